This design comes from an exercise in tuning for small area and a short achievable clock period on the open sky130 flow, not from production work. RTL that was checked went through simulation tests only; none was proved equivalent to the original. The runs stand in the order in which they began. Some may have run side by side, so a run need not build on the results above it, and the first need not be the original design. Not every run is shown, and edits may drop behaviour that the tests do not exercise. Only the layout flow was run in runs 1, 9, 10 and 12; the RTL was not checked for function there. In runs 8 to 14 the design's own scripts or RTL, not TritonCTS, make the clock network. The clock input has no modelled driver; a real chip could not lean on it and would need a root buffer or a full tree. Power and IR drop assume default switching activity.

## design.v

```verilog
module wb_trace_fifo #(
  parameter int XLEN  = 32,
  parameter int DEPTH = 16,
  parameter int CNT_W = 32
) (
  input  logic                     clk,
  input  logic                     rst_n,
  input  logic                     wb_have_inst,
  input  logic [XLEN-1:0]          wb_pc,
  input  logic                     wb_ena,
  input  logic [4:0]               wb_reg,
  input  logic [XLEN-1:0]          wb_value,
  input  logic [1:0]               trace_mode,
  input  logic                     flush,
  input  logic                     clr_ovf,
  output logic                     out_valid,
  input  logic                     out_ready,
  output logic [CNT_W-1:0]         out_seq,
  output logic [XLEN-1:0]          out_pc,
  output logic                     out_ena,
  output logic [4:0]               out_reg,
  output logic [XLEN-1:0]          out_value,
  output logic [$clog2(DEPTH):0]   level,
  output logic                     overflow,
  output logic [CNT_W-1:0]         drop_cnt,
  output logic [CNT_W-1:0]         retired
);
  localparam int AW = $clog2(DEPTH);
  typedef struct packed {
    logic [CNT_W-1:0] seq;
    logic [XLEN-1:0]  pc;
    logic             ena;
    logic [4:0]       rd;
    logic [XLEN-1:0]  value;
  } entry_t;
  localparam int EW = CNT_W + XLEN + 1 + 5 + XLEN;
  logic [EW-1:0] mem [DEPTH];
  logic [AW:0] wr_ptr;
  logic [AW:0] rd_ptr;
  logic qual;
  logic full;
  logic pop;
  logic push;
  logic drop;
  always_comb begin
    qual = 1'b0;
    case (trace_mode)
      2'd1:    qual = wb_have_inst;
      2'd2:    qual = wb_have_inst & wb_ena;
      2'd3:    qual = wb_have_inst & wb_ena & (wb_reg != 5'd0);
      default: qual = 1'b0;
    endcase
  end
  assign level     = wr_ptr - rd_ptr;
  assign out_valid = (level != '0);
  assign full      = (wr_ptr[AW] != rd_ptr[AW]) &&
                     (wr_ptr[AW-1:0] == rd_ptr[AW-1:0]);
  assign pop  = out_valid & out_ready & ~flush;
  assign push = qual & (~full | pop) & ~flush;
  assign drop = qual & ~push & ~flush;
  always_ff @(posedge clk or negedge rst_n) begin
    if (!rst_n) begin
      wr_ptr <= '0;
      rd_ptr <= '0;
    end else if (flush) begin
      wr_ptr <= '0;
      rd_ptr <= '0;
    end else begin
      if (push) wr_ptr <= wr_ptr + 1'b1;
      if (pop)  rd_ptr <= rd_ptr + 1'b1;
    end
  end
  always_ff @(posedge clk) begin
    if (push) begin
      mem[wr_ptr[AW-1:0]] <= {retired, wb_pc, wb_ena, wb_reg, wb_value};
    end
  end
  always_ff @(posedge clk or negedge rst_n) begin
    if (!rst_n) begin
      retired <= '0;
    end else if (wb_have_inst) begin
      retired <= retired + 1'b1;
    end
  end
  always_ff @(posedge clk or negedge rst_n) begin
    if (!rst_n) begin
      overflow <= 1'b0;
      drop_cnt <= '0;
    end else if (clr_ovf) begin
      overflow <= drop;
      drop_cnt <= drop ? {{(CNT_W-1){1'b0}}, 1'b1} : '0;
    end else if (drop) begin
      overflow <= 1'b1;
      if (drop_cnt != '1) drop_cnt <= drop_cnt + 1'b1;
    end
  end
  entry_t head;
  assign head      = mem[rd_ptr[AW-1:0]];
  assign out_seq   = head.seq;
  assign out_pc    = head.pc;
  assign out_ena   = head.ena;
  assign out_reg   = head.rd;
  assign out_value = head.value;
endmodule
```

## run.sh

```bash
#!/bin/bash
# synth_recipe.tcl (not shown) runs the flow's synth.tcl, then flattens the netlist and writes it again
# the make line also repeats each setting of config.mk as NAME=value (left out here)
make -C /OpenROAD-flow-scripts/flow DESIGN_CONFIG=/design/flow/config.mk WORK_HOME=/design/flow/orfs CLKGATE_MAP_FILE= SYNTH_SCRIPT=/design/flow/synth_recipe.tcl finish
```

## config.mk

```make
export PLATFORM = sky130hd
export DESIGN_NAME = wb_trace_fifo
export DESIGN_NICKNAME = wb_trace_fifo
export VERILOG_FILES = /design/flow/design.v
export SDC_FILE = /design/flow/constraint.sdc
export NUM_CORES = 4
export LEC_CHECK = 0
export CAP_MARGIN = 20
export CORE_MARGIN = 2
export CORE_UTILIZATION = 40
export SLEW_MARGIN = 20
```

## constraint.sdc

```tcl
create_clock -name core_clock -period 4.5 [get_ports {clk}]
set_input_delay 0.9000 -clock core_clock [delete_from_list [all_inputs] [get_ports {clk}]]
set_output_delay 0.9000 -clock core_clock [all_outputs]
set_load 0.01 [all_outputs]
```

==> results.txt, run 1 <==
largest net degree at the start of global routing=105; CTS Buffer Depth=3; number of flops mapped to enable cells by yosys=approximately 1600; Hold Worst Slack=~0.19 ns; first-pass GRT wire length=219400 um; num ports=251; initial antenna violation count=21; Hold WC Path Type=input pin to asynchronous set/reset pin; status=timing/DRC/antenna clean; Post-Place Worst Slack=0.5440 ns; TritonCTS buffer count=around 180; Finish-stage setup viols=0; Worst Path Buf+Inv=3; clock skew=0.06312 ns; Routed wire per std cell=about 28 um; Remaining Overflow, GRT=0; root buffer cell=clkbuf_16; share of cells above drive strength 1=28.10%; CP startpoint=rd_ptr[0]; Multi-input gate area=13680 um^2; worst-path cell chain=buf_12 > buf_16 > mux4_2 > mux4_2 > clkdlybuf4s50_1; fin nets=approximately 3100; crit path kind=flip-flop to output pin; PD cells=approximately 520 nW/um^2; kind of end point of the critical path=output pin; total track usage=18.38%; Worst slew margin=39.09%; final instance area=approximately 77000 um^2; # DRC=0; die area=165700 um^2; Period minus WS final=about 4.4 ns; fillcell total=12767; vias in the first global route=31371; Die W=just over 400 um; sequential share of the synthesized area=78.31%; Die H=407.0 um; placer congestion estimate=about 0.77; CP Data Required Time=3.60 ns; RSZ-0062 raised after global routing=yes; Pleak=23.95 nW; Iter 0 DRT Violations=~2600; Top delay family on crit path=multiplexers; most used cell, CP=mux4_2; Synth area leader=edfxtp_1; Final Cycle Share=97.27%; routed vias=29458; Syn Inst Count=approximately 2700; Slowest cell on crit path=dfrtp_4; Most used DFF post-synth=edfxtp_1; Ys Warns=1; Worst Tran Pin Value=0.9136 ns; crit-path max cell delay=0.59 ns; worst-path fanout max=32; Core Util, Final=47.93%; 1st-pass router iterations=7; Synthesized Nets=2751; final WL=150400 um; f_max=228.5 MHz; final hold vios=0; peak supply drop=between 0.4 and 0.5 mV; maxcap violations=0; non-filler instance count after layout=5355; area growth from synthesis to layout=18.72%; synth top area cells=edfxtp_1 (75%), mux4_2 (18%), dfrtp_1 (2.9%); #FFs+latches synth=1707; most frequent cells after synthesis=edfxtp_1 (1632), mux4_2 (510), dfrtp_1 (75), clkbuf_1 (69), buf_2 (45); Yosys cell types=50; # placed instances=5021; setup ws final=roughly 0.12 ns; worst-skew pair later-pin latency=a little over 0.8 ns; Starting Density=40.37%; clock sinks=1707; Post-Syn Area=64970 um^2; Register Area=50900 um^2; FF-to-FF Start=wr_ptr[3]; TNS Setup=0 ns; Post-synth ARST share=4.394%; top-count cell post-synth=edfxtp_1; num rows=147; number of routed nets with antenna violations=0; detailed-placement wirelength estimate=approximately 80000 um; H-Tree Depth=4; Placed Instance Area=between 70000 and 80000 um^2; clock tree from TritonCTS=done; fin. max-slew vios=0; Yosys top cell area share=75.43%; # port buffers=250; vias per cell=about 5.5; Core ar.=approximately 160000 um^2; Syn Area/Cell=24.42 um^2; Critical Path Source Type=flip-flop; critical path arrival=roughly 3.5 ns; CTS clock-pin slew for the worst setup and hold paths=0.06 ns; Total Power=slightly above 40 mW
==> registers in the layout, summed over array words and instances, names as in the netlist <==
name / count
overflow: 1
retired: 32
mem: 1632
drop_cnt: 32
rd_ptr: 5
wr_ptr: 5
==> cells in the final DEF, fill, tap and decap left out, drive strengths merged, types with 28 or more instances in the layout <==
master / instances
buf: 82
clkbuf: 211
clkdlybuf4s50: 231
clkinv: 81
dfrtp: 75
edfxtp: 1632
mux4: 510
nor2: 41
xnor2: 28
xor2: 36
==> report_power, final <==
part           internal, mW  total (mW)  switching, mW
Sequential             17.6        17.8          0.208
Clock                  8.48        14.5           6.06
Combinational          4.46        8.15           3.69
Total                  30.5        40.5           9.96
==> final timing paths <==
check	endpoint	slack, ns	cells after the start
max in group asynchronous	retired[26]	3.42	2
max reg2reg	mem[1][99]	1.55	8
min reg2reg	overflow	0.55	2
min	retired[12]	0.19	1
max	out_seq[9]	0.12	5
min in group core_clock	overflow	0.55	2
==> logic make-up (layout without fill, tap and decap cells) <==
family	after synthesis	in the layout	synth area share, %
xor gates and xnor gates	64	64	0.8627
and+or+nand+nor	174	174	1.456
muxes	513	513	17.73
AOI/OAI and AO/OA	51	51	0.4834
DFF	1707	1707	78.31
adders and majority gates	12	12	0.2426
other	0	3	0
buffers and inverters	140	671	0.9128
==> final cells by class <==
| type | count | area share (%) |
|---|---|---|
| sequential | 1707 | 65.98 |
| multi-input combinational | 814 | 17.73 |
| clock buffer | 209 | 5.992 |
| timing repair buffer | 333 | 5.117 |
| tap | 2160 | 3.504 |
| clock inverter | 116 | 1.594 |
| inverter | 13 | 0.07299 |
| antenna | 3 | 0.009732 |
==> routing by layer <==
layer	track usage, %	vias to the layer above	wire [um]
met5	0	-	117
met3	3.533	209	9363
met4	4.314	22	2529
met1	24.63	16077	61470
li1	-	12253	-
met2	31.14	897	76940
==> what timing repair did <==
action	CTS	global route
resized for setup	7	21
setup buffers	3	0
hold endpoints to repair	0	0
hold buffers	0	0
cloned	1	2
setup endpoints to repair	45	23
==> run 2: changes to the inputs <==
--- a/design.v
+++ b/design.v
@@ -26,22 +26,17 @@
   output logic [CNT_W-1:0]         retired
 );
   localparam int AW = $clog2(DEPTH);
-  typedef struct packed {
-    logic [CNT_W-1:0] seq;
-    logic [XLEN-1:0]  pc;
-    logic             ena;
-    logic [4:0]       rd;
-    logic [XLEN-1:0]  value;
-  } entry_t;
   localparam int EW = CNT_W + XLEN + 1 + 5 + XLEN;
-  logic [EW-1:0] mem [DEPTH];
-  logic [AW:0] wr_ptr;
-  logic [AW:0] rd_ptr;
-  logic qual;
-  logic full;
-  logic pop;
-  logic push;
-  logic drop;
+  localparam int SD = DEPTH - 1;           
+  logic [EW-1:0] mem [SD];
+  logic [EW-1:0] hd;
+  logic [EW-1:0] din;
+  logic [EW-1:0] rdata;
+  logic [SD-1:0] wr_oh;
+  logic [SD-1:0] rd_oh;
+  logic qual, full, pop, push, drop;
+  logic le1;                               
+  logic st_push, st_pop;
   always_comb begin
     qual = 1'b0;
     case (trace_mode)
@@ -51,30 +46,55 @@
       default: qual = 1'b0;
     endcase
   end
-  assign level     = wr_ptr - rd_ptr;
-  assign out_valid = (level != '0);
-  assign full      = (wr_ptr[AW] != rd_ptr[AW]) &&
-                     (wr_ptr[AW-1:0] == rd_ptr[AW-1:0]);
+  assign full = level[AW];
   assign pop  = out_valid & out_ready & ~flush;
   assign push = qual & (~full | pop) & ~flush;
   assign drop = qual & ~push & ~flush;
+  assign din = {retired, wb_pc, wb_ena, wb_reg, wb_value};
+  assign st_push = push & ~(~out_valid | (le1 & pop));
+  assign st_pop  = pop & ~le1;
   always_ff @(posedge clk or negedge rst_n) begin
     if (!rst_n) begin
-      wr_ptr <= '0;
-      rd_ptr <= '0;
+      level     <= '0;
+      out_valid <= 1'b0;
+      le1       <= 1'b1;
+      wr_oh     <= {{(SD-1){1'b0}}, 1'b1};
+      rd_oh     <= {{(SD-1){1'b0}}, 1'b1};
     end else if (flush) begin
-      wr_ptr <= '0;
-      rd_ptr <= '0;
+      level     <= '0;
+      out_valid <= 1'b0;
+      le1       <= 1'b1;
+      wr_oh     <= {{(SD-1){1'b0}}, 1'b1};
+      rd_oh     <= {{(SD-1){1'b0}}, 1'b1};
     end else begin
-      if (push) wr_ptr <= wr_ptr + 1'b1;
-      if (pop)  rd_ptr <= rd_ptr + 1'b1;
+      if (push & ~pop) begin
+        level     <= level + 1'b1;
+        out_valid <= 1'b1;
+        le1       <= ~out_valid;
+      end else if (pop & ~push) begin
+        level     <= level - 1'b1;
+        out_valid <= (level != 5'd1);
+        le1       <= (level <= 5'd2);
+      end
+      if (st_push) wr_oh <= {wr_oh[SD-2:0], wr_oh[SD-1]};
+      if (st_pop)  rd_oh <= {rd_oh[SD-2:0], rd_oh[SD-1]};
     end
   end
   always_ff @(posedge clk) begin
-    if (push) begin
-      mem[wr_ptr[AW-1:0]] <= {retired, wb_pc, wb_ena, wb_reg, wb_value};
+    for (int i = 0; i < SD; i++) begin
+      if (wr_oh[i] & (~full | out_ready)) mem[i] <= din;
     end
   end
+  always_comb begin
+    rdata = '0;
+    for (int i = 0; i < SD; i++) begin
+      rdata = rdata | ({EW{rd_oh[i]}} & mem[i]);
+    end
+  end
+  always_ff @(posedge clk) begin
+    if (~out_valid | out_ready) hd <= le1 ? din : rdata;
+  end
+  assign {out_seq, out_pc, out_ena, out_reg, out_value} = hd;
   always_ff @(posedge clk or negedge rst_n) begin
     if (!rst_n) begin
       retired <= '0;
@@ -94,11 +114,4 @@
       if (drop_cnt != '1) drop_cnt <= drop_cnt + 1'b1;
     end
   end
-  entry_t head;
-  assign head      = mem[rd_ptr[AW-1:0]];
-  assign out_seq   = head.seq;
-  assign out_pc    = head.pc;
-  assign out_ena   = head.ena;
-  assign out_reg   = head.rd;
-  assign out_value = head.value;
 endmodule
==> run 2 against run 1 <==
Effect of this change:
- still clean
- power is 16% lower
- final area fell by 3.3%
- register-to-register slack improved by 0.25 ns
- clock skew decreased by 0.037 ns
- critical endpoint is now retired[13]
==> results.txt, run 2 <==
vias in the first global route=36857 (was 31371); CP Data Required Time=3.60 ns (about the same); clock sinks=1734 (was 1707); Hold WC Path Type=input pin to asynchronous set/reset pin (unchanged); Critical Path Source Type=flip-flop (unchanged); #FFs+latches synth=1734 (was 1707); vias per cell=5.900 (was 5.501); number of flip-flops in the largest register=1530 (was 1632); Syn Inst Count=3676 (was 2661); worst-path fanout max=21 (was 32); Yosys cell types=63 (was 50); Register Area=51620 um^2 (was 50900 um^2); commonest non-fill, non-tap cell in the layout=edfxtp_1 (unchanged); largest net degree at the start of global routing=103 (was 105); switching part of the total power=21.48% (was 24.61%); top-count cell post-synth=edfxtp_1 (unchanged); fin. max-slew vios=0 (unchanged); # resized after CTS=0 (was 7); fillcell total=13324 (was 12767); critical path arrival=2.53 ns (was 3.48 ns); Remaining Overflow, GRT=0 (unchanged); Iter 0 DRT Violations=3772 (was 2648); area growth from synthesis to layout=17.66% (was 18.72%); Synthesized Nets=3760 (was 2751); most frequent cells in the layout=edfxtp_1 (1632), a22oi_1 (674), clkdlybuf4s50_1 (249) (was edfxtp_1 (1632), mux4_2 (510), clkdlybuf4s50_1 (231)); number of flops mapped to enable cells by yosys=1632 (unchanged); Most used DFF post-synth=edfxtp_1 (unchanged); Clock power frac=41.3% (was 35.9%); f_max=292.0 MHz (was 228.5 MHz); crit-path max cell delay=0.95 ns (was 0.59 ns); Core ar.=157800 um^2 (was 160900 um^2); worst-skew pair later-pin latency=0.81 ns (was 0.82 ns); TNS Setup=0 ns (unchanged); fin nets=4087 (was 3136); final WL=181600 um (was 150400 um); Hold Worst Slack=0.1399 ns (was 0.1875 ns); Period minus WS final=3.425 ns (was 4.377 ns); Yosys top cell area share=77.31% (was 75.43%); peak supply drop=0.4393 mV (was 0.4092 mV); 1st-pass router iterations=5 (was 7); kind of end point of the critical path=output pin (unchanged); Total Power=33.84 mW (was 40.48 mW); # port buffers=250 (unchanged); share of cells above drive strength 1=10.29% (was 28.10%); Post-Syn Area=63390 um^2 (was 64970 um^2); Gate power share=4.1% (was 20.1%); num ports=251 (unchanged); placer congestion estimate=0.7878 (was 0.7724); Post-synth ARST share=5.882% (was 4.394%); die area=161700 um^2 (was 165700 um^2); Routed wire per std cell=29.17 um (was 28.09 um); Setup Buffers After CTS=0 (was 3); clock skew=0.02658 ns (was 0.06312 ns); Slowest cell on crit path=dfrtp_1 (was dfrtp_4); crit path kind=flip-flop to output pin (unchanged); num rows=146 (was 147); CTS clock-pin slew for the worst setup and hold paths=0.06 ns (about the same); Ys Warns=2 (was 1); Syn Area/Cell=17.24 um^2 (was 24.42 um^2); root buffer cell=clkbuf_16 (unchanged); Final Cycle Share=76.11% (was 97.27%); number of routed nets with antenna violations=0 (unchanged); Top delay family on crit path=flip-flops (was multiplexers); sequential share of the synthesized area=81.35% (was 78.31%); Worst Tran Pin Value=1.190 ns (was 0.9136 ns); switching power total=7.268 mW (was 9.961 mW); Pleak=23.74 nW (was 23.95 nW); most frequent cells after synthesis=edfxtp_1 (1632), a22oi_1 (674), a21oi_1 (213), nand4_1 (205), clkbuf_1 (196) (was edfxtp_1 (1632), mux4_2 (510), dfrtp_1 (75), clkbuf_1 (69), buf_2 (45)); detailed-placement wirelength estimate=97410 um (was 79970 um); RSZ-0062 raised after global routing=no (was yes); # DRC=0 (unchanged); first-pass GRT wire length=262000 um (was 219400 um); H-Tree Depth=4 (unchanged); PD cells=453.7 nW/um^2 (was 524.8 nW/um^2); Worst Path Buf+Inv=1 (was 3); CTS Buffer Depth=3 (unchanged); Die W=402.1 um (was 407.0 um); power share of the sequential group=54.6% (was 44.0%); Worst slew margin=20.70% (was 39.09%); synth top area cells=edfxtp_1 (77%), a22oi_1 (8.0%), dfrtp_1 (3.9%) (was edfxtp_1 (75%), mux4_2 (18%), dfrtp_1 (2.9%)); maxcap violations=0 (unchanged); Die H=402.1 um (was 407.0 um); total track usage=22.18% (was 18.38%); Starting Density=40.16% (was 40.37%); Cell Int Power=26.57 mW (was 30.52 mW); initial antenna violation count=3 (was 21); clock tree from TritonCTS=done (unchanged); final hold vios=0 (unchanged); Synth area leader=edfxtp_1 (unchanged); worst-path cell chain=clkdlybuf4s50_1 (was buf_12 > buf_16 > mux4_2 > mux4_2 > clkdlybuf4s50_1); status=timing/DRC/antenna clean (unchanged); R2R cell count=6 (was 8); routed vias=36736 (was 29458); # hold bufs at CTS=0 (unchanged); Finish-stage setup viols=0 (unchanged); Multi-input gate area=10590 um^2 (was 13680 um^2); TritonCTS buffer count=176 (was 177); CP Depth=1 (was 5)
==> run 2: final timing paths <==
check	startpoint	end	slack, ns
setup / recovery	retired[13]	retired[13]	1.07
hold / removal	rst_n	drop_cnt[22]	0.14
setup reg to reg	rd_oh[1]	hd[77]	1.80
hold reg to reg	retired[15]	retired[15]	0.52
max in group asynchronous	rst_n	rd_oh[2]	3.43
min in group core_clock	retired[15]	retired[15]	0.52
==> run 2: power by group through the flow <==
stage,sequential [mW],clock (mW),combinational (mW)
after floorplan,18.7,0,0.435
after global placement,18.8,0,1.39
after detailed placement,18.8,0,1.39
after CTS,18.5,14.2,1.40
after global routing,18.5,14.8,1.49
final,18.5,14.0,1.37
==> run 2: cells by family (layout without fill, tap and decap cells) <==
logic type	count (synthesis)	in the layout	synth area share (%)
DFF	1734	1734	81.35
AOI/OAI and AO/OA	981	981	10.81
adders and majority gates	6	6	0.1184
muxes	5	5	0.09475
xor gates and xnor gates	60	60	0.8290
buffers and inverters	330	805	2.037
and+or+nand+nor	560	560	4.769
other	0	3	0
==> run 2: final cells by class <==
type / count / share of cell area, %
Clock buffer: 222 / 6.262
Multi-Input combinational cell: 1612 / 14.20
Inverter: 109 / 0.5486
Antenna cell: 3 / 0.01007
Sequential cell: 1734 / 69.21
Clock inverter: 104 / 1.095
Tap cell: 2072 / 3.476
Timing Repair Buffer: 370 / 5.197
==> run 2: stage by stage <==
step	worst slack, ns	cell area, um^2	instances	utilization [%]
floorplan	0.1176	63390	3676	-
finish	1.075	74580	6226	47.26
global route	0.9975	74580	6224	47.25
CTS	1.045	74580	6223	47.25
detailed placement	0.7565	69090	5897	43.77
global placement	0.7554	69090	5897	43.77
==> run 2: routing by layer <==
| metal | up-vias | track usage, % | routed length, um |
|---|---|---|---|
| li1 | 15525 | - | - |
| met4 | 0 | 5.652 | 3867 |
| met3 | 237 | 4.916 | 16060 |
| met2 | 1781 | 35.02 | 86120 |
| met1 | 19193 | 31.26 | 75570 |
| met5 | - | 0 | 0 |
==> run 3: changes to the inputs <==
--- a/config.mk
+++ b/config.mk
@@ -5,7 +5,9 @@
 export SDC_FILE = /design/flow/constraint.sdc
 export NUM_CORES = 4
 export LEC_CHECK = 0
+export ABC_CLOCK_PERIOD_IN_PS = 2000
 export CAP_MARGIN = 20
 export CORE_MARGIN = 2
 export CORE_UTILIZATION = 40
+export SETUP_SLACK_MARGIN = 2.0
 export SLEW_MARGIN = 20
==> run 3 against run 2 <==
Effect of this change:
- largest power group unchanged
- sequential power about the same
- largest cell class unchanged
- core utilization up 0.71 points
- synthesized area stayed put
==> results.txt, run 3 <==
Top delay family on crit path=flip-flops (unchanged); CTS clock-pin slew for the worst setup and hold paths=0.06 ns (about the same); clock tree from TritonCTS=done (unchanged); area share of and/or/nand/nor cells after synthesis=4.769% (unchanged); kind of end point of the critical path=output pin (unchanged); number of flip-flops in the largest register=1530 (unchanged); Hold WC Path Type=input pin to asynchronous set/reset pin (unchanged); share of cells above drive strength 1=14.11% (was 10.29%); # hold bufs at CTS=0 (unchanged); Worst Path Buf+Inv=1 (unchanged); RSZ-0062 raised after global routing=yes (was no); Syn Area/Cell=17.24 um^2 (unchanged); worst-path cell chain=clkdlybuf4s15_2 (was clkdlybuf4s50_1); die area=161700 um^2 (unchanged); #FFs+latches synth=1734 (unchanged); adder-cell share of the synthesized area=0.1184% (unchanged); worst-path fanout max=11 (was 21); largest net degree at the start of global routing=103 (unchanged); peak supply drop=0.3999 mV (was 0.4393 mV); vias in the first global route=37278 (was 36857); # DRC=0 (unchanged); Slowest cell on crit path=dfrtp_4 (was dfrtp_1); CP startpoint=retired[19] (was retired[13]); number of routed nets with antenna violations=0 (unchanged); CP Data Required Time=3.60 ns (about the same); Core ar.=157800 um^2 (unchanged); synth top area cells=edfxtp_1 (77%), a22oi_1 (8.0%), dfrtp_1 (3.9%) (unchanged); clock skew=0.02247 ns (was 0.02658 ns); mux share of post-synthesis cell area=0.09475% (unchanged); most frequent cells after synthesis=edfxtp_1 (1632), a22oi_1 (674), a21oi_1 (213), nand4_1 (205), clkbuf_1 (196) (unchanged); Total Power=34.27 mW (was 33.84 mW); final hold vios=0 (unchanged); Die H=402.1 um (unchanged); FF-to-FF End=retired[16] (was hd[77]); routed vias=37990 (was 36736); # port buffers=250 (unchanged); f_max=383.0 MHz (was 292.0 MHz); largest family of logic cells by synthesized area=compound AO/OA/AOI/OAI gates (unchanged); Synth area leader=edfxtp_1 (unchanged); total track usage=23.84% (was 22.18%); Most used DFF post-synth=edfxtp_1 (unchanged); most frequent cells in the layout=edfxtp_1 (1632), a22oi_1 (674), a21oi_1 (212) (was edfxtp_1 (1632), a22oi_1 (674), clkdlybuf4s50_1 (249)); Worst Tran Pin Value=1.008 ns (was 1.190 ns); fin. max-slew vios=0 (unchanged); compound-cell area share of the yosys netlist=10.81% (unchanged); sequential share of the synthesized area=81.35% (unchanged); CP endpoint=retired[19] (was retired[13]); maxcap violations=0 (unchanged); area growth from synthesis to layout=19.43% (was 17.66%); crit path kind=flip-flop to output pin (unchanged); XOR/XNOR share of the synthesized area=0.8290% (unchanged); detailed-placement wirelength estimate=96430 um (was 97410 um); Post-Syn Area=63390 um^2 (unchanged); PD cells=452.6 nW/um^2 (was 453.7 nW/um^2); Die W=402.1 um (unchanged); number of flops mapped to enable cells by yosys=1632 (unchanged); Top Metal Used=met5 (was met4); 1st-pass router iterations=5 (unchanged); TNS Setup=0 ns (unchanged); met3 wire len=19120 um (was 16060 um); Routed wire per std cell=31.22 um (was 29.17 um); root buffer cell=clkbuf_16 (unchanged); Remaining Overflow, GRT=0 (unchanged); Post-synth ARST share=5.882% (unchanged); top-count cell post-synth=edfxtp_1 (unchanged); worst-skew pair later-pin latency=0.82 ns (was 0.81 ns); commonest non-fill, non-tap cell in the layout=edfxtp_1 (unchanged); Ys Warns=2 (unchanged); Syn Inst Count=3676 (unchanged); num rows=146 (unchanged); CTS Buffer Depth=3 (unchanged); Final Cycle Share=58.02% (was 76.11%); clock sinks=1734 (unchanged); Synthesized Nets=3760 (unchanged); Starting Density=40.16% (unchanged); TritonCTS buffer count=177 (was 176); fin nets=4191 (was 4087); met1 WL=79300 um (was 75570 um); Pleak=24.72 nW (was 23.74 nW); first-pass GRT wire length=276900 um (was 262000 um); FF-to-FF Start=retired[5] (was rd_oh[1]); Iter 0 DRT Violations=4929 (was 3772); vias per cell=5.999 (was 5.900); Worst slew margin=32.78% (was 20.70%); placer congestion estimate=0.7872 (was 0.7878); Period minus WS final=2.611 ns (was 3.425 ns); CP Depth=1 (unchanged); crit-path max cell delay=0.57 ns (was 0.95 ns); H-Tree Depth=4 (unchanged); Finish-stage setup viols=0 (unchanged); initial antenna violation count=7 (was 3); R2R cell count=8 (was 6); status=timing/DRC/antenna clean (unchanged); num ports=251 (unchanged); Yosys top cell area share=77.31% (unchanged); R2R Setup Slk=1.98 ns (was 1.80 ns); Yosys cell types=63 (unchanged); critical path arrival=1.71 ns (was 2.53 ns); wire length on met2=93700 um (was 86120 um); Critical Path Source Type=flip-flop (unchanged); final WL=197700 um (was 181600 um)
run 3: power breakdown:
part / internal [mW] / switching, mW
registers: 18.1 / 0.148
logic: 0.614 / 1.10
clock network: 8.16 / 6.12
total: 26.9 / 7.37
run 3: final cells by class:
class	count	area, um^2
antenna	2	5.005
tap	2072	2592
clock buffer	241	4825
fill	13297	82130
multi-input combinational	1621	10700
clock inverter	90	792.0
timing repair buffer	464	4667
sequential	1734	51720
inverter	109	409.1
run 3: per-layer routing:
metal | GRT usage (%) | vias up
met3 | 5.361 | 274
met2 | 38.06 | 2067
met4 | 7.024 | 2
met1 | 32.76 | 19913
li1 | - | 15734
met5 | 0 | -
run 3: how the worst min path moves through the flow:
stage                   from          to  slack, ns
finish                 rst_n  retired[3]       0.23
global route           rst_n  retired[6]       0.29
CTS                    rst_n  retired[6]       0.24
detailed placement  wr_oh[5]    wr_oh[6]       0.50
global placement    wr_oh[2]    wr_oh[3]       0.49
floorplan           wr_oh[9]   wr_oh[10]       0.47
run 3: cell families after synthesis:
family | after synthesis
flip-flops | 1734
XOR/XNOR | 60
multiplexers | 5
adder cells (fa/ha/maj) | 6
AO/OA/AOI/OAI | 981
buffers and inverters | 330
AND/OR/NAND/NOR | 560
run 3: what timing repair did:
| item | in CTS | in global routing |
|---|---|---|
| pin swaps | 6 | 6 |
| resized for setup | 355 | 12 |
| gates cloned | 6 | 5 |
| setup buffers | 74 | 20 |
| endpoints found under the setup margin | 384 | 442 |
run 3: stage by stage:
stage               cells  worst slack [ns]  hold slack (ns)  instance area [um^2]  utilization (%)
floorplan            3676             1.994           0.4707                 63460                -
global placement     5895            0.9104           0.4882                 68980            43.71
detailed placement   5895            0.8740           0.4975                 68980            43.71
CTS                  6306             1.766           0.2379                 75390            47.77
global route         6332             1.871           0.2928                 75700            47.96
finish               6333             1.889           0.2287                 75700            47.97
==> run 4: changes to the inputs <==
--- a/config.mk
+++ b/config.mk
@@ -5,7 +5,6 @@
 export SDC_FILE = /design/flow/constraint.sdc
 export NUM_CORES = 4
 export LEC_CHECK = 0
-export ABC_CLOCK_PERIOD_IN_PS = 2000
 export CAP_MARGIN = 20
 export CORE_MARGIN = 2
 export CORE_UTILIZATION = 40
==> run 4 against run 3 <==
Effect of this change:
- worst hold slack unchanged
- cell count unchanged
- setup slack did not move
==> results.txt, run 4 <==
TNS Setup=0 ns (unchanged); Synth area leader=edfxtp_1 (unchanged); CP startpoint=retired[19] (unchanged); number of flip-flops in the largest register=1530 (unchanged); final WL=197700 um (unchanged); number of routed nets with antenna violations=0 (unchanged); initial antenna violation count=7 (unchanged); H-Tree Depth=4 (unchanged); largest net degree at the start of global routing=103 (unchanged); final hold vios=0 (unchanged); total track usage=23.84% (unchanged); most frequent cells after synthesis=edfxtp_1 (1632), a22oi_1 (674), a21oi_1 (213), nand4_1 (205), clkbuf_1 (196) (unchanged); Top Metal Used=met5 (unchanged); Finish-stage setup viols=0 (unchanged); PD cells=452.6 nW/um^2 (unchanged); synth top area cells=edfxtp_1 (77%), a22oi_1 (8.0%), dfrtp_1 (3.9%) (unchanged); Routed wire per std cell=31.22 um (unchanged); Remaining Overflow, GRT=0 (unchanged); CTS clock-pin slew for the worst setup and hold paths=0.06 ns (about the same); area growth from synthesis to layout=19.43% (unchanged); setup ws final=1.889 ns (unchanged); Cell Int Power=26.89 mW (unchanged); Slowest cell on crit path=dfrtp_4 (unchanged); wire length on met2=93700 um (unchanged); fin nets=4191 (unchanged); Pleak=24.72 nW (unchanged); Yosys top cell area share=77.31% (unchanged); num ports=251 (unchanged); power share of the sequential group=53.3% (about the same); vias in the first global route=37278 (unchanged); # DRC=0 (unchanged); Register Area=51720 um^2 (unchanged); CTS Buffer Depth=3 (unchanged); final instance area=75700 um^2 (unchanged); f_max=383.0 MHz (unchanged); root buffer cell=clkbuf_16 (unchanged); Worst slew margin=32.78% (unchanged); clock tree from TritonCTS=done (unchanged); switching part of the total power=21.52% (unchanged); Die W=402.1 um (unchanged); Final Cycle Share=58.02% (unchanged); kind of end point of the critical path=output pin (unchanged); first-pass GRT wire length=276900 um (unchanged); Ys Warns=2 (unchanged); routed vias=37990 (unchanged); CP Data Required Time=3.60 ns (about the same); Worst Path Buf+Inv=1 (unchanged); Syn Area/Cell=17.24 um^2 (unchanged); sequential share of the synthesized area=81.35% (unchanged); crit path kind=flip-flop to output pin (unchanged); most frequent cells in the layout=edfxtp_1 (1632), a22oi_1 (674), a21oi_1 (212) (unchanged); fin. max-slew vios=0 (unchanged); Critical Path Source Type=flip-flop (unchanged); # port buffers=250 (unchanged); Core ar.=157800 um^2 (unchanged); vias per cell=5.999 (unchanged); Worst Tran Pin Value=1.008 ns (unchanged); Syn Inst Count=3676 (unchanged); Clock power frac=41.7% (about the same); switching power total=7.373 mW (unchanged); Hold WC Path Type=input pin to asynchronous set/reset pin (unchanged); Iter 0 DRT Violations=4929 (unchanged); Most used DFF post-synth=edfxtp_1 (unchanged); Multi-input gate area=10700 um^2 (unchanged); Post-synth ARST share=5.882% (unchanged); 1st-pass router iterations=5 (unchanged); Synthesized Nets=3760 (unchanged); Top delay family on crit path=flip-flops (unchanged); Placed Instance Area=68980 um^2 (unchanged); FF-to-FF Start=retired[5] (unchanged); met1 WL=79300 um (unchanged); top-count cell post-synth=edfxtp_1 (unchanged); worst-skew pair later-pin latency=0.82 ns (about the same); share of cells above drive strength 1=14.11% (unchanged); met3 wire len=19120 um (unchanged); Hold Worst Slack=0.2287 ns (unchanged); peak supply drop=0.3999 mV (unchanged); detailed-placement wirelength estimate=96430 um (unchanged); Die H=402.1 um (unchanged); num rows=146 (unchanged); maxcap violations=0 (unchanged); clock sinks=1734 (unchanged); die area=161700 um^2 (unchanged); commonest non-fill, non-tap cell in the layout=edfxtp_1 (unchanged); clock skew=0.02247 ns (unchanged); worst-path cell chain=clkdlybuf4s15_2 (unchanged); Post-Place Worst Slack=0.8740 ns (unchanged); number of flops mapped to enable cells by yosys=1632 (unchanged); Starting Density=40.16% (unchanged); placer congestion estimate=0.7872 (unchanged); Yosys cell types=63 (unchanged); Gate power share=5.0% (about the same); Period minus WS final=2.611 ns (unchanged); crit-path max cell delay=0.57 ns (about the same); TritonCTS buffer count=177 (unchanged); #FFs+latches synth=1734 (unchanged); Post-Syn Area=63390 um^2 (unchanged); critical path arrival=1.71 ns (about the same); worst-path fanout max=11 (unchanged); fillcell total=13297 (unchanged); RSZ-0062 raised after global routing=yes (unchanged); status=timing/DRC/antenna clean (unchanged)
-- run 4: final timing paths --
kind	endpoint	cells after the start	slack [ns]
worst min register to register	wr_oh[11]	2	0.52
max in group asynchronous	drop_cnt[14]	2	3.17
worst max register to register	retired[16]	8	1.98
worst min-delay path	retired[3]	1	0.23
min in group core_clock	wr_oh[11]	2	0.52
worst max-delay path	retired[19]	1	1.89
-- run 4: power groups by stage --
| stage | registers (mW) | logic, mW | clock network (mW) |
|---|---|---|---|
| floorplan | 18.7 | 0.439 | 0 |
| global placement | 18.7 | 1.44 | 0 |
| detailed placement | 18.7 | 1.45 | 0 |
| CTS | 18.3 | 1.70 | 14.5 |
| global route | 18.3 | 1.82 | 15.1 |
| finish | 18.3 | 1.71 | 14.3 |
-- run 4: final cells by class --
| type | instances | area share [%] |
|---|---|---|
| flip-flops and latches | 1734 | 68.31 |
| inverters | 109 | 0.5405 |
| diodes | 2 | 0.006611 |
| clock buffers | 241 | 6.373 |
| clock inverters | 90 | 1.046 |
| multi-input cells | 1621 | 14.13 |
| repair buffers | 464 | 6.165 |
| well taps | 2072 | 3.425 |
-- run 4: stage by stage --
stage,power (mW),std cells,utilization (%)
5_1_grt,35.19,6332,47.96
3_5_place_dp,20.18,5895,43.71
3_3_place_gp,20.16,5895,43.71
2_1_floorplan,19.17,3676,-
4_1_cts,34.45,6306,47.77
6_report,34.27,6333,47.97
-- run 4: layer usage --
layer / vias to the layer above / global-route usage [%]
li1: 15734 / -
met5: - / 0
met3: 274 / 5.361
met4: 2 / 7.024
met1: 19913 / 32.76
met2: 2067 / 38.06
-- run 4: cells by family (layout without fill, tap and decap cells) --
| logic type | Yosys count | count (layout) | synth area share, % |
|---|---|---|---|
| DFF | 1734 | 1734 | 81.35 |
| AOI/OAI and AO/OA | 981 | 981 | 10.81 |
| and+or+nand+nor | 560 | 569 | 4.769 |
| buffers and inverters | 330 | 904 | 2.037 |
| xor gates and xnor gates | 60 | 60 | 0.8290 |
| adders and majority gates | 6 | 6 | 0.1184 |
| muxes | 5 | 5 | 0.09475 |
| other | 0 | 2 | 0 |
-- run 4: what timing repair did --
item | 4_1_cts | 5_1_grt
pin swaps | 6 | 6
gates resized for setup | 355 | 12
setup endpoints to repair | 384 | 442
hold buffers | 0 | 0
setup buffers | 74 | 20
cloned | 6 | 5
==> run 5: changes to the inputs <==
--- a/config.mk
+++ b/config.mk
@@ -7,6 +7,7 @@
 export LEC_CHECK = 0
 export CAP_MARGIN = 20
 export CORE_MARGIN = 2
-export CORE_UTILIZATION = 40
-export SETUP_SLACK_MARGIN = 2.0
+export CORE_UTILIZATION = 60
+export PLACE_DENSITY = 0.7
+export SETUP_SLACK_MARGIN = 2.5
 export SLEW_MARGIN = 20
==> run 5 against run 4 <==
Effect of this change:
- still clean on timing, DRC and antenna
- critical path depth unchanged
- clock skew up 0.0045 ns
- via count up 4.9%
- wire length down 1.1%
- fmax up 11%
- worst hold slack worse by 0.19 ns
- sequential share of layout area down 0.51 points
- clock power down 7%
- critical endpoint is now retired[10]
==> results.txt, run 5 <==
total track usage=36.09% (was 23.84%); GRT busiest layer=met2 (unchanged); #FFs+latches synth=1734 (unchanged); # DRC=0 (unchanged); Post-synth ARST share=5.882% (unchanged); kind of end point of the critical path=output pin (unchanged); clock sinks=1734 (unchanged); largest net degree at the start of global routing=55 (was 103); TNS Setup=0 ns (unchanged); fin nets=4318 (was 4191); Hold WC Path Type=input pin to asynchronous set/reset pin (unchanged); RSZ-0062 raised after global routing=yes (unchanged); Core Util, Final=72.69% (was 47.97%); number of flip-flops in the largest register=1530 (unchanged); sequential share of the synthesized area=81.35% (unchanged); Placed Instance Area=68200 um^2 (was 68980 um^2); GR Layer Usage met3=7.955% (was 5.361%); crit path kind=flip-flop to output pin (unchanged); worst-skew pair later-pin latency=0.79 ns (was 0.82 ns); initial antenna violation count=9 (was 7); fillcell total=6330 (was 13297); worst-path fanout max=4 (was 11); Syn Area/Cell=17.24 um^2 (unchanged); Die H=329.0 um (was 402.1 um); Yosys top cell area share=77.31% (unchanged); PD cells=436.9 nW/um^2 (was 452.6 nW/um^2); first-pass GRT wire length=276500 um (was 276900 um); Core ar.=105000 um^2 (was 157800 um^2); Synthesized Nets=3760 (unchanged); synth top area cells=edfxtp_1 (77%), a22oi_1 (8.0%), dfrtp_1 (3.9%) (unchanged); clock tree from TritonCTS=done (unchanged); CTS Buffer Depth=3 (unchanged); H-Tree Depth=4 (unchanged); Critical Path Source Type=flip-flop (unchanged); placer congestion estimate=0.8149 (was 0.7872); vias per cell=6.907 (was 5.999); CP startpoint=retired[10] (was retired[19]); Top delay family on crit path=flip-flops (unchanged); met1 GRT Util=49.62% (was 32.76%); most frequent cells after synthesis=edfxtp_1 (1632), a22oi_1 (674), a21oi_1 (213), nand4_1 (205), clkbuf_1 (196) (unchanged); Iter 0 DRT Violations=5955 (was 4929); num ports=251 (unchanged); Routed wire per std cell=33.88 um (was 31.22 um); peak supply drop=0.3469 mV (was 0.3999 mV); maxcap violations=0 (unchanged); Finish-stage setup viols=0 (unchanged); clock skew=0.02702 ns (was 0.02247 ns); final WL=195500 um (was 197700 um); Die W=329.0 um (was 402.1 um); detailed-placement wirelength estimate=89260 um (was 96430 um); routed vias=39863 (was 37990); Final Cycle Share=52.27% (was 58.02%); area growth from synthesis to layout=20.37% (was 19.43%); top-count cell post-synth=edfxtp_1 (unchanged); FF-to-FF Start=rd_oh[13] (was retired[5]); crit-path max cell delay=0.53 ns (was 0.57 ns); # port buffers=250 (unchanged); Synth area leader=edfxtp_1 (unchanged); number of routed nets with antenna violations=0 (unchanged); Syn Inst Count=3676 (unchanged); Remaining Overflow, GRT=0 (unchanged); worst-path cell chain=buf_6 (was clkdlybuf4s15_2); CTS clock-pin slew for the worst setup and hold paths=0.06 ns (about the same); fin. max-slew vios=0 (unchanged); Starting Density=60.39% (was 40.16%); CP Data Required Time=3.60 ns (about the same); Pleak=25.23 nW (was 24.72 nW); Slowest cell on crit path=dfrtp_4 (unchanged); most frequent cells in the layout=edfxtp_1 (1632), a22oi_1 (673), buf_4 (216) (was edfxtp_1 (1632), a22oi_1 (674), a21oi_1 (212)); TritonCTS buffer count=168 (was 177); GR Util met2=57.02% (was 38.06%); share of cells above drive strength 1=21.94% (was 14.11%); die area=108300 um^2 (was 161700 um^2); status=timing/DRC/antenna clean (unchanged); final instance area=76300 um^2 (was 75700 um^2); # hold bufs at CTS=0 (unchanged); root buffer cell=clkbuf_16 (unchanged); non-filler instance count after layout=5771 (was 6333); Yosys cell types=63 (unchanged); commonest non-fill, non-tap cell in the layout=edfxtp_1 (unchanged); Worst Path Buf+Inv=1 (unchanged); Ys Warns=2 (unchanged); f_max=425.1 MHz (was 383.0 MHz); final hold vios=0 (unchanged); Period minus WS final=2.352 ns (was 2.611 ns); # placed instances=5200 (was 5895); num rows=119 (was 146); Hold Worst Slack=0.03920 ns (was 0.2287 ns); number of flops mapped to enable cells by yosys=1632 (unchanged); vias in the first global route=39060 (was 37278); Worst Tran Pin Value=0.8583 ns (was 1.008 ns); 1st-pass router iterations=6 (was 5); critical path arrival=1.45 ns (was 1.71 ns); Most used DFF post-synth=edfxtp_1 (unchanged); Worst slew margin=42.78% (was 32.78%); Post-Syn Area=63390 um^2 (unchanged)
## run 5: cell types whose count changed in the layout (fill, tap and decap cells not counted), sizes merged, moves of 2 or more
cell           before  now
clkdlybuf4s50      73   66
clkdlybuf4s15      14    3
diode               2    8
dlymetal6s2s        2    0
bufbuf              1    3
nand3              46   48
inv               117  114
dlygate4sd2       135    2
bufinv             11    6
buf               238  522
clkbuf            242  234
clkinv             67   60
## run 5: cells by family after synthesis
logic type      synth area share (%)
compound gates                 10.81
xor+xnor                      0.8290
fa+ha+maj                     0.1184
buf+inv                        2.037
flops                          81.35
mux                          0.09475
simple gates                   4.769
## run 5: layout make-up
| class | instances | area, um^2 | area share [%] |
|---|---|---|---|
| tap | 1391 | 1740 | 2.281 |
| timing repair buffer | 597 | 5968 | 7.822 |
| inverter | 109 | 416.7 | 0.5461 |
| clock inverter | 75 | 639.4 | 0.8379 |
| sequential | 1734 | 51740 | 67.80 |
| clock buffer | 233 | 4498 | 5.895 |
| multi-input combinational | 1624 | 11280 | 14.79 |
| antenna | 8 | 20.02 | 0.02624 |
## run 5: routing by layer
layer,vias to the layer above,wire length [um]
met5,-,82
met4,8,8851
met3,546,25400
met2,3089,92450
met1,20201,68730
li1,16019,-
## run 5: worst paths after layout
path                               end  slack (ns)  depth (start not counted)
max reg2reg                     hd[89]        2.39                          5
max                        retired[10]        2.15                          1
min in group core_clock    mem[12][36]        0.51                          1
min reg2reg                  wr_oh[11]        0.52                          2
min                        drop_cnt[7]        0.04                          1
max in group asynchronous   retired[4]        3.48                          2
## run 5: timing repair
action,CTS,global route
pin swaps,33,38
gates resized for setup,924,91
endpoints found under the setup margin,1784,237
cloned,14,2
setup buffers,185,54
## run 5: power by group
part,switching (mW),leakage [nW],internal (mW)
sequential,0.162,16.1,18.1
combinational,1.13,6.59,0.635
clock,5.92,2.50,7.37
total,7.20,25.2,26.1
## run 5: metrics by stage
stage | setup WS (ns) | total power, mW
floorplan | 2.002 | 19.19
global placement | 1.010 | 20.11
detailed placement | 0.9929 | 20.14
CTS | 2.130 | 33.31
global route | 2.131 | 34.12
finish | 2.148 | 33.33
==> run 6: changes to the inputs <==
--- a/design.v
+++ b/design.v
@@ -49,7 +49,7 @@
   assign full = level[AW];
   assign pop  = out_valid & out_ready & ~flush;
   assign push = qual & (~full | pop) & ~flush;
-  assign drop = qual & ~push & ~flush;
+  assign drop = qual & full & ~out_ready & ~flush;
   assign din = {retired, wb_pc, wb_ena, wb_reg, wb_value};
   assign st_push = push & ~(~out_valid | (le1 & pop));
   assign st_pop  = pop & ~le1;
@@ -102,16 +102,20 @@
       retired <= retired + 1'b1;
     end
   end
+  logic [CNT_W-1:0] dc_nodrop, dc_drop;
+  always_comb begin
+    dc_nodrop = clr_ovf ? '0 : drop_cnt;
+    if (clr_ovf)                dc_drop = {{(CNT_W-1){1'b0}}, 1'b1};
+    else if (drop_cnt == '1)    dc_drop = drop_cnt;
+    else                        dc_drop = drop_cnt + 1'b1;
+  end
   always_ff @(posedge clk or negedge rst_n) begin
     if (!rst_n) begin
       overflow <= 1'b0;
       drop_cnt <= '0;
-    end else if (clr_ovf) begin
-      overflow <= drop;
-      drop_cnt <= drop ? {{(CNT_W-1){1'b0}}, 1'b1} : '0;
-    end else if (drop) begin
-      overflow <= 1'b1;
-      if (drop_cnt != '1) drop_cnt <= drop_cnt + 1'b1;
+    end else begin
+      overflow <= drop | (overflow & ~clr_ovf);
+      drop_cnt <= drop ? dc_drop : dc_nodrop;
     end
   end
 endmodule
--- a/config.mk
+++ b/config.mk
@@ -7,7 +7,9 @@
 export LEC_CHECK = 0
 export CAP_MARGIN = 20
 export CORE_MARGIN = 2
-export CORE_UTILIZATION = 60
-export PLACE_DENSITY = 0.7
-export SETUP_SLACK_MARGIN = 2.5
+export CORE_UTILIZATION = 72
+export CTS_CLUSTER_DIAMETER = 100
+export CTS_CLUSTER_SIZE = 25
+export PLACE_DENSITY = 0.8
+export SETUP_SLACK_MARGIN = 2.3
 export SLEW_MARGIN = 20
==> run 6 against run 5 <==
Effect of this change:
- fmax is 0.61% lower
- combinational power is 8% lower
- global-route usage is 7.0 points higher
- synthesized area is 0.23% lower
- power is 16% lower
- register-to-register slack worse by 0.24 ns
- clock power is 39% lower
- sequential cell count stayed put
- via count is 0.93% higher
- critical path type unchanged
- largest cell class unchanged
- largest power group unchanged
==> results.txt, run 6 <==
status=timing/DRC/antenna clean (unchanged); f_max=422.5 MHz (was 425.1 MHz); Synth area leader=edfxtp_1 (unchanged); critical path arrival=1.47 ns (was 1.45 ns); crit path kind=flip-flop to output pin (unchanged); Die W=300.4 um (was 329.0 um); root buffer cell=clkbuf_16 (unchanged); # placed instances=4956 (was 5200); largest net degree at the start of global routing=85 (was 55); Synthesized Nets=3745 (was 3760); most frequent cells in the layout=edfxtp_1 (1632), a22oi_1 (661), a21oi_1 (210) (was edfxtp_1 (1632), a22oi_1 (673), buf_4 (216)); H-Tree Depth=3 (was 4); number of flops mapped to enable cells by yosys=1632 (unchanged); Iter 0 DRT Violations=7333 (was 5955); TNS Setup=0 ns (unchanged); Pleak=23.09 nW (was 25.23 nW); kind of end point of the critical path=output pin (unchanged); Core ar.=86890 um^2 (was 105000 um^2); fillcell total=4026 (was 6330); Syn Inst Count=3661 (was 3676); Remaining Overflow, GRT=0 (unchanged); vias per cell=7.652 (was 6.907); CTS clock-pin slew for the worst setup and hold paths=0.11 ns (was 0.06 ns); num rows=108 (was 119); detailed-placement wirelength estimate=94450 um (was 89260 um); worst-path fanout max=1 (was 4); # DRC=0 (unchanged); Period minus WS final=2.367 ns (was 2.352 ns); most frequent cells after synthesis=edfxtp_1 (1632), a22oi_1 (662), a21oi_1 (211), nand4_1 (199), clkbuf_1 (187) (was edfxtp_1 (1632), a22oi_1 (674), a21oi_1 (213), nand4_1 (205), clkbuf_1 (196)); Total Power=27.95 mW (was 33.33 mW); CTS Buffer Depth=3 (unchanged); share of cells above drive strength 1=16.61% (was 21.94%); Yosys top cell area share=77.49% (was 77.31%); Worst slew margin=35.53% (was 42.78%); synth top area cells=edfxtp_1 (77%), a22oi_1 (7.9%), dfrtp_1 (3.9%) (was edfxtp_1 (77%), a22oi_1 (8.0%), dfrtp_1 (3.9%)); Placed Instance Area=67800 um^2 (was 68200 um^2); non-filler instance count after layout=5258 (was 5771); die area=90220 um^2 (was 108300 um^2); CP Data Required Time=3.60 ns (about the same); worst-path cell chain=buf_6 (unchanged); final instance area=71870 um^2 (was 76300 um^2); Syn Area/Cell=17.27 um^2 (was 17.24 um^2); Finish-stage setup viols=0 (unchanged); vias in the first global route=39717 (was 39060); first-pass GRT wire length=274200 um (was 276500 um); #FFs+latches synth=1734 (unchanged); # port buffers=250 (unchanged); Ys Warns=2 (unchanged); placer congestion estimate=0.8730 (was 0.8149); Starting Density=72.78% (was 60.39%); RSZ-0062 raised after global routing=yes (unchanged); Top delay family on crit path=flip-flops (unchanged); fin nets=4149 (was 4318); Post-synth ARST share=5.882% (unchanged); Slowest cell on crit path=edfxtp_1 (was dfrtp_4); Hold WC Path Type=input pin to asynchronous set/reset pin (unchanged); total track usage=43.09% (was 36.09%); num ports=251 (unchanged); routed vias=40233 (was 39863); commonest non-fill, non-tap cell in the layout=edfxtp_1 (unchanged); Yosys cell types=56 (was 63); Post-Syn Area=63240 um^2 (was 63390 um^2); Worst Path Buf+Inv=1 (unchanged); area growth from synthesis to layout=13.65% (was 20.37%); worst-skew pair later-pin latency=0.69 ns (was 0.79 ns); Post-Place Worst Slack=0.5863 ns (was 0.9929 ns); number of flip-flops in the largest register=1530 (unchanged); clock skew=0.04701 ns (was 0.02702 ns); crit-path max cell delay=0.58 ns (was 0.53 ns); sequential share of the synthesized area=81.54% (was 81.35%); final WL=194500 um (was 195500 um); 1st-pass router iterations=10 (was 6); clock sinks=1734 (unchanged); final hold vios=0 (unchanged); Critical Path Source Type=flip-flop (unchanged); initial antenna violation count=8 (was 9); fin. max-slew vios=0 (unchanged); Core Util, Final=82.72% (was 72.69%); maxcap violations=0 (unchanged); Final Cycle Share=52.59% (was 52.27%); PD cells=388.9 nW/um^2 (was 436.9 nW/um^2); setup ws final=2.133 ns (was 2.148 ns); Routed wire per std cell=36.99 um (was 33.88 um); Die H=300.4 um (was 329.0 um); clock tree from TritonCTS=done (unchanged); peak supply drop=0.3567 mV (was 0.3469 mV); Worst Tran Pin Value=0.9670 ns (was 0.8583 ns); Most used DFF post-synth=edfxtp_1 (unchanged); TritonCTS buffer count=79 (was 168); Hold Worst Slack=0.3317 ns (was 0.03920 ns); top-count cell post-synth=edfxtp_1 (unchanged); number of routed nets with antenna violations=0 (unchanged)
==> run 6: cell types whose count changed in the layout (fill, tap and decap cells not counted), sizes merged, moves of 7 or more <==
| cell | change |
|---|---|
| clkdlybuf4s15 | +21 |
| clkbuf | -99 |
| xor2 | -8 |
| clkinv | -59 |
| or3 | +7 |
| nand4 | -7 |
| nor2 | -9 |
| buf | -113 |
| a22oi | -12 |
==> run 6: power breakdown <==
part           total [mW]  internal [mW]  leakage, nW  switching (mW)
Combinational        1.62          0.573         6.09            1.05
Clock                8.14           3.43         1.08            4.71
Sequential           18.2           18.0         15.9           0.144
==> run 6: cells by family after synthesis <==
kind of cell / share of synthesized area, %
adders and majority gates: 0.1187
muxes: 0.1088
AOI/OAI and AO/OA: 10.82
xor gates and xnor gates: 0.7617
and+or+nand+nor: 4.715
buffers and inverters: 1.941
DFF: 81.54
==> run 6: layer usage <==
metal / share of wire, % / global-route usage (%)
met1: 31 / 57.13
met2: 47 / 67.52
met3: 16 / 9.777
met4: 6.4 / 24.04
met5: 0.032 / 0
==> run 6: cell type report <==
| class | instances | area [um^2] | share of cell area [%] |
|---|---|---|---|
| Multi-Input combinational cell | 1611 | 10890 | 15.15 |
| Tap cell | 1155 | 1445 | 2.011 |
| Clock buffer | 106 | 2185 | 3.040 |
| Antenna cell | 10 | 25.02 | 0.03482 |
| Clock inverter | 3 | 41.29 | 0.05745 |
| Inverter | 108 | 405.4 | 0.5640 |
| Sequential cell | 1734 | 51750 | 72.00 |
| Timing Repair Buffer | 531 | 5134 | 7.143 |
==> run 6: what timing repair did <==
action	in CTS	in global routing
endpoints found under the hold margin	0	0
endpoints found under the setup margin	1878	155
setup buffers	146	28
hold buffers	0	0
resized for setup	769	94
gates cloned	8	1
pin swaps	19	15
==> run 6: worst paths after layout <==
path	start	endpoint	slack, ns	cells after the start
worst max-delay path	hd[25]	out_value[25]	2.13	1
worst min-delay path	rst_n	drop_cnt[28]	0.33	1
worst max register to register	rd_oh[11]	hd[85]	2.15	6
worst min register to register	overflow	overflow	0.50	1
max in group asynchronous	rst_n	retired[8]	3.19	2
min in group core_clock	overflow	overflow	0.50	1
==> run 7: changes to the inputs <==
--- a/config.mk
+++ b/config.mk
@@ -7,9 +7,9 @@
 export LEC_CHECK = 0
 export CAP_MARGIN = 20
 export CORE_MARGIN = 2
-export CORE_UTILIZATION = 72
+export CORE_UTILIZATION = 60
 export CTS_CLUSTER_DIAMETER = 100
 export CTS_CLUSTER_SIZE = 25
-export PLACE_DENSITY = 0.8
+export PLACE_DENSITY = 0.7
 export SETUP_SLACK_MARGIN = 2.3
 export SLEW_MARGIN = 20
==> run 7 against run 6 <==
Effect of this change:
- die area up 20%
- cell count rose by 4.7%
- sequential cell count stayed put
- still clean on timing, DRC and antenna
- synthesized cell count did not move
- sequential power about the same
- final area grew 0.57%
- register-to-register slack better by 0.15 ns
- via count fell by 3.9%
==> results.txt, run 7 <==
wire length on met2=88520 um (was 90910 um); met3 wire len=23900 um (was 31100 um); setup ws final=2.211 ns (was 2.133 ns); H-Tree Depth=3 (unchanged); initial antenna violation count=5 (was 8); Synth area leader=edfxtp_1 (unchanged); Post-synth ARST share=5.882% (unchanged); Register Area=51740 um^2 (was 51750 um^2); Final Cycle Share=50.87% (was 52.59%); kind of end point of the critical path=output pin (unchanged); # port buffers=250 (unchanged); Post-Place Worst Slack=0.6386 ns (was 0.5863 ns); Period minus WS final=2.289 ns (was 2.367 ns); worst-path cell chain=buf_12 > buf_6 (was buf_6); Remaining Overflow, GRT=0 (unchanged); CTS clock-pin slew for the worst setup and hold paths=0.10 ns (was 0.11 ns); num ports=251 (unchanged); Yosys top cell area share=77.49% (unchanged); clock tree from TritonCTS=done (unchanged); peak supply drop=0.2393 mV (was 0.3567 mV); Worst Tran Pin Value=0.8482 ns (was 0.9670 ns); Die H=328.7 um (was 300.4 um); Top Metal Used=met5 (unchanged); sequential share of the synthesized area=81.54% (unchanged); PD cells=387.2 nW/um^2 (was 388.9 nW/um^2); worst-path fanout max=3 (was 1); Slowest cell on crit path=dfrtp_2 (was edfxtp_1); switching power total=5.919 mW (was 5.905 mW); f_max=436.8 MHz (was 422.5 MHz); most frequent cells after synthesis=edfxtp_1 (1632), a22oi_1 (662), a21oi_1 (211), nand4_1 (199), clkbuf_1 (187) (unchanged); crit path kind=flip-flop to output pin (unchanged); Synthesized Nets=3745 (unchanged); TritonCTS buffer count=79 (unchanged); die area=108000 um^2 (was 90220 um^2); Routed wire per std cell=34.20 um (was 36.99 um); 1st-pass router iterations=6 (was 10); total track usage=34.71% (was 43.09%); num rows=119 (was 108); CTS Buffer Depth=3 (unchanged); Hold WC Path Type=input pin to asynchronous set/reset pin (unchanged); Syn Inst Count=3661 (unchanged); Cell Int Power=22.07 mW (was 22.05 mW); met1 WL=69410 um (was 60020 um); commonest non-fill, non-tap cell in the layout=edfxtp_1 (unchanged); worst-skew pair later-pin latency=0.70 ns (was 0.69 ns); maxcap violations=0 (unchanged); Multi-input gate area=10800 um^2 (was 10890 um^2); Gate power share=5.8% (about the same); fillcell total=6720 (was 4026); power share of the sequential group=64.9% (was 65.1%); Finish-stage setup viols=0 (unchanged); final WL=188300 um (was 194500 um); vias in the first global route=37344 (was 39717); top-count cell post-synth=edfxtp_1 (unchanged); CP Data Required Time=3.60 ns (about the same); number of flip-flops in the largest register=1530 (unchanged); number of routed nets with antenna violations=0 (unchanged); critical path arrival=1.39 ns (was 1.47 ns); placer congestion estimate=0.8017 (was 0.8730); status=timing/DRC/antenna clean (unchanged); detailed-placement wirelength estimate=90180 um (was 94450 um); number of flops mapped to enable cells by yosys=1632 (unchanged); Die W=328.7 um (was 300.4 um); Post-Syn Area=63240 um^2 (unchanged); fin nets=4158 (was 4149); Core ar.=105000 um^2 (was 86890 um^2); Pleak=23.20 nW (was 23.09 nW); RSZ-0062 raised after global routing=yes (unchanged); final hold vios=0 (unchanged); Starting Density=60.25% (was 72.78%); Ys Warns=2 (unchanged); fin. max-slew vios=0 (unchanged); routed vias=38652 (was 40233); largest net degree at the start of global routing=80 (was 85); crit-path max cell delay=0.44 ns (was 0.58 ns); Yosys cell types=56 (unchanged); vias per cell=7.019 (was 7.652); # DRC=0 (unchanged); clock skew=0.03648 ns (was 0.04701 ns); Iter 0 DRT Violations=6236 (was 7333); area growth from synthesis to layout=14.30% (was 13.65%); first-pass GRT wire length=267400 um (was 274200 um); share of cells above drive strength 1=17.23% (was 16.61%); # hold bufs at CTS=0 (unchanged); TNS Setup=0 ns (unchanged); Core Util, Final=68.86% (was 82.72%); synth top area cells=edfxtp_1 (77%), a22oi_1 (7.9%), dfrtp_1 (3.9%) (unchanged); switching part of the total power=21.15% (was 21.13%); Critical Path Source Type=flip-flop (unchanged); Clock power frac=29.3% (was 29.1%); root buffer cell=clkbuf_16 (unchanged); Worst slew margin=43.27% (was 35.53%); #FFs+latches synth=1734 (unchanged); clock sinks=1734 (unchanged); Syn Area/Cell=17.27 um^2 (unchanged); most frequent cells in the layout=edfxtp_1 (1632), a22oi_1 (662), a21oi_1 (209) (was edfxtp_1 (1632), a22oi_1 (661), a21oi_1 (210)); Most used DFF post-synth=edfxtp_1 (unchanged)
## run 7: cell counts after synthesis
No cell type changed its count.
## run 7: layout make-up
| cell class | instances | area share (%) |
|---|---|---|
| flip-flops and latches | 1734 | 71.58 |
| inverters | 108 | 0.5608 |
| clock buffers | 111 | 3.048 |
| repair buffers | 541 | 7.384 |
| well taps | 1391 | 2.408 |
| clock inverters | 5 | 0.06404 |
| diodes | 7 | 0.02423 |
| multi-input cells | 1610 | 14.93 |
## run 7: power groups by stage
stage,logic [mW],clock network (mW),registers [mW]
4_1_cts,1.55,8.21,18.2
2_1_floorplan,0.402,0,18.7
3_5_place_dp,1.28,0,18.7
6_report,1.61,8.20,18.2
5_1_grt,1.71,8.73,18.2
3_3_place_gp,1.28,0,18.7
## run 7: timing repair
item	CTS	global route
hold endpoints to repair	0	0
cloned	11	0
endpoints found under the setup margin	1876	93
gates resized for setup	862	60
pin swaps	22	19
setup buffers	160	32
## run 7: per-stage QoR
step	power (mW)	cell area [um^2]	hold WS [ns]	std cells
final	27.99	72280	0.2838	5507
after global routing	28.63	72270	0.3412	5500
after CTS	27.92	71790	0.3073	5468
after detailed placement	19.98	68060	0.5171	5181
after global placement	19.96	68060	0.5041	5181
after floorplan	19.05	63410	0.4724	3661
## run 7: layer usage
layer / up-vias / GRT usage, %
met3: 401 / 6.561
met5: - / 0
met4: 4 / 11.89
met2: 2925 / 54.55
met1: 19763 / 49.61
li1: 15559 / -
## run 7: path summary, 6_finish.rpt
kind                              from      endpoint  slack, ns  cells after the start
hold / removal                   rst_n  drop_cnt[31]       0.28                      1
setup reg to reg           drop_cnt[0]  drop_cnt[23]       2.30                      9
hold reg to reg               wr_oh[9]     wr_oh[10]       0.54                      2
max in group asynchronous        rst_n    retired[3]       3.36                      2
min in group core_clock      wb_reg[3]    mem[1][35]       0.46                      1
setup / recovery           retired[10]   retired[10]       2.21                      2
## run 7: critical path, delay by kind of cell, from the launching register on
kind	cells	cell delay, ns
DFF	1	0.44
buffers and inverters	2	0.26
## run 7: cell families (layout without fill, tap and decap cells)
| kind of cell | Yosys count | in the layout | share of synthesized area [%] |
|---|---|---|---|
| multiplexers | 6 | 6 | 0.1088 |
| XOR/XNOR | 55 | 55 | 0.7617 |
| flip-flops | 1734 | 1734 | 81.54 |
| adder cells (fa/ha/maj) | 6 | 6 | 0.1187 |
| AO/OA/AOI/OAI | 980 | 980 | 10.82 |
| AND/OR/NAND/NOR | 557 | 563 | 4.715 |
| buffers and inverters | 323 | 765 | 1.941 |
| other | 0 | 7 | 0 |
==> run 8: changes to the inputs <==
--- a/design.v
+++ b/design.v
@@ -53,29 +53,44 @@
   assign din = {retired, wb_pc, wb_ena, wb_reg, wb_value};
   assign st_push = push & ~(~out_valid | (le1 & pop));
   assign st_pop  = pop & ~le1;
+  logic [AW:0]      lvl_inc, lvl_dec;
+  logic             ov_inc, le1_dec;
+  logic [CNT_W-1:0] dc_sat, ret_inc;
+  wb_trace_fifo_cand #(.AW(AW), .CNT_W(CNT_W)) u_cand (
+    .level(level), .drop_cnt(drop_cnt), .retired(retired),
+    .lvl_inc(lvl_inc), .lvl_dec(lvl_dec), .ov_inc(ov_inc), .le1_dec(le1_dec),
+    .dc_sat(dc_sat), .ret_inc(ret_inc)
+  );
+  logic inc, dec;
+  assign inc = push & ~pop;
+  assign dec = pop & ~push;
   always_ff @(posedge clk or negedge rst_n) begin
     if (!rst_n) begin
       level     <= '0;
       out_valid <= 1'b0;
       le1       <= 1'b1;
-      wr_oh     <= {{(SD-1){1'b0}}, 1'b1};
-      rd_oh     <= {{(SD-1){1'b0}}, 1'b1};
     end else if (flush) begin
       level     <= '0;
       out_valid <= 1'b0;
       le1       <= 1'b1;
-      wr_oh     <= {{(SD-1){1'b0}}, 1'b1};
-      rd_oh     <= {{(SD-1){1'b0}}, 1'b1};
+    end else if (inc) begin
+      level     <= lvl_inc;
+      out_valid <= 1'b1;
+      le1       <= ~out_valid;
+    end else if (dec) begin
+      level     <= lvl_dec;
+      out_valid <= ov_inc;
+      le1       <= le1_dec;
+    end
+  end
+  always_ff @(posedge clk or negedge rst_n) begin
+    if (!rst_n) begin
+      wr_oh <= {{(SD-1){1'b0}}, 1'b1};
+      rd_oh <= {{(SD-1){1'b0}}, 1'b1};
+    end else if (flush) begin
+      wr_oh <= {{(SD-1){1'b0}}, 1'b1};
+      rd_oh <= {{(SD-1){1'b0}}, 1'b1};
     end else begin
-      if (push & ~pop) begin
-        level     <= level + 1'b1;
-        out_valid <= 1'b1;
-        le1       <= ~out_valid;
-      end else if (pop & ~push) begin
-        level     <= level - 1'b1;
-        out_valid <= (level != 5'd1);
-        le1       <= (level <= 5'd2);
-      end
       if (st_push) wr_oh <= {wr_oh[SD-2:0], wr_oh[SD-1]};
       if (st_pop)  rd_oh <= {rd_oh[SD-2:0], rd_oh[SD-1]};
     end
@@ -99,16 +114,12 @@
     if (!rst_n) begin
       retired <= '0;
     end else if (wb_have_inst) begin
-      retired <= retired + 1'b1;
+      retired <= ret_inc;
     end
   end
   logic [CNT_W-1:0] dc_nodrop, dc_drop;
-  always_comb begin
-    dc_nodrop = clr_ovf ? '0 : drop_cnt;
-    if (clr_ovf)                dc_drop = {{(CNT_W-1){1'b0}}, 1'b1};
-    else if (drop_cnt == '1)    dc_drop = drop_cnt;
-    else                        dc_drop = drop_cnt + 1'b1;
-  end
+  assign dc_nodrop = clr_ovf ? '0 : drop_cnt;
+  assign dc_drop   = clr_ovf ? {{(CNT_W-1){1'b0}}, 1'b1} : dc_sat;
   always_ff @(posedge clk or negedge rst_n) begin
     if (!rst_n) begin
       overflow <= 1'b0;
@@ -119,3 +130,24 @@
     end
   end
 endmodule
+module wb_trace_fifo_cand #(
+  parameter int AW    = 4,
+  parameter int CNT_W = 32
+) (
+  input  logic [AW:0]      level,
+  input  logic [CNT_W-1:0] drop_cnt,
+  input  logic [CNT_W-1:0] retired,
+  output logic [AW:0]      lvl_inc,
+  output logic [AW:0]      lvl_dec,
+  output logic             ov_inc,    
+  output logic             le1_dec,   
+  output logic [CNT_W-1:0] dc_sat,    
+  output logic [CNT_W-1:0] ret_inc
+);
+  assign lvl_inc = level + 1'b1;
+  assign lvl_dec = level - 1'b1;
+  assign ov_inc  = (level != {{AW{1'b0}}, 1'b1});
+  assign le1_dec = (level <= {{(AW-1){1'b0}}, 2'd2});
+  assign dc_sat  = (drop_cnt == '1) ? drop_cnt : drop_cnt + 1'b1;
+  assign ret_inc = retired + 1'b1;
+endmodule
==> flow/run.sh (new file) <==
#!/bin/bash
# Own layout flow: the standard ORFS flow, with two changes:
#  - the clock tree is built by flow/mycts.tcl (a two-level balanced tree:
#    the clock port drives 4 root buffers, each root drives a group of leaf
#    buffers, each leaf drives a cluster of ~26 nearby flip-flops) instead of
#    TritonCTS's three-level tree;
#  - ports are buffered with sky130_fd_sc_hd__buf_2 (timing repair resizes
#    them as needed) instead of the delay cell buffer_ports picks by default.
# Synthesis is the standard synthesis, unchanged.
set -euo pipefail
work=$(pwd)
export PRE_CTS_TCL="$work/flow/mycts.tcl"
export MYCTS_CSIZE=26
export MYCTS_NROOT=4
export BUFFER_PORTS_ARGS="-buffer_cell sky130_fd_sc_hd__buf_2"
bash standard.sh synth > "$work/synth.log" 2>&1
bash standard.sh finish > "$work/layout.log" 2>&1
==> flow/mycts.tcl (new file) <==
# Clock tree built by hand, sourced as ORFS's PRE_CTS_TCL hook: the clock
# port drives NROOT root buffers, each root drives a group of leaf buffers
# and each leaf buffer drives a cluster of nearby flip-flops. All paths from
# the port to a flip-flop have the same two buffers, so the tree is balanced
# and only shallower than TritonCTS's three-level tree. TritonCTS itself is
# then skipped; the rest of cts.tcl (legalisation, timing repair) runs as is.
set ::mycts_nroot [expr {[info exists ::env(MYCTS_NROOT)] ? $::env(MYCTS_NROOT) : 4}]
set ::mycts_csize [expr {[info exists ::env(MYCTS_CSIZE)] ? $::env(MYCTS_CSIZE) : 24}]
set ::mycts_buf   [expr {[info exists ::env(MYCTS_BUF)] ? $::env(MYCTS_BUF) : "sky130_fd_sc_hd__clkbuf_16"}]
set ::mycts_rbuf  [expr {[info exists ::env(MYCTS_RBUF)] ? $::env(MYCTS_RBUF) : "sky130_fd_sc_hd__clkbuf_16"}]

proc mycts_center {inst} {
  set b [$inst getBBox]
  return [list [expr {([$b xMin] + [$b xMax]) / 2}] [expr {([$b yMin] + [$b yMax]) / 2}]]
}

# Split items (lists whose elements 1 and 2 are x and y) into n groups of
# near-equal size: columns by x, then rows by y within each column.
proc mycts_split {items n} {
  set cnt [llength $items]
  set ncol [expr {max(1, int(round(sqrt($n))))}]
  set nrow [expr {int(ceil(double($n) / $ncol))}]
  set byx [lsort -integer -index 1 $items]
  set groups {}
  set start 0
  for {set c 0} {$c < $ncol} {incr c} {
    set end [expr {int(round(double($cnt) * ($c + 1) / $ncol))}]
    set col [lsort -integer -index 2 [lrange $byx $start [expr {$end - 1}]]]
    set start $end
    set m [llength $col]
    set s 0
    for {set r 0} {$r < $nrow} {incr r} {
      set e [expr {int(round(double($m) * ($r + 1) / $nrow))}]
      if {$e > $s} { lappend groups [lrange $col $s [expr {$e - 1}]] }
      set s $e
    }
  }
  return $groups
}

proc mycts_centroid {group} {
  set sx 0; set sy 0
  foreach it $group { set sx [expr {$sx + [lindex $it 1]}]; set sy [expr {$sy + [lindex $it 2]}] }
  set n [llength $group]
  return [list [expr {$sx / $n}] [expr {$sy / $n}]]
}

proc mycts_build {} {
  set block [ord::get_db_block]
  set db [ord::get_db]
  set clknet [$block findNet clk]
  set bmaster [$db findMaster $::mycts_buf]
  set rmaster [$db findMaster $::mycts_rbuf]
  set sinks {}
  foreach it [$clknet getITerms] {
    set inst [$it getInst]
    set xy [mycts_center $inst]
    lappend sinks [list $it [lindex $xy 0] [lindex $xy 1]]
  }
  set nsink [llength $sinks]
  set nleaf [expr {int(ceil(double($nsink) / $::mycts_csize))}]
  # Make the leaf count a multiple of the root count.
  set nleaf [expr {int(ceil(double($nleaf) / $::mycts_nroot)) * $::mycts_nroot}]
  puts "mycts: $nsink sinks, $nleaf leaf buffers, $::mycts_nroot roots"
  set leaves {}
  set i 0
  foreach group [mycts_split $sinks $nleaf] {
    set c [mycts_centroid $group]
    set inst [odb::dbInst_create $block $bmaster "clkbuf_leaf_$i"]
    $inst setLocation [lindex $c 0] [lindex $c 1]
    $inst setPlacementStatus PLACED
    set net [odb::dbNet_create $block "clknet_leaf_$i"]
    $net setSigType CLOCK
    [$inst findITerm X] connect $net
    foreach it $group { [lindex $it 0] disconnect; [lindex $it 0] connect $net }
    lappend leaves [list $inst [lindex $c 0] [lindex $c 1]]
    incr i
  }
  set i 0
  foreach group [mycts_split $leaves $::mycts_nroot] {
    set c [mycts_centroid $group]
    set inst [odb::dbInst_create $block $rmaster "clkbuf_root_$i"]
    $inst setLocation [lindex $c 0] [lindex $c 1]
    $inst setPlacementStatus PLACED
    set net [odb::dbNet_create $block "clknet_root_$i"]
    $net setSigType CLOCK
    [$inst findITerm X] connect $net
    foreach it $group { [[lindex $it 0] findITerm A] connect $net }
    [$inst findITerm A] connect $clknet
    incr i
  }
  $clknet setSigType CLOCK
}

mycts_build
set_propagated_clock [all_clocks]
rename clock_tree_synthesis mycts_orig_cts
proc clock_tree_synthesis {args} { puts "mycts: TritonCTS skipped, tree built by the PRE_CTS hook" }
==> standard.sh (new file) <==
#!/bin/bash
# synth_recipe.tcl (not shown) runs the flow's synth.tcl, then flattens the netlist and writes it again
# the make line also repeats each setting of config.mk as NAME=value (left out here)
make -C /OpenROAD-flow-scripts/flow DESIGN_CONFIG=/design/flow/config.mk WORK_HOME=/design/flow/orfs CLKGATE_MAP_FILE= SYNTH_SCRIPT=/design/flow/synth_recipe.tcl "${@:-finish}"
--- a/config.mk
+++ b/config.mk
@@ -13,3 +13,5 @@
 export PLACE_DENSITY = 0.7
 export SETUP_SLACK_MARGIN = 2.3
 export SLEW_MARGIN = 20
+export SYNTH_HIERARCHICAL = 1
+export SYNTH_MINIMUM_KEEP_SIZE = 0
removed: run.sh
==> run 8 against run 7 <==
Effect of this change:
- first-iteration DRC count down 8.3%
- via count shrank 0.38%
- critical path depth rose by 2
- critical endpoint is now mem[8][92]
- highest routed layer unchanged
==> results.txt, run 8 <==
CP Data Required Time=4.74 ns (was 3.60 ns); number of flops mapped to enable cells by yosys=1632 (unchanged); top-count cell post-synth=edfxtp_1 (unchanged); Pleak=22.65 nW (was 23.20 nW); RSZ-0062 raised after global routing=yes (unchanged); Synth area leader=edfxtp_1 (unchanged); peak supply drop=0.4227 mV (was 0.2393 mV); num rows=119 (unchanged); non-filler instance count after layout=5400 (was 5507); final WL=184500 um (was 188300 um); synth top area cells=edfxtp_1 (77%), a22oi_1 (8.2%), dfrtp_1 (3.9%) (was edfxtp_1 (77%), a22oi_1 (7.9%), dfrtp_1 (3.9%)); initial antenna violation count=22 (was 5); die area=108900 um^2 (was 108000 um^2); first-pass GRT wire length=257300 um (was 267400 um); Post-Place Worst Slack=1.281 ns (was 0.6386 ns); Yosys top cell area share=76.86% (was 77.49%); # placed instances=5184 (was 5181); #FFs+latches synth=1734 (unchanged); routed vias=38507 (was 38652); fillcell total=6971 (was 6720); commonest non-fill, non-tap cell in the layout=edfxtp_1 (unchanged); number of flip-flops in the largest register=1530 (unchanged); setup ws final=2.051 ns (was 2.211 ns); vias per cell=7.131 (was 7.019); fin nets=4081 (was 4158); 1st-pass router iterations=23 (was 6); critical path arrival=2.69 ns (was 1.39 ns); sequential share of the synthesized area=80.87% (was 81.54%); largest net degree at the start of global routing=103 (was 80); maxcap violations=0 (unchanged); Period minus WS final=2.449 ns (was 2.289 ns); kind of end point of the critical path=flip-flop (was output pin); share of cells above drive strength 1=16.37% (was 17.23%); Worst Tran Pin Value=1.034 ns (was 0.8482 ns); Most used DFF post-synth=edfxtp_1 (unchanged); Final Cycle Share=54.42% (was 50.87%); Syn Inst Count=3700 (was 3661); area growth from synthesis to layout=10.65% (was 14.30%); detailed-placement wirelength estimate=85440 um (was 90180 um); CTS clock-pin slew for the worst setup and hold paths=0.11 ns (was 0.10 ns); # hold bufs at CTS=0 (unchanged); f_max=408.4 MHz (was 436.8 MHz); Die H=330.0 um (was 328.7 um); Routed wire per std cell=34.17 um (was 34.20 um); Core ar.=105400 um^2 (was 105000 um^2); status=timing/DRC/antenna clean (unchanged); most frequent cells in the layout=edfxtp_1 (1632), a22oi_1 (700), buf_2 (257) (was edfxtp_1 (1632), a22oi_1 (662), a21oi_1 (209)); worst-path fanout max=37 (was 3); Remaining Overflow, GRT=0 (unchanged); TNS Setup=0 ns (unchanged); Worst slew margin=30.96% (was 43.27%); Synthesized Nets=3784 (was 3745); Iter 0 DRT Violations=5716 (was 6236); Starting Density=60.49% (was 60.25%); num ports=251 (unchanged); Ys Warns=8 (was 2); Die W=330.0 um (was 328.7 um); Finish-stage setup viols=0 (unchanged); crit path kind=input pin to flip-flop (was flip-flop to output pin); fin. max-slew vios=0 (unchanged); Hold WC Path Type=input pin to asynchronous set/reset pin (unchanged); # port buffers=250 (unchanged); # DRC=0 (unchanged); Post-Syn Area=63760 um^2 (was 63240 um^2); total track usage=32.88% (was 34.71%); Syn Area/Cell=17.23 um^2 (was 17.27 um^2); final hold vios=0 (unchanged); Post-synth ARST share=5.882% (unchanged); Critical Path Source Type=input pin (was flip-flop); placer congestion estimate=0.7983 (was 0.8017); Yosys cell types=55 (was 56); Total Power=29.49 mW (was 27.99 mW); clock skew=0.04828 ns (was 0.03648 ns); most frequent cells after synthesis=edfxtp_1 (1632), a22oi_1 (700), nand4_1 (215), clkbuf_1 (200), nand2_1 (192) (was edfxtp_1 (1632), a22oi_1 (662), a21oi_1 (211), nand4_1 (199), clkbuf_1 (187)); PD cells=418.0 nW/um^2 (was 387.2 nW/um^2); worst-skew pair later-pin latency=0.56 ns (was 0.70 ns); number of routed nets with antenna violations=0 (unchanged); Hold Worst Slack=0.3794 ns (was 0.2838 ns); vias in the first global route=36313 (was 37344)
run 8: cell count changes after synthesis, moves of 16 or more:
cell	before	now
a21oi_1	211	172
a221oi_1	26	7
a22o_1	26	7
a22oi_1	662	700
inv_1	108	43
nand2_1	53	192
nand2b_1	30	1
nand4_1	199	215
nor2_1	145	51
o211ai_1	2	28
o22a_1	0	69
run 8: timing repair:
item                       CTS  global route
gates resized for setup     82            43
setup endpoints to repair  954           706
pin swaps                   13             5
cloned                       6             4
setup buffers               79            37
run 8: worst max-delay path, stage by stage:
cell and delay, ns:
buf_2 0.15, nand2b_4 0.38, and2_4 0.80, buf_4 0.39
run 8: metal layers:
| layer | vias to the layer above | share of wire, % | global-route usage, % |
|---|---|---|---|
| met5 | - | 0.046 | 0 |
| met4 | 14 | 3.9 | 9.788 |
| met3 | 382 | 13 | 5.405 |
| met2 | 2871 | 46 | 52.37 |
| met1 | 19654 | 37 | 47.62 |
| li1 | 15586 | - | - |
run 8: power breakdown:
part | switching, mW | total, mW | internal (mW)
logic | 2.00 | 3.00 | 0.997
clock network | 4.48 | 7.46 | 2.99
registers | 0.397 | 19.0 | 18.6
total | 6.88 | 29.5 | 22.6
run 8: kinds of logic after synthesis:
kind of cell	synth area share, %
buffers and inverters	1.727
muxes	0.1472
xor gates and xnor gates	0.8516
AOI/OAI and AO/OA	11.58
adders and majority gates	0.1177
and+or+nand+nor	4.710
DFF	80.87
run 8: layout make-up:
| type | instances | area [um^2] | share of cell area [%] |
|---|---|---|---|
| antenna | 14 | 35.03 | 0.04966 |
| inverter | 44 | 172.7 | 0.2447 |
| multi-input combinational | 1692 | 11320 | 16.05 |
| tap | 1391 | 1740 | 2.467 |
| sequential | 1734 | 51720 | 73.31 |
| buffer | 76 | 1902 | 2.696 |
| timing repair buffer | 449 | 3660 | 5.187 |
run 8: worst paths after layout:
check | from | to | slack [ns] | depth (start not counted)
setup / recovery | out_ready | mem[8][92] | 2.05 | 4
hold / removal | rst_n | drop_cnt[10] | 0.38 | 1
setup reg to reg | level[4] | mem[8][92] | 2.07 | 3
hold reg to reg | wr_oh[8] | wr_oh[9] | 0.52 | 2
max in group asynchronous | rst_n | rd_oh[0] | 3.28 | 2
min in group core_clock | wr_oh[8] | wr_oh[9] | 0.52 | 2
run 8: through the flow:
stage          cell area, um^2  util [%]
5_1_grt                  70530     66.90
6_report                 70550     66.93
4_1_cts                  69990     66.40
3_5_place_dp             66900     63.46
2_1_floorplan            63830         -
3_3_place_gp             66900     63.46
==> run 9: changes to the inputs <==
--- a/design.v
+++ b/design.v
@@ -51,8 +51,12 @@
   assign push = qual & (~full | pop) & ~flush;
   assign drop = qual & full & ~out_ready & ~flush;
   assign din = {retired, wb_pc, wb_ena, wb_reg, wb_value};
-  assign st_push = push & ~(~out_valid | (le1 & pop));
-  assign st_pop  = pop & ~le1;
+  logic lv_one, lv_mid, lv_ge2;
+  assign lv_one  = le1 & out_valid;
+  assign lv_ge2  = ~le1;
+  assign lv_mid  = ~le1 & ~full;
+  assign st_push = qual & ~flush & (lv_mid | (lv_one & ~out_ready) | (full & out_ready));
+  assign st_pop  = out_ready & ~flush & lv_ge2;
   logic [AW:0]      lvl_inc, lvl_dec;
   logic             ov_inc, le1_dec;
   logic [CNT_W-1:0] dc_sat, ret_inc;
@@ -62,8 +66,8 @@
     .dc_sat(dc_sat), .ret_inc(ret_inc)
   );
   logic inc, dec;
-  assign inc = push & ~pop;
-  assign dec = pop & ~push;
+  assign inc = qual & ~flush & (~out_valid | (~full & ~out_ready));
+  assign dec = out_valid & out_ready & ~flush & ~qual;
   always_ff @(posedge clk or negedge rst_n) begin
     if (!rst_n) begin
       level     <= '0;
==> run 9 against run 8 <==
Effect of this change:
- still clean on timing, DRC and antenna
- via count is 1.3% higher
- clock skew is 0.0092 ns lower
- wire length is 3.4% higher
- synthesized area is 0.53% higher
- core utilization is 1.2 points higher
- worst hold slack better by 0.088 ns
- critical path type is now flip-flop to flip-flop
- largest cell class unchanged
==> results.txt, run 9 <==
status=timing/DRC/antenna clean (unchanged); Gate power share=9.0% (was 10.2%); Starting Density=60.72% (was 60.49%); Most used DFF post-synth=edfxtp_1 (unchanged); synth top area cells=edfxtp_1 (76%), a22oi_1 (6.0%), dfrtp_1 (3.9%) (was edfxtp_1 (77%), a22oi_1 (8.2%), dfrtp_1 (3.9%)); Core ar.=105600 um^2 (was 105400 um^2); Iter 0 DRT Violations=6332 (was 5716); sequential share of the synthesized area=80.44% (was 80.87%); die area=109500 um^2 (was 108900 um^2); largest net degree at the start of global routing=103 (unchanged); Synthesized Nets=3741 (was 3784); largest family of logic cells by synthesized area=compound AO/OA/AOI/OAI gates (unchanged); top-count cell post-synth=edfxtp_1 (unchanged); non-filler instance count after layout=5420 (was 5400); number of flops mapped to enable cells by yosys=1632 (unchanged); Die H=330.9 um (was 330.0 um); TNS Setup=0 ns (unchanged); Total Power=28.74 mW (was 29.49 mW); total track usage=34.34% (was 32.88%); detailed-placement wirelength estimate=91970 um (was 85440 um); Post-synth ARST share=5.882% (unchanged); placer congestion estimate=0.8188 (was 0.7983); share of cells above drive strength 1=18.25% (was 16.37%); Pleak=23.52 nW (was 22.65 nW); # port buffers=250 (unchanged); Remaining Overflow, GRT=0 (unchanged); worst-skew pair later-pin latency=0.55 ns (was 0.56 ns); Period minus WS final=2.300 ns (was 2.449 ns); mux share of post-synthesis cell area=0.3494% (was 0.1472%); Post-Place Worst Slack=1.015 ns (was 1.281 ns); compound-cell area share of the yosys netlist=12.11% (was 11.58%); Worst Tran Pin Value=0.9363 ns (was 1.034 ns); # placed instances=5164 (was 5184); vias in the first global route=36880 (was 36313); R2R Setup Slk=2.20 ns (was 2.07 ns); number of flip-flops in the largest register=1530 (unchanged); Finish-stage setup viols=0 (unchanged); #FFs+latches synth=1734 (unchanged); 1st-pass router iterations=6 (was 23); Synth area leader=edfxtp_1 (unchanged); critical path arrival=2.57 ns (was 2.69 ns); final WL=190800 um (was 184500 um); R2R cell count=4 (was 3); area share of and/or/nand/nor cells after synthesis=4.388% (was 4.710%); Syn Area/Cell=17.53 um^2 (was 17.23 um^2); XOR/XNOR share of the synthesized area=0.8471% (was 0.8516%); most frequent cells in the layout=edfxtp_1 (1632), a22oi_1 (510), buf_2 (250) (was edfxtp_1 (1632), a22oi_1 (700), buf_2 (257)); FF-to-FF End=hd[96] (was mem[8][92]); crit path kind=flip-flop to flip-flop (was input pin to flip-flop); num rows=119 (unchanged); Syn Inst Count=3657 (was 3700); area growth from synthesis to layout=12.12% (was 10.65%); Die W=330.9 um (was 330.0 um); fin nets=4107 (was 4081); peak supply drop=0.4311 mV (was 0.4227 mV); power share of the sequential group=64.9% (was 64.5%); Worst slew margin=37.58% (was 30.96%); switching part of the total power=22.56% (was 23.32%); f_max=434.8 MHz (was 408.4 MHz); switching power total=6.483 mW (was 6.877 mW); Routed wire per std cell=35.20 um (was 34.17 um); Hold WC Path Type=input pin to asynchronous set/reset pin (unchanged); vias per cell=7.194 (was 7.131); Ys Warns=8 (unchanged); Critical Path Source Type=flip-flop (was input pin); Clock power frac=26.2% (was 25.3%); final hold vios=0 (unchanged); worst-path cell chain=buf_4 > a22oi_1 > nand4_1 > a2bb2oi_1 (was buf_2 > nand2b_4 > and2_4 > buf_4); CP Data Required Time=4.77 ns (was 4.74 ns); RSZ-0062 raised after global routing=yes (unchanged); CTS clock-pin slew for the worst setup and hold paths=0.10 ns (was 0.11 ns); kind of end point of the critical path=flip-flop (unchanged); Cell Int Power=22.26 mW (was 22.62 mW); FF-to-FF Start=rd_oh[2] (was level[4]); Yosys top cell area share=76.45% (was 76.86%); first-pass GRT wire length=267700 um (was 257300 um); maxcap violations=0 (unchanged); Final Cycle Share=51.10% (was 54.42%); commonest non-fill, non-tap cell in the layout=edfxtp_1 (unchanged); routed vias=38990 (was 38507); initial antenna violation count=11 (was 22); number of routed nets with antenna violations=0 (unchanged); PD cells=399.9 nW/um^2 (was 418.0 nW/um^2); Post-Syn Area=64100 um^2 (was 63760 um^2); adder-cell share of the synthesized area=0.1171% (was 0.1177%); Yosys cell types=58 (was 55); most frequent cells after synthesis=edfxtp_1 (1632), a22oi_1 (510), a21oi_1 (152), clkbuf_1 (149), nand3_1 (131) (was edfxtp_1 (1632), a22oi_1 (700), nand4_1 (215), clkbuf_1 (200), nand2_1 (192)); setup ws final=2.200 ns (was 2.051 ns); Slowest cell on crit path=dfrtp_4 (was and2_4); # DRC=0 (unchanged); crit-path max cell delay=0.75 ns (was 0.80 ns); worst-path fanout max=22 (was 37); num ports=251 (unchanged); fin. max-slew vios=0 (unchanged); clock skew=0.03912 ns (was 0.04828 ns)
run 9: critical path: cells and delay by family, from the launching register on:
family / cells / cell delay, ns
buffers and inverters: 1 / 0.48
AND/OR/NAND/NOR: 1 / 0.12
AO/OA/AOI/OAI: 2 / 0.62
flip-flops: 1 / 0.75
run 9: kinds of logic (layout without fill, tap and decap cells):
family | after synthesis | after routing
AOI/OAI and AO/OA | 1051 | 1051
xor gates and xnor gates | 62 | 62
adders and majority gates | 6 | 6
buffers and inverters | 283 | 636
DFF | 1734 | 1734
muxes | 20 | 20
other | 0 | 8
and+or+nand+nor | 501 | 512
run 9: area by class of cell:
cell class / count / area [um^2]
Inverter: 42 / 160.2
Sequential cell: 1734 / 51690
Timing Repair Buffer: 518 / 4501
Fill cell: 6753 / 33700
Multi-Input combinational cell: 1651 / 11850
Antenna cell: 8 / 20.02
Buffer: 76 / 1902
Tap cell: 1391 / 1740
run 9: metal layers:
| metal | GRT usage (%) | up-vias | routed length, um |
|---|---|---|---|
| met5 | 0 | - | 51 |
| li1 | - | 15672 | - |
| met2 | 54.05 | 2916 | 89130 |
| met3 | 5.767 | 394 | 24290 |
| met4 | 11.09 | 8 | 7461 |
| met1 | 49.81 | 20000 | 69850 |
run 9: how the worst max path moves through the flow:
| stage | start | end | slack (ns) |
|---|---|---|---|
| 3_3_place_gp | out_ready | mem[10][11] | 1.06 |
| 5_1_grt | drop_cnt[0] | drop_cnt[28] | 2.19 |
| 2_1_floorplan | out_ready | wr_oh[10] | 1.88 |
| 6_report | rd_oh[2] | hd[96] | 2.20 |
| 4_1_cts | drop_cnt[18] | drop_cnt[23] | 2.30 |
| 3_5_place_dp | out_ready | mem[10][32] | 1.01 |
run 9: per-stage QoR:
stage                     cell area, um^2  utilization, %  hold WS, ns
final                               71870           68.08       0.4676
after global routing                71860           68.07       0.5118
after CTS                           71300           67.54       0.4890
after detailed placement            67490           63.93       0.4676
after global placement              67490           63.93       0.4674
after floorplan                     64210               -       0.4728
run 9: timing repair:
action,CTS,global route
hold buffers,0,0
endpoints found under the setup margin,1752,105
setup buffers,117,39
cloned,15,1
pin swaps,19,22
gates resized for setup,105,51
run 9: power groups by stage:
stage | combinational (mW) | clock [mW] | sequential, mW
after global placement | 2.08 | 0 | 19.1
after CTS | 2.50 | 7.50 | 18.7
after floorplan | 0.876 | 0 | 19.2
after global routing | 2.72 | 7.98 | 18.7
final | 2.58 | 7.52 | 18.6
after detailed placement | 2.10 | 0 | 19.1
==> run 10: changes to the inputs <==
--- a/design.v
+++ b/design.v
@@ -34,6 +34,7 @@
   logic [EW-1:0] rdata;
   logic [SD-1:0] wr_oh;
   logic [SD-1:0] rd_oh;
+  logic [SD-1:0] wr_nf;                    
   logic qual, full, pop, push, drop;
   logic le1;                               
   logic st_push, st_pop;
@@ -63,7 +64,7 @@
   wb_trace_fifo_cand #(.AW(AW), .CNT_W(CNT_W)) u_cand (
     .level(level), .drop_cnt(drop_cnt), .retired(retired),
     .lvl_inc(lvl_inc), .lvl_dec(lvl_dec), .ov_inc(ov_inc), .le1_dec(le1_dec),
-    .dc_sat(dc_sat), .ret_inc(ret_inc)
+    .dc_sat(dc_sat), .ret_inc(ret_inc), .wr_oh(wr_oh), .full(full), .wr_nf(wr_nf)
   );
   logic inc, dec;
   assign inc = qual & ~flush & (~out_valid | (~full & ~out_ready));
@@ -101,7 +102,7 @@
   end
   always_ff @(posedge clk) begin
     for (int i = 0; i < SD; i++) begin
-      if (wr_oh[i] & (~full | out_ready)) mem[i] <= din;
+      if (wr_nf[i] | (wr_oh[i] & out_ready)) mem[i] <= din;
     end
   end
   always_comb begin
@@ -146,8 +147,12 @@
   output logic             ov_inc,    
   output logic             le1_dec,   
   output logic [CNT_W-1:0] dc_sat,    
-  output logic [CNT_W-1:0] ret_inc
+  output logic [CNT_W-1:0] ret_inc,
+  input  logic [14:0]      wr_oh,
+  input  logic             full,
+  output logic [14:0]      wr_nf      
 );
+  assign wr_nf   = wr_oh & {15{~full}};
   assign lvl_inc = level + 1'b1;
   assign lvl_dec = level - 1'b1;
   assign ov_inc  = (level != {{AW{1'b0}}, 1'b1});
==> run 10 against run 9 <==
Effect of this change:
- global-route usage fell by 1.4 points
- sequential power barely moved
- clock power fell by 0.7%
- clock skew rose by 0.0046 ns
- fmax rose by 2.2%
- combinational power fell by 4%
- worst hold slack got worse by 0.044 ns
- die area rose by 0.53%
- setup slack improved by 0.049 ns
==> results.txt, run 10 <==
Post-Place Worst Slack=1.272 ns (was 1.015 ns); RSZ-0062 raised after global routing=yes (unchanged); total track usage=32.96% (was 34.34%); sequential share of the synthesized area=80.01% (was 80.44%); # hold bufs at CTS=0 (unchanged); Worst slew margin=31.78% (was 37.58%); CTS clock-pin slew for the worst setup and hold paths=0.10 ns (about the same); Clock power frac=26.0% (was 26.2%); num ports=251 (unchanged); share of cells above drive strength 1=17.73% (was 18.25%); PD cells=400.4 nW/um^2 (was 399.9 nW/um^2); Finish-stage setup viols=0 (unchanged); final hold vios=0 (unchanged); clock skew=0.04367 ns (was 0.03912 ns); synth top area cells=edfxtp_1 (76%), a22oi_1 (6.0%), dfrtp_1 (3.8%) (was edfxtp_1 (76%), a22oi_1 (6.0%), dfrtp_1 (3.9%)); detailed-placement wirelength estimate=86490 um (was 91970 um); Post-synth ARST share=5.882% (unchanged); placer congestion estimate=0.7920 (was 0.8188); # port buffers=250 (unchanged); die area=110000 um^2 (was 109500 um^2); fin. max-slew vios=0 (unchanged); Yosys cell types=61 (was 58); most frequent cells after synthesis=edfxtp_1 (1632), a22oi_1 (511), clkbuf_1 (188), nand3_1 (133), a21oi_1 (121) (was edfxtp_1 (1632), a22oi_1 (510), a21oi_1 (152), clkbuf_1 (149), nand3_1 (131)); number of flip-flops in the largest register=1530 (unchanged); Gate power share=8.6% (was 9.0%); initial antenna violation count=17 (was 11); top-count cell post-synth=edfxtp_1 (unchanged); Starting Density=60.37% (was 60.72%); CP Data Required Time=4.66 ns (was 4.77 ns); Most used DFF post-synth=edfxtp_1 (unchanged); fin nets=4097 (was 4107); Synthesized Nets=3790 (was 3741); switching part of the total power=22.36% (was 22.56%); vias in the first global route=37112 (was 36880); Post-Syn Area=64450 um^2 (was 64100 um^2); Total Power=28.71 mW (was 28.74 mW); f_max=444.3 MHz (was 434.8 MHz); switching power total=6.421 mW (was 6.483 mW); number of routed nets with antenna violations=0 (unchanged); Worst Tran Pin Value=1.022 ns (was 0.9363 ns); fillcell total=7036 (was 6753); Core ar.=106800 um^2 (was 105600 um^2); # DRC=0 (unchanged); adder-cell share of the synthesized area=0.1165% (was 0.1171%); 1st-pass router iterations=9 (was 6); kind of end point of the critical path=flip-flop (unchanged); worst-path fanout max=20 (was 22); Slowest cell on crit path=a21o_2 (was dfrtp_4); Syn Area/Cell=17.39 um^2 (was 17.53 um^2); area growth from synthesis to layout=11.28% (was 12.12%); Hold Worst Slack=0.4238 ns (was 0.4676 ns); mux share of post-synthesis cell area=0.3844% (was 0.3494%); worst-skew pair later-pin latency=0.55 ns (about the same); Hold WC Path Type=input pin to asynchronous set/reset pin (unchanged); crit-path max cell delay=0.72 ns (was 0.75 ns); vias per cell=7.117 (was 7.194); most frequent cells in the layout=edfxtp_1 (1632), a22oi_1 (511), buf_2 (261) (was edfxtp_1 (1632), a22oi_1 (510), buf_2 (250)); #FFs+latches synth=1734 (unchanged); crit path kind=flip-flop to flip-flop (unchanged); Die W=331.7 um (was 330.9 um); TNS Setup=0 ns (unchanged); largest net degree at the start of global routing=103 (unchanged); Pleak=23.97 nW (was 23.52 nW); Remaining Overflow, GRT=0 (unchanged); Die H=331.7 um (was 330.9 um); Yosys top cell area share=76.04% (was 76.45%); first-pass GRT wire length=263800 um (was 267700 um); maxcap violations=0 (unchanged); Routed wire per std cell=34.34 um (was 35.20 um); Cell Int Power=22.29 mW (was 22.26 mW); Iter 0 DRT Violations=6073 (was 6332); commonest non-fill, non-tap cell in the layout=edfxtp_1 (unchanged); peak supply drop=0.3899 mV (was 0.4311 mV); setup ws final=2.249 ns (was 2.200 ns); XOR/XNOR share of the synthesized area=0.8290% (was 0.8471%); Ys Warns=8 (unchanged); status=timing/DRC/antenna clean (unchanged); Synth area leader=edfxtp_1 (unchanged); number of flops mapped to enable cells by yosys=1632 (unchanged); Final Cycle Share=50.02% (was 51.10%); power share of the sequential group=65.4% (was 64.9%); critical path arrival=2.41 ns (was 2.57 ns); area share of and/or/nand/nor cells after synthesis=3.963% (was 4.388%); num rows=120 (was 119); Syn Inst Count=3706 (was 3657); compound-cell area share of the yosys netlist=12.58% (was 12.11%); Period minus WS final=2.251 ns (was 2.300 ns); largest family of logic cells by synthesized area=compound AO/OA/AOI/OAI gates (unchanged); Critical Path Source Type=flip-flop (unchanged); worst-path cell chain=nor2b_4 > a21o_2 (was buf_4 > a22oi_1 > nand4_1 > a2bb2oi_1); routed vias=38602 (was 38990); final WL=186300 um (was 190800 um)
[run 10: changes by cell type after synthesis, sizes merged, moves of 14 or more]
cell / delta
nand4b: -31
buf: -36
o22a: -70
o311a: +30
o21ai: -33
nor2b: +16
a21o: +15
a21oi: -31
and2: -14
a31o: +30
a2bb2oi: +70
clkbuf: +38
inv: +69
[run 10: logic make-up (layout without fill, tap and decap cells)]
family | after synthesis | count (layout)
multiplexers | 22 | 22
XOR/XNOR | 61 | 61
adder cells (fa/ha/maj) | 6 | 6
other | 0 | 10
flip-flops | 1734 | 1734
AO/OA/AOI/OAI | 1063 | 1074
AND/OR/NAND/NOR | 466 | 466
buffers and inverters | 354 | 648
[run 10: worst paths after layout]
kind | startpoint | endpoint | slack, ns | depth (start not counted)
max in group asynchronous | rst_n | le1 | 3.23 | 2
min in group core_clock | overflow | overflow | 0.49 | 1
setup / recovery | wr_oh[12] | mem[12][76] | 2.25 | 2
setup reg to reg | wr_oh[12] | mem[12][76] | 2.25 | 2
hold / removal | rst_n | retired[8] | 0.42 | 1
hold reg to reg | overflow | overflow | 0.49 | 1
[run 10: what timing repair did]
item	CTS	global route
pin swaps	10	9
setup buffers	74	43
resized for setup	92	42
gates cloned	9	5
endpoints found under the setup margin	1473	307
[run 10: critical path, delay by kind of cell (launching register included)]
kind            cells  cell delay, ns
flops               1            0.70
compound gates      1            0.72
simple gates        1            0.43
[run 10: metrics by stage]
stage	cell area [um^2]	cells	utilization, %
floorplan	64650	3706	-
global route	71700	5418	67.17
finish	71720	5424	67.18
global placement	67820	5207	63.53
detailed placement	67820	5207	63.53
CTS	71070	5366	66.58
[run 10: power by group through the flow]
stage | registers (mW) | clock network, mW | logic, mW
6_report | 18.8 | 7.47 | 2.47
5_1_grt | 18.8 | 7.97 | 2.62
4_1_cts | 18.8 | 7.49 | 2.35
3_5_place_dp | 19.3 | 0 | 1.94
3_3_place_gp | 19.3 | 0 | 1.92
2_1_floorplan | 19.2 | 0 | 0.911
[run 10: layout make-up]
class	instances	area (um^2)	share of cell area [%]
Buffer	76	1902	2.652
Multi-Input combinational cell	1629	11980	16.71
Antenna cell	10	25.02	0.03489
Inverter	111	416.7	0.5810
Tap cell	1403	1755	2.448
Sequential cell	1734	51700	72.08
Timing Repair Buffer	461	3941	5.496
[run 10: layer usage]
layer	up-vias	share of wire, %	global-route usage (%)
li1	15700	-	-
met2	2660	47	52.87
met4	12	4.7	11.51
met3	439	12	5.506
met1	19791	37	46.49
met5	-	0.048	0
==> run 11: changes to the inputs <==
--- a/design.v
+++ b/design.v
@@ -34,6 +34,7 @@
   logic [EW-1:0] rdata;
   logic [SD-1:0] wr_oh;
   logic [SD-1:0] rd_oh;
+  logic [SD-1:0] rd_ohn;                   
   logic [SD-1:0] wr_nf;                    
   logic qual, full, pop, push, drop;
   logic le1;                               
@@ -92,12 +93,17 @@
     if (!rst_n) begin
       wr_oh <= {{(SD-1){1'b0}}, 1'b1};
       rd_oh <= {{(SD-1){1'b0}}, 1'b1};
+      rd_ohn <= {{(SD-1){1'b1}}, 1'b0};
     end else if (flush) begin
       wr_oh <= {{(SD-1){1'b0}}, 1'b1};
       rd_oh <= {{(SD-1){1'b0}}, 1'b1};
+      rd_ohn <= {{(SD-1){1'b1}}, 1'b0};
     end else begin
       if (st_push) wr_oh <= {wr_oh[SD-2:0], wr_oh[SD-1]};
-      if (st_pop)  rd_oh <= {rd_oh[SD-2:0], rd_oh[SD-1]};
+      if (st_pop) begin
+        rd_oh  <= {rd_oh[SD-2:0], rd_oh[SD-1]};
+        rd_ohn <= {rd_ohn[SD-2:0], rd_ohn[SD-1]};
+      end
     end
   end
   always_ff @(posedge clk) begin
@@ -105,12 +111,22 @@
       if (wr_nf[i] | (wr_oh[i] & out_ready)) mem[i] <= din;
     end
   end
+  logic [EW/2-1:0]    mem_lo [SD];
+  logic [EW-EW/2-1:0] mem_hi [SD];
   always_comb begin
-    rdata = '0;
+    for (int i = 0; i < SD; i++) {mem_hi[i], mem_lo[i]} = mem[i];
+  end
+  logic [EW/2-1:0]    rd_lo;
+  logic [EW-EW/2-1:0] rd_hi;
+  always_comb begin
+    rd_lo = '0;
+    rd_hi = '0;
     for (int i = 0; i < SD; i++) begin
-      rdata = rdata | ({EW{rd_oh[i]}} & mem[i]);
+      rd_lo = rd_lo | ({(EW/2){rd_oh[i]}}       & mem_lo[i]);
+      rd_hi = rd_hi | ({(EW-EW/2){~rd_ohn[i]}} & mem_hi[i]);
     end
   end
+  assign rdata = {rd_hi, rd_lo};
   always_ff @(posedge clk) begin
     if (~out_valid | out_ready) hd <= le1 ? din : rdata;
   end
==> run 11 against run 10 <==
Effect of this change:
- still clean
- via count up 0.15%
- power up 3.0%
- fmax down 0.20%
- final area up 0.43%
- combinational power up 25%
- register-to-register slack about the same
- cell count up 0.68%
- wire length down 2.1%
- critical path type unchanged
- critical endpoint is now mem[13][51]
- largest power group unchanged
==> results.txt, run 11 <==
status=timing/DRC/antenna clean (unchanged); Pleak=24.01 nW (was 23.97 nW); Gate power share=10.4% (was 8.6%); initial antenna violation count=9 (was 17); Worst slew margin=33.88% (was 31.78%); # port buffers=250 (unchanged); setup ws final=2.245 ns (was 2.249 ns); final WL=182400 um (was 186300 um); Cell Int Power=22.64 mW (was 22.29 mW); final instance area=72030 um^2 (was 71720 um^2); final hold vios=0 (unchanged); Worst Path Buf+Inv=2 (was 0); total track usage=31.50% (was 32.96%); worst-path cell chain=buf_4 > nor2b_2 > a21o_4 > buf_6 (was nor2b_4 > a21o_2); Hold WC Path Type=input pin to asynchronous set/reset pin (unchanged); top-count cell post-synth=edfxtp_1 (unchanged); Top delay family on crit path=buffers and inverters (was compound AO/OA/AOI/OAI gates); Starting Density=60.63% (was 60.37%); routed vias=38658 (was 38602); Iter 0 DRT Violations=6134 (was 6073); CP Data Required Time=4.68 ns (was 4.66 ns); CTS clock-pin slew for the worst setup and hold paths=0.10 ns (about the same); Slowest cell on crit path=dfrtp_4 (was a21o_2); Most used DFF post-synth=edfxtp_1 (unchanged); die area=111100 um^2 (was 110000 um^2); fillcell total=7085 (was 7036); vias in the first global route=36433 (was 37112); clock skew=0.03472 ns (was 0.04367 ns); worst-path fanout max=27 (was 20); crit path kind=flip-flop to flip-flop (unchanged); fin nets=4140 (was 4097); maxcap violations=0 (unchanged); crit-path max cell delay=0.57 ns (was 0.72 ns); number of flip-flops in the largest register=1530 (unchanged); commonest non-fill, non-tap cell in the layout=edfxtp_1 (unchanged); Remaining Overflow, GRT=0 (unchanged); sequential share of the synthesized area=79.83% (was 80.01%); num rows=120 (unchanged); peak supply drop=0.4430 mV (was 0.3899 mV); Total Power=29.58 mW (was 28.71 mW); largest net degree at the start of global routing=103 (unchanged); worst-skew pair later-pin latency=0.55 ns (about the same); switching power total=6.936 mW (was 6.421 mW); Finish-stage setup viols=0 (unchanged); Placed Instance Area=68330 um^2 (was 67820 um^2); R2R cell count=4 (was 2); synth top area cells=edfxtp_1 (75%), a22oi_1 (4.7%), dfrtp_1 (3.8%) (was edfxtp_1 (76%), a22oi_1 (6.0%), dfrtp_1 (3.8%)); # hold bufs at CTS=0 (unchanged); Clock power frac=25.5% (was 26.0%); num ports=251 (unchanged); f_max=443.4 MHz (was 444.3 MHz); Synth area leader=edfxtp_1 (unchanged); 1st-pass router iterations=5 (was 9); non-filler instance count after layout=5461 (was 5424); area growth from synthesis to layout=10.66% (was 11.28%); #FFs+latches synth=1749 (was 1734); placer congestion estimate=0.8321 (was 0.7920); # placed instances=5259 (was 5207); most frequent cells in the layout=edfxtp_1 (1632), a22oi_1 (408), buf_2 (253) (was edfxtp_1 (1632), a22oi_1 (511), buf_2 (261)); Yosys cell types=63 (was 61); most frequent cells after synthesis=edfxtp_1 (1632), a22oi_1 (408), nand2_1 (175), clkbuf_1 (170) (was edfxtp_1 (1632), a22oi_1 (511), clkbuf_1 (188), nand3_1 (133), a21oi_1 (121)); Post-Place Worst Slack=1.424 ns (was 1.272 ns); Core ar.=107400 um^2 (was 106800 um^2); Routed wire per std cell=33.41 um (was 34.34 um); Post-synth ARST share=6.690% (was 5.882%); number of flops mapped to enable cells by yosys=1632 (unchanged); Die H=333.4 um (was 331.7 um); number of routed nets with antenna violations=0 (unchanged); Die W=333.4 um (was 331.7 um); PD cells=410.6 nW/um^2 (was 400.4 nW/um^2); Syn Area/Cell=17.44 um^2 (was 17.39 um^2); critical path arrival=2.44 ns (was 2.41 ns); Period minus WS final=2.255 ns (was 2.251 ns); kind of end point of the critical path=flip-flop (unchanged); Ys Warns=10 (was 8); Critical Path Source Type=flip-flop (unchanged); R2R Setup Slk=2.24 ns (was 2.25 ns); first-pass GRT wire length=256200 um (was 263800 um); Core Util, Final=67.09% (was 67.18%); Final Cycle Share=50.12% (was 50.02%); Post-Syn Area=65080 um^2 (was 64450 um^2); Yosys top cell area share=75.30% (was 76.04%); Syn Inst Count=3732 (was 3706); fin. max-slew vios=0 (unchanged); detailed-placement wirelength estimate=92340 um (was 86490 um); FF-to-FF Start=level[4] (was wr_oh[12]); Synthesized Nets=3816 (was 3790); Hold Worst Slack=0.3173 ns (was 0.4238 ns); power share of the sequential group=64.1% (was 65.4%); share of cells above drive strength 1=18.08% (was 17.73%); Worst Tran Pin Value=0.9904 ns (was 1.022 ns); FF-to-FF End=mem[13][51] (was mem[12][76]); # DRC=0 (unchanged); RSZ-0062 raised after global routing=yes (unchanged); switching part of the total power=23.45% (was 22.36%); vias per cell=7.079 (was 7.117); TNS Setup=0 ns (unchanged)
[run 11: what timing repair did]
action                     in CTS  in global routing
pin swaps                       9                 15
setup buffers                  54                 49
cloned                          5                 13
setup endpoints to repair    1270                859
resized for setup             129                 68
[run 11: final cells by class]
type | instances | area, um^2 | share of cell area (%)
Timing Repair Buffer | 460 | 3467 | 4.814
Multi-Input combinational cell | 1641 | 12240 | 16.99
Antenna cell | 4 | 10.01 | 0.01390
Buffer | 76 | 1902 | 2.640
Inverter | 128 | 550.5 | 0.7644
Tap cell | 1403 | 1755 | 2.437
Sequential cell | 1749 | 52100 | 72.34
[run 11: how the worst max path moves through the flow]
stage	from	to	slack [ns]	depth (start not counted)
final	level[4]	mem[13][51]	2.24	4
after global routing	drop_cnt[1]	drop_cnt[31]	2.18	10
after CTS	out_ready	mem[10][46]	2.17	3
after detailed placement	out_ready	mem[0][45]	1.42	3
after global placement	out_ready	mem[0][45]	1.47	3
after floorplan	out_ready	wr_oh[10]	1.67	6
[run 11: power by group through the flow]
stage | clock, mW | combinational, mW | sequential (mW)
finish | 7.54 | 3.09 | 18.9
global route | 8.03 | 3.26 | 19.0
CTS | 7.55 | 2.95 | 18.9
detailed placement | 0 | 2.52 | 19.5
global placement | 0 | 2.48 | 19.4
floorplan | 0 | 1.20 | 19.4
[run 11: worst register-to-register path, delay by kind of cell, from the launching register on]
family          cells  cell delay (ns)
compound gates      1             0.34
buf+inv             2             0.66
flops               1             0.57
simple gates        1             0.30
[run 11: kinds of logic (layout without fill, tap and decap cells)]
logic type	after synthesis	after routing	share of synthesized area (%)
DFF	1749	1749	79.83
AOI/OAI and AO/OA	1017	1032	11.94
and+or+nand+nor	489	489	4.175
buffers and inverters	357	664	2.211
xor gates and xnor gates	61	61	0.8209
muxes	53	53	0.9093
adders and majority gates	6	6	0.1153
other	0	4	0
[run 11: metal layers]
| layer | track usage [%] | up-vias | wire, um |
|---|---|---|---|
| met3 | 4.634 | 311 | 22110 |
| met2 | 49.71 | 2820 | 85300 |
| li1 | - | 15763 | - |
| met4 | 6.508 | 6 | 5356 |
| met5 | 0 | - | 31 |
| met1 | 47.58 | 19758 | 69640 |
==> run 12: changes to the inputs <==
--- a/design.v
+++ b/design.v
@@ -37,6 +37,7 @@
   logic [SD-1:0] rd_ohn;                   
   logic [SD-1:0] wr_nf;                    
   logic qual, full, pop, push, drop;
+  logic nfull;                             
   logic le1;                               
   logic st_push, st_pop;
   always_comb begin
@@ -65,7 +66,7 @@
   wb_trace_fifo_cand #(.AW(AW), .CNT_W(CNT_W)) u_cand (
     .level(level), .drop_cnt(drop_cnt), .retired(retired),
     .lvl_inc(lvl_inc), .lvl_dec(lvl_dec), .ov_inc(ov_inc), .le1_dec(le1_dec),
-    .dc_sat(dc_sat), .ret_inc(ret_inc), .wr_oh(wr_oh), .full(full), .wr_nf(wr_nf)
+    .dc_sat(dc_sat), .ret_inc(ret_inc), .wr_oh(wr_oh), .nfull(nfull), .wr_nf(wr_nf)
   );
   logic inc, dec;
   assign inc = qual & ~flush & (~out_valid | (~full & ~out_ready));
@@ -75,18 +76,22 @@
       level     <= '0;
       out_valid <= 1'b0;
       le1       <= 1'b1;
+      nfull     <= 1'b1;
     end else if (flush) begin
       level     <= '0;
       out_valid <= 1'b0;
       le1       <= 1'b1;
+      nfull     <= 1'b1;
     end else if (inc) begin
       level     <= lvl_inc;
       out_valid <= 1'b1;
       le1       <= ~out_valid;
+      nfull     <= ~lvl_inc[AW];
     end else if (dec) begin
       level     <= lvl_dec;
       out_valid <= ov_inc;
       le1       <= le1_dec;
+      nfull     <= 1'b1;
     end
   end
   always_ff @(posedge clk or negedge rst_n) begin
@@ -165,10 +170,10 @@
   output logic [CNT_W-1:0] dc_sat,    
   output logic [CNT_W-1:0] ret_inc,
   input  logic [14:0]      wr_oh,
-  input  logic             full,
+  input  logic             nfull,
   output logic [14:0]      wr_nf      
 );
-  assign wr_nf   = wr_oh & {15{~full}};
+  assign wr_nf   = wr_oh & {15{nfull}};
   assign lvl_inc = level + 1'b1;
   assign lvl_dec = level - 1'b1;
   assign ov_inc  = (level != {{AW{1'b0}}, 1'b1});
==> run 12 against run 11 <==
Effect of this change:
- first-iteration DRC count decreased by 18%
- critical path type is now input pin to flip-flop
- power decreased by 5.5%
- fmax decreased by 5.6%
- clock skew decreased by 0.0038 ns
- sequential share of layout area increased by 0.60 points
- combinational power decreased by 44%
- setup slack got worse by 0.13 ns
- sequential power about the same
- largest cell class unchanged
==> results.txt, run 12 <==
final WL=175900 um (was 182400 um); Placed Instance Area=68130 um^2 (was 68330 um^2); met1 GRT Util=45.01% (was 47.58%); FF-to-FF Start=nfull (was level[4]); critical path arrival=2.61 ns (was 2.44 ns); most frequent cells after synthesis=edfxtp_1 (1632), a22oi_1 (423), clkbuf_1 (181), a22o_1 (167), a221oi_1 (153) (was edfxtp_1 (1632), a22oi_1 (408), nand2_1 (175), clkbuf_1 (170)); Ys Warns=10 (unchanged); vias per cell=7.020 (was 7.079); share of cells above drive strength 1=16.62% (was 18.08%); TNS Setup=0 ns (unchanged); Post-Syn Area=64980 um^2 (was 65080 um^2); power share of the sequential group=66.9% (was 64.1%); switching part of the total power=21.31% (was 23.45%); worst-path fanout max=44 (was 27); final instance area=71470 um^2 (was 72030 um^2); placer congestion estimate=0.8149 (was 0.8321); routed vias=37769 (was 38658); first-pass GRT wire length=250400 um (was 256200 um); Synth area leader=edfxtp_1 (unchanged); Die W=333.1 um (was 333.4 um); num ports=251 (unchanged); R2R cell count=3 (was 4); die area=111000 um^2 (was 111100 um^2); f_max=418.5 MHz (was 443.4 MHz); commonest non-fill, non-tap cell in the layout=edfxtp_1 (unchanged); number of routed nets with antenna violations=0 (unchanged); Core Util, Final=66.67% (was 67.09%); worst-skew pair later-pin latency=0.54 ns (was 0.55 ns); GR Util met2=49.34% (was 49.71%); # port buffers=250 (unchanged); status=timing/DRC/antenna clean (unchanged); Cell Int Power=21.99 mW (was 22.64 mW); CTS clock-pin slew for the worst setup and hold paths=0.11 ns (was 0.10 ns); # hold bufs at CTS=0 (unchanged); Critical Path Source Type=input pin (was flip-flop); GRT busiest layer=met2 (unchanged); most frequent cells in the layout=edfxtp_1 (1632), a22oi_1 (423), buf_2 (256) (was edfxtp_1 (1632), a22oi_1 (408), buf_2 (253)); Pleak=23.60 nW (was 24.01 nW); Synthesized Nets=3778 (was 3816); synth top area cells=edfxtp_1 (75%), a22oi_1 (4.9%), dfrtp_1 (3.9%) (was edfxtp_1 (75%), a22oi_1 (4.7%), dfrtp_1 (3.8%)); Iter 0 DRT Violations=5023 (was 6134); Gate power share=6.2% (was 10.4%); Syn Area/Cell=17.59 um^2 (was 17.44 um^2); Worst Tran Pin Value=0.9931 ns (was 0.9904 ns); switching power total=5.956 mW (was 6.936 mW); top-count cell post-synth=edfxtp_1 (unchanged); 1st-pass router iterations=5 (unchanged); # DRC=0 (unchanged); Period minus WS final=2.390 ns (was 2.255 ns); num rows=120 (unchanged); kind of end point of the critical path=flip-flop (unchanged); worst-path cell chain=buf_4 > a21o_4 > buf_12 (was buf_4 > nor2b_2 > a21o_4 > buf_6); maxcap violations=0 (unchanged); #FFs+latches synth=1750 (was 1749); Total Power=27.95 mW (was 29.58 mW); RSZ-0062 raised after global routing=yes (unchanged); Yosys top cell area share=75.41% (was 75.30%); fin. max-slew vios=0 (unchanged); CP endpoint=mem[13][91] (was mem[13][51]); Core ar.=107200 um^2 (was 107400 um^2); Worst slew margin=33.70% (was 33.88%); number of flip-flops in the largest register=1530 (unchanged); PD cells=391.1 nW/um^2 (was 410.6 nW/um^2); Hold WC Path Type=input pin to asynchronous set/reset pin (unchanged); Most used DFF post-synth=edfxtp_1 (unchanged); vias in the first global route=36021 (was 36433); Routed wire per std cell=32.69 um (was 33.41 um); CP startpoint=out_ready (was level[4]); crit-path max cell delay=0.84 ns (was 0.57 ns); Starting Density=60.62% (was 60.63%); GR Layer Usage met3=5.233% (was 4.634%); fillcell total=7140 (was 7085); detailed-placement wirelength estimate=86700 um (was 92340 um); Remaining Overflow, GRT=0 (unchanged); Finish-stage setup viols=0 (unchanged); sequential share of the synthesized area=79.99% (was 79.83%); fin nets=4057 (was 4140); area growth from synthesis to layout=9.977% (was 10.66%); final hold vios=0 (unchanged); Post-synth ARST share=6.743% (was 6.690%); clock skew=0.03096 ns (was 0.03472 ns); FF-to-FF End=mem[13][91] (was mem[13][51]); number of flops mapped to enable cells by yosys=1632 (unchanged); R2R Setup Slk=2.16 ns (was 2.24 ns); Syn Inst Count=3694 (was 3732); Yosys cell types=62 (was 63); crit path kind=input pin to flip-flop (was flip-flop to flip-flop); initial antenna violation count=13 (was 9); largest net degree at the start of global routing=87 (was 103); Slowest cell on crit path=a21o_4 (was dfrtp_4); Clock power frac=26.9% (was 25.5%); total track usage=30.83% (was 31.50%); Final Cycle Share=53.10% (was 50.12%); Die H=333.1 um (was 333.4 um); peak supply drop=0.4093 mV (was 0.4430 mV); CP Data Required Time=4.72 ns (was 4.68 ns)
[run 12: changes by cell type after synthesis, moves of 14 or more]
cell / delta
a22oi_1: +15
nor2b_1: -17
a22o_1: +14
o211ai_1: -16
a21oi_1: -16
and2_1: +17
nand2_1: -44
[run 12: repair_timing]
item                       in CTS  in global routing
pin swaps                       8                  3
setup endpoints to repair    1005                700
gates cloned                    7                  3
setup buffers                  47                 38
gates resized for setup       116                 43
[run 12: worst min-delay path by stage]
| stage | depth (start not counted) | to |
|---|---|---|
| floorplan | 2 | wr_oh[0] |
| global placement | 1 | overflow |
| detailed placement | 1 | overflow |
| CTS | 1 | drop_cnt[27] |
| global route | 1 | drop_cnt[29] |
| finish | 1 | drop_cnt[29] |
[run 12: cells by family (layout without fill, tap and decap cells)]
group	after synthesis	in the layout	share of synthesized area, %
flops	1750	1750	79.99
fa+ha+maj	6	6	0.1155
other cells	0	6	0
xor+xnor	61	61	0.8221
simple gates	444	444	3.847
buf+inv	355	626	2.166
compound gates	1024	1030	12.14
mux	54	54	0.9204
[run 12: per-stage QoR]
stage,instances,hold slack [ns],setup slack [ns]
after global routing,5379,0.4840,2.104
final,5380,0.4035,2.110
after detailed placement,5203,0.4635,1.390
after floorplan,3694,0.5086,1.761
after CTS,5333,0.4532,2.116
after global placement,5203,0.4610,1.413
[run 12: routing by layer]
| layer | wire [um] | vias to the layer above |
|---|---|---|
| li1 | - | 15578 |
| met1 | 67230 | 19497 |
| met2 | 83030 | 2413 |
| met3 | 20650 | 271 |
| met4 | 4901 | 10 |
| met5 | 54 | - |
[run 12: critical path, delay by kind of cell]
family / cells / cell delay [ns]
AOI/OAI and AO/OA: 1 / 0.84
buffers and inverters: 2 / 0.78
[run 12: cell type report]
type / instances / area, um^2 / area share [%]
Sequential cell: 1750 / 52130 / 72.94
Timing Repair Buffer: 421 / 3222 / 4.508
Antenna cell: 6 / 15.01 / 0.02101
Multi-Input combinational cell: 1595 / 11910 / 16.67
Buffer: 76 / 1902 / 2.661
Inverter: 129 / 536.8 / 0.7511
Tap cell: 1403 / 1755 / 2.456
[run 12: power groups by stage]
stage / registers [mW] / clock network, mW / logic, mW
floorplan: 19.1 / 0 / 0.556
global placement: 19.2 / 0 / 1.36
detailed placement: 19.2 / 0 / 1.38
CTS: 18.7 / 7.52 / 1.66
global route: 18.7 / 8.02 / 1.86
finish: 18.7 / 7.51 / 1.74
==> run 13: changes to the inputs <==
--- a/design.v
+++ b/design.v
@@ -37,7 +37,6 @@
   logic [SD-1:0] rd_ohn;                   
   logic [SD-1:0] wr_nf;                    
   logic qual, full, pop, push, drop;
-  logic nfull;                             
   logic le1;                               
   logic st_push, st_pop;
   always_comb begin
@@ -66,7 +65,7 @@
   wb_trace_fifo_cand #(.AW(AW), .CNT_W(CNT_W)) u_cand (
     .level(level), .drop_cnt(drop_cnt), .retired(retired),
     .lvl_inc(lvl_inc), .lvl_dec(lvl_dec), .ov_inc(ov_inc), .le1_dec(le1_dec),
-    .dc_sat(dc_sat), .ret_inc(ret_inc), .wr_oh(wr_oh), .nfull(nfull), .wr_nf(wr_nf)
+    .dc_sat(dc_sat), .ret_inc(ret_inc), .wr_oh(wr_oh), .full(full), .wr_nf(wr_nf)
   );
   logic inc, dec;
   assign inc = qual & ~flush & (~out_valid | (~full & ~out_ready));
@@ -76,22 +75,18 @@
       level     <= '0;
       out_valid <= 1'b0;
       le1       <= 1'b1;
-      nfull     <= 1'b1;
     end else if (flush) begin
       level     <= '0;
       out_valid <= 1'b0;
       le1       <= 1'b1;
-      nfull     <= 1'b1;
     end else if (inc) begin
       level     <= lvl_inc;
       out_valid <= 1'b1;
       le1       <= ~out_valid;
-      nfull     <= ~lvl_inc[AW];
     end else if (dec) begin
       level     <= lvl_dec;
       out_valid <= ov_inc;
       le1       <= le1_dec;
-      nfull     <= 1'b1;
     end
   end
   always_ff @(posedge clk or negedge rst_n) begin
@@ -170,10 +165,10 @@
   output logic [CNT_W-1:0] dc_sat,    
   output logic [CNT_W-1:0] ret_inc,
   input  logic [14:0]      wr_oh,
-  input  logic             nfull,
+  input  logic             full,
   output logic [14:0]      wr_nf      
 );
-  assign wr_nf   = wr_oh & {15{nfull}};
+  assign wr_nf   = wr_oh & {15{~full}};
   assign lvl_inc = level + 1'b1;
   assign lvl_dec = level - 1'b1;
   assign ov_inc  = (level != {{AW{1'b0}}, 1'b1});
--- a/config.mk
+++ b/config.mk
@@ -11,7 +11,7 @@
 export CTS_CLUSTER_DIAMETER = 100
 export CTS_CLUSTER_SIZE = 25
 export PLACE_DENSITY = 0.7
-export SETUP_SLACK_MARGIN = 2.3
+export SETUP_SLACK_MARGIN = 2.2
 export SLEW_MARGIN = 20
 export SYNTH_HIERARCHICAL = 1
 export SYNTH_MINIMUM_KEEP_SIZE = 0
==> run 13 against run 12 <==
Effect of this change:
- clock skew is 0.0052 ns higher
- combinational power up 55%
- sequential share of layout area is 0.52 points higher
- largest power group unchanged
- synthesized area rose by 0.16%
- worst hold slack worse by 0.090 ns
- via count down 0.34%
- core utilization down 0.60 points
- synthesized cell count increased by 1.0%
- setup slack improved by 0.012 ns
- power increased by 4.8%
- largest cell class unchanged
==> results.txt, run 13 <==
maxcap violations=0 (unchanged); # hold bufs at CTS=0 (unchanged); switching part of the total power=23.19% (was 21.31%); vias per cell=7.017 (was 7.020); most frequent cells in the layout=edfxtp_1 (1632), a22oi_1 (408), buf_2 (248) (was edfxtp_1 (1632), a22oi_1 (423), buf_2 (256)); share of cells above drive strength 1=15.39% (was 16.62%); synth top area cells=edfxtp_1 (75%), a22oi_1 (4.7%), dfrtp_1 (3.8%) (was edfxtp_1 (75%), a22oi_1 (4.9%), dfrtp_1 (3.9%)); #FFs+latches synth=1749 (was 1750); Pleak=23.40 nW (was 23.60 nW); GR Layer Usage met3=5.436% (was 5.233%); Remaining Overflow, GRT=0 (unchanged); CP Data Required Time=4.67 ns (was 4.72 ns); largest net degree at the start of global routing=103 (was 87); area growth from synthesis to layout=8.972% (was 9.977%); num rows=120 (unchanged); worst-path fanout max=56 (was 44); met1 GRT Util=45.36% (was 45.01%); Slowest cell on crit path=a21o_4 (unchanged); detailed-placement wirelength estimate=92340 um (was 86700 um); Worst slew margin=35.27% (was 33.70%); Cell Int Power=22.51 mW (was 21.99 mW); Die H=333.4 um (was 333.1 um); Final Cycle Share=52.83% (was 53.10%); total track usage=30.59% (was 30.83%); GRT busiest layer=met2 (unchanged); 1st-pass router iterations=8 (was 5); Ys Warns=10 (unchanged); kind of end point of the critical path=flip-flop (unchanged); clock skew=0.03619 ns (was 0.03096 ns); # port buffers=250 (unchanged); num ports=251 (unchanged); Syn Inst Count=3732 (was 3694); Core ar.=107400 um^2 (was 107200 um^2); Routed wire per std cell=32.70 um (was 32.69 um); Worst Tran Pin Value=0.9709 ns (was 0.9931 ns); Post-synth ARST share=6.690% (was 6.743%); Worst Path Buf+Inv=2 (unchanged); placer congestion estimate=0.8321 (was 0.8149); crit path kind=input pin to flip-flop (unchanged); Multi-input gate area=12020 um^2 (was 11910 um^2); Hold WC Path Type=input pin to asynchronous set/reset pin (unchanged); switching power total=6.794 mW (was 5.956 mW); final instance area=70920 um^2 (was 71470 um^2); final WL=175400 um (was 175900 um); RSZ-0062 raised after global routing=yes (unchanged); PD cells=413.1 nW/um^2 (was 391.1 nW/um^2); routed vias=37641 (was 37769); final hold vios=0 (unchanged); worst-skew pair later-pin latency=0.55 ns (was 0.54 ns); crit-path max cell delay=0.60 ns (was 0.84 ns); top-count cell post-synth=edfxtp_1 (unchanged); CTS clock-pin slew for the worst setup and hold paths=0.11 ns (about the same); critical path arrival=2.55 ns (was 2.61 ns); power share of the sequential group=65.2% (was 66.9%); Syn Area/Cell=17.44 um^2 (was 17.59 um^2); worst-path cell chain=buf_4 > a21o_4 > buf_12 (unchanged); commonest non-fill, non-tap cell in the layout=edfxtp_1 (unchanged); Period minus WS final=2.377 ns (was 2.390 ns); Register Area=52100 um^2 (was 52130 um^2); number of flops mapped to enable cells by yosys=1632 (unchanged); fillcell total=7169 (was 7140); fin. max-slew vios=0 (unchanged); Starting Density=60.63% (was 60.62%); most frequent cells after synthesis=edfxtp_1 (1632), a22oi_1 (408), nand2_1 (175), clkbuf_1 (170) (was edfxtp_1 (1632), a22oi_1 (423), clkbuf_1 (181), a22o_1 (167), a221oi_1 (153)); # DRC=0 (unchanged); R2R cell count=7 (was 3); f_max=420.6 MHz (was 418.5 MHz); Top delay family on crit path=buffers and inverters (was compound AO/OA/AOI/OAI gates); number of routed nets with antenna violations=0 (unchanged); Die W=333.4 um (was 333.1 um); FF-to-FF End=retired[31] (was mem[13][91]); Gate power share=9.2% (was 6.2%); Core Util, Final=66.07% (was 66.67%); GR Util met2=48.13% (was 49.34%); TNS Setup=0 ns (unchanged); die area=111100 um^2 (was 111000 um^2); vias in the first global route=35977 (was 36021); initial antenna violation count=9 (was 13); Placed Instance Area=68330 um^2 (was 68130 um^2); Clock power frac=25.6% (was 26.9%); FF-to-FF Start=retired[7] (was nfull); first-pass GRT wire length=249400 um (was 250400 um); status=timing/DRC/antenna clean (unchanged); number of flip-flops in the largest register=1530 (unchanged); Yosys cell types=63 (was 62); Yosys top cell area share=75.30% (was 75.41%); peak supply drop=0.4418 mV (was 0.4093 mV); R2R Setup Slk=2.18 ns (was 2.16 ns); Synth area leader=edfxtp_1 (unchanged); Most used DFF post-synth=edfxtp_1 (unchanged); Finish-stage setup viols=0 (unchanged); Critical Path Source Type=input pin (unchanged); sequential share of the synthesized area=79.83% (was 79.99%); fin nets=4044 (was 4057); Synthesized Nets=3816 (was 3778); Iter 0 DRT Violations=5496 (was 5023); Post-Syn Area=65080 um^2 (was 64980 um^2)
-- run 13: what timing repair did --
action | CTS | global route
pin swaps | 5 | 5
setup endpoints to repair | 998 | 221
gates resized for setup | 75 | 54
gates cloned | 2 | 4
setup buffers | 11 | 8
-- run 13: worst max-delay path by stage --
stage / start / end / slack, ns / cells after the start
floorplan: out_ready / wr_oh[10] / 1.67 / 6
global placement: out_ready / mem[0][45] / 1.47 / 3
detailed placement: out_ready / mem[0][45] / 1.42 / 3
CTS: retired[7] / retired[31] / 1.99 / 7
global route: retired[7] / retired[31] / 2.09 / 7
finish: out_ready / mem[4][51] / 2.12 / 3
-- run 13: kinds of logic (layout without fill, tap and decap cells) --
group,count (synthesis),in the layout,share of synthesized area (%)
xor gates and xnor gates,61,61,0.8209
DFF,1749,1749,79.83
muxes,53,53,0.9093
adders and majority gates,6,6,0.1153
AOI/OAI and AO/OA,1017,1023,11.94
buffers and inverters,357,577,2.211
and+or+nand+nor,489,489,4.175
other,0,3,0
-- run 13: final cells by class --
cell class              count  area share [%]
multi-input cells        1632           16.95
plain buffers              76           2.681
inverters                 128          0.7586
diodes                      3         0.01058
repair buffers            373           3.662
flip-flops and latches   1749           73.46
well taps                1403           2.475
-- run 13: power by group through the flow --
stage / clock, mW / combinational [mW] / sequential, mW
2_1_floorplan: 0 / 1.20 / 19.4
3_3_place_gp: 0 / 2.48 / 19.4
3_5_place_dp: 0 / 2.52 / 19.5
4_1_cts: 7.55 / 2.61 / 19.1
5_1_grt: 8.03 / 2.85 / 19.2
6_report: 7.51 / 2.69 / 19.1
-- run 13: per-stage QoR --
step           power [mW]  worst slack, ns  std cells  hold slack, ns
3_5_place_dp        21.99            1.424       5259          0.4641
4_1_cts             29.25            1.990       5348          0.4869
5_1_grt             30.06            2.088       5363          0.3312
3_3_place_gp        21.93            1.466       5259          0.4596
2_1_floorplan       20.59            1.672       3732          0.4887
6_report            29.30            2.123       5364          0.3132
-- run 13: layer usage --
layer	part of all wire (%)	wire length, um
met1	39	67940
met2	47	82200
met3	12	20480
met4	2.7	4744
met5	0.014	25
==> run 14: changes to the inputs <==
--- a/config.mk
+++ b/config.mk
@@ -11,7 +11,7 @@
 export CTS_CLUSTER_DIAMETER = 100
 export CTS_CLUSTER_SIZE = 25
 export PLACE_DENSITY = 0.7
-export SETUP_SLACK_MARGIN = 2.2
+export SETUP_SLACK_MARGIN = 2.4
 export SLEW_MARGIN = 20
 export SYNTH_HIERARCHICAL = 1
 export SYNTH_MINIMUM_KEEP_SIZE = 0
==> run 14 against run 13 <==
Effect of this change:
- power is 1.9% higher
- clock power hardly changed
- cell count is 2.8% higher
- sequential cell count stayed put
- global-route usage is 2.3 points higher
- core utilization is 2.0 points higher
- final area is 3.1% higher
- combinational power is 29% higher
- synthesized area stayed put
- sequential power hardly changed
- critical path type is now flip-flop to flip-flop
- largest cell class unchanged
==> results.txt, run 14 <==
Synth area leader=edfxtp_1 (unchanged); # port buffers=250 (unchanged); share of cells above drive strength 1=20.14% (was 15.39%); non-filler instance count after layout=5513 (was 5364); # placed instances=5259 (unchanged); commonest non-fill, non-tap cell in the layout=edfxtp_1 (unchanged); Pleak=24.50 nW (was 23.40 nW); first-pass GRT wire length=265700 um (was 249400 um); initial antenna violation count=8 (was 9); Remaining Overflow, GRT=0 (unchanged); Finish-stage setup viols=0 (unchanged); #FFs+latches synth=1749 (unchanged); R2R cell count=4 (was 7); 1st-pass router iterations=8 (unchanged); Period minus WS final=2.215 ns (was 2.377 ns); Hold WC Path Type=input pin to asynchronous set/reset pin (unchanged); Multi-input gate area=12400 um^2 (was 12020 um^2); Yosys cell types=63 (unchanged); Starting Density=60.63% (unchanged); Ys Warns=10 (unchanged); Worst Tran Pin Value=0.9847 ns (was 0.9709 ns); vias per cell=7.110 (was 7.017); Die W=333.4 um (unchanged); Register Area=52130 um^2 (was 52100 um^2); top-count cell post-synth=edfxtp_1 (unchanged); die area=111100 um^2 (unchanged); Post-Syn Area=65080 um^2 (unchanged); critical path arrival=2.41 ns (was 2.55 ns); vias in the first global route=37203 (was 35977); final WL=186900 um (was 175400 um); RSZ-0062 raised after global routing=yes (unchanged); CP Data Required Time=4.69 ns (was 4.67 ns); Critical Path Source Type=flip-flop (was input pin); kind of end point of the critical path=flip-flop (unchanged); Yosys top cell area share=75.30% (unchanged); crit path kind=flip-flop to flip-flop (was input pin to flip-flop); Final Cycle Share=49.22% (was 52.83%); status=timing/DRC/antenna clean (unchanged); f_max=451.4 MHz (was 420.6 MHz); total track usage=32.90% (was 30.59%); routed vias=39199 (was 37641); Slowest cell on crit path=dfrtp_4 (was a21o_4); number of flip-flops in the largest register=1530 (unchanged); Syn Inst Count=3732 (unchanged); maxcap violations=0 (unchanged); worst-path fanout max=41 (was 56); Total Power=29.85 mW (was 29.30 mW); number of flops mapped to enable cells by yosys=1632 (unchanged); peak supply drop=0.4485 mV (was 0.4418 mV); largest net degree at the start of global routing=103 (unchanged); number of routed nets with antenna violations=0 (unchanged); Most used DFF post-synth=edfxtp_1 (unchanged); Post-synth ARST share=6.690% (unchanged); Synthesized Nets=3816 (unchanged); clock skew=0.02864 ns (was 0.03619 ns); num rows=120 (unchanged); sequential share of the synthesized area=79.83% (unchanged); Worst slew margin=34.26% (was 35.27%); Routed wire per std cell=33.90 um (was 32.70 um); worst-path cell chain=buf_4 > nor2b_2 > a21o_4 > buf_12 (was buf_4 > a21o_4 > buf_12); final hold vios=0 (unchanged); Syn Area/Cell=17.44 um^2 (unchanged); placer congestion estimate=0.8321 (unchanged); CTS clock-pin slew for the worst setup and hold paths=0.10 ns (was 0.11 ns); synth top area cells=edfxtp_1 (75%), a22oi_1 (4.7%), dfrtp_1 (3.8%) (unchanged); fin nets=4193 (was 4044); num ports=251 (unchanged); Iter 0 DRT Violations=6354 (was 5496); # DRC=0 (unchanged); detailed-placement wirelength estimate=92340 um (unchanged); most frequent cells in the layout=edfxtp_1 (1632), a22oi_1 (408), buf_2 (226) (was edfxtp_1 (1632), a22oi_1 (408), buf_2 (248)); crit-path max cell delay=0.57 ns (was 0.60 ns); worst-skew pair later-pin latency=0.54 ns (was 0.55 ns); Core ar.=107400 um^2 (unchanged); area growth from synthesis to layout=12.32% (was 8.972%); most frequent cells after synthesis=edfxtp_1 (1632), a22oi_1 (408), nand2_1 (175), clkbuf_1 (170) (unchanged); PD cells=408.3 nW/um^2 (was 413.1 nW/um^2); Die H=333.4 um (unchanged); fin. max-slew vios=0 (unchanged); TNS Setup=0 ns (unchanged); fillcell total=6932 (was 7169)
## run 14: cell counts after synthesis
Identical to the previous run, type by type.
## run 14: metal layers
metal  GRT usage, %  part of all wire [%]  wire length (um)  vias up
met5              0                 0.010                19        -
li1               -                     -                 -    15892
met4          8.838                   3.6              6734        4
met3          5.047                    13             23480      366
met2          51.63                    46             86450     2957
met1          48.92                    38             70190    19980
## run 14: layout make-up
type                    count  share of cell area [%]
well taps                1403                   2.401
inverters                 128                  0.7736
diodes                      3                 0.01027
flip-flops and latches   1749                   71.31
plain buffers              76                   2.602
multi-input cells        1642                   16.97
repair buffers            512                   5.941
## run 14: final timing paths
path	from	endpoint	slack (ns)
setup / recovery	level[4]	mem[12][73]	2.28
hold / removal	rst_n	level[0]	0.30
setup reg to reg	level[4]	mem[12][73]	2.28
hold reg to reg	overflow	overflow	0.48
max in group asynchronous	rst_n	retired[2]	3.35
min in group core_clock	overflow	overflow	0.48
## run 14: kinds of logic after synthesis
logic type | Yosys count | synth area share [%]
AO/OA/AOI/OAI | 1017 | 11.94
XOR/XNOR | 61 | 0.8209
adder cells (fa/ha/maj) | 6 | 0.1153
buffers and inverters | 357 | 2.211
flip-flops | 1749 | 79.83
multiplexers | 53 | 0.9093
AND/OR/NAND/NOR | 489 | 4.175
## run 14: power breakdown
part	leakage [nW]	internal, mW	switching (mW)	total, mW
clock network	0.937	2.99	4.55	7.54
logic	7.05	1.24	2.22	3.46
registers	16.5	18.6	0.253	18.9
total	24.5	22.8	7.02	29.8
## run 14: repair_timing
item	in CTS	in global routing
setup buffers	128	21
pin swaps	16	3
endpoints found under the setup margin	1564	291
hold buffers	0	0
cloned	24	1
resized for setup	244	57
## run 14: critical path: cells and delay by family, from the launching register on
| family | cells | cell delay, ns |
|---|---|---|
| buf+inv | 2 | 0.57 |
| compound gates | 1 | 0.37 |
| flops | 1 | 0.57 |
| simple gates | 1 | 0.30 |
## run 14: per-stage QoR
stage               util, %  setup WS, ns  hold slack, ns  cell area (um^2)
finish                68.10         2.285          0.3048             73100
global route          68.09         2.280          0.3260             73100
CTS                   67.61         2.269          0.4867             72590
detailed placement    63.65         1.424          0.4641             68330
global placement      63.65         1.466          0.4596             68330
floorplan                 -         1.672          0.4887             65260

-- separate check: timing with driven ports --
No port has a modelled driver above. Below, the same layouts with a new extraction and two added sets of constraints. Step 1: set_driving_cell puts a clkbuf_16 on clk and a buf_2 on each other input, an assumption about the parent block. Step 2 times the ports against the registers' clock, not the clock port: input delays grow and output delays shrink by t, the midpoint of the rising clock arrivals with the driver on. Three values: no drivers, after step 1, after step 2; two values: the first two.
run | shift t [ns] | slack for setup (ns) | worst hold slack (ns)
run 1 | 0.865 | 0.123 / 0.048 / 0.542 | 0.188 / 0.136 / 0.549
run 2 | 0.878 | 1.075 / 0.999 / 0.637 | 0.140 / 0.089 / 0.522
run 3 | 0.893 | 1.889 / 1.804 / 1.115 | 0.229 / 0.172 / 0.520
run 4 | 0.893 | 1.889 / 1.804 / 1.115 | 0.229 / 0.172 / 0.520
run 5 | 0.855 | 2.148 / 2.066 / 1.595 | 0.039 / -0.019 / 0.521
run 6 | 0.744 | 2.133 / 2.058 / 1.510 | 0.332 / 0.283 / 0.503
run 7 | 0.761 | 2.211 / 2.135 / 1.462 | 0.284 / 0.237 / 0.542
run 8 | 0.694 | 2.051 / 2.068 / 1.421 | 0.379 / 0.247 / 0.522
run 9 | 0.691 | 2.200 / 2.144 / 1.723 | 0.468 / 0.343 / 0.488
run 10 | 0.692 | 2.249 / 2.136 / 1.682 | 0.424 / 0.289 / 0.490
run 11 | 0.678 | 2.245 / 2.155 / 1.821 | 0.317 / 0.242 / 0.481
run 12 | 0.691 | 2.110 / 2.152 / 1.541 | 0.404 / 0.282 / 0.482
run 13 | 0.677 | 2.123 / 2.083 / 1.571 | 0.313 / 0.235 / 0.480
run 14 | 0.682 | 2.285 / 2.165 / 1.876 | 0.305 / 0.225 / 0.481
After both steps every run listed still meets setup and hold.
